Context: an optimization exercise on an open-source flow, tuned for small area and a short achievable clock period. The choices shown serve that exercise and are no tape-out recipe. In this exercise RTL edits were held to simulation tests only and were not proved equivalent to the original. Order is by start time. A run may have started before the one above it ended, and the first run may already hold edits. The series may have gaps, and a smaller design here may also do less where the tests do not look. No activity file was given, so power comes from the tool's default toggle rates.

## design/flow/constraint.sdc

```tcl
create_clock -name core_clock -period 8.0 [get_ports {clk_125}]
set_input_delay 1.6000 -clock core_clock [delete_from_list [all_inputs] [get_ports {clk_125}]]
set_output_delay 1.6000 -clock core_clock [all_outputs]
set_load 0.01 [all_outputs]
```

## design/flow/run.sh

```bash
#!/bin/bash
# synth_recipe.tcl (not shown) runs the flow's synth.tcl, then flattens the netlist and writes it again
# the make line also repeats each setting of config.mk as NAME=value (left out here)
make -C /OpenROAD-flow-scripts/flow DESIGN_CONFIG=/design/flow/config.mk WORK_HOME=/design/flow/orfs CLKGATE_MAP_FILE= SYNTH_SCRIPT=/design/flow/synth_recipe.tcl finish
```

## design/flow/design.v

```verilog
package eth_stream_pkg;
	localparam int DATA_W = 32;  
	localparam int BLOCK_WORDS = 16;  
	localparam int BLOCK_BYTES = 64;  
	localparam int HDR_WORDS = 8;
	localparam int FIFO_DEPTH = 64;  
	localparam int FILL_W = 7;
	localparam int SLOTS = 2;  
	localparam int RESTART_CYCLES = 1000;  
	localparam int WORD_AW = $clog2(BLOCK_WORDS);  
	localparam int FIFO_AW = $clog2(FIFO_DEPTH);
	localparam int SLOT_W = $clog2(SLOTS);
	localparam int SLOT_CNT_W = $clog2(SLOTS + 1);  
	localparam int FRAME_WORDS = HDR_WORDS + BLOCK_WORDS + 1;  
	localparam int BEAT_W = $clog2(FRAME_WORDS);
	localparam int RESTART_W = $clog2(RESTART_CYCLES + 1);
	localparam int SPI_ADDR_W = 8;
	localparam int SPI_DATA_W = 64;
	localparam int SPI_XFER_BITS = SPI_ADDR_W + SPI_DATA_W;  
	localparam int SPI_CNT_W = $clog2(SPI_XFER_BITS + 1);
	localparam logic [SPI_ADDR_W-1:0] ADDR_CONTROL = 8'd15;  
	localparam logic [SPI_ADDR_W-1:0] ADDR_IP = 8'd21;
	localparam logic [SPI_ADDR_W-1:0] ADDR_PORT = 8'd22;
	localparam logic [SPI_ADDR_W-1:0] ADDR_MAC_MY = 8'd23;
	localparam logic [SPI_ADDR_W-1:0] ADDR_MAC_DEST = 8'd24;
	typedef struct packed {
		logic [31:0] ip_my;
		logic [31:0] ip_dest;
	} cfg_ip_t;
	typedef struct packed {
		logic [31:0] unused;
		logic [15:0] port_my;
		logic [15:0] port_dest;  
	} cfg_port_t;
	typedef struct packed {
		logic [15:0] unused;
		logic [47:0] mac;
	} cfg_mac_t;
	typedef union packed {
		cfg_ip_t ip;
		cfg_port_t port;
		cfg_mac_t mac;
	} cfg_payload_u;
	typedef struct packed {
		logic [31:0] ip_my;
		logic [31:0] ip_dest;
		logic [15:0] port_my;
		logic [15:0] port_dest;
		logic [47:0] mac_my;
		logic [47:0] mac_dest;
		logic stream_off;  
	} stream_cfg_t;
	typedef struct packed {
		logic [DATA_W-1:0] data;
		logic wr;
	} sample_in_t;
	typedef struct packed {
		logic en;
		logic [SLOT_W-1:0] slot;
		logic [WORD_AW-1:0] addr;
		logic [DATA_W-1:0] data;
	} buf_wr_t;
	typedef struct packed {
		logic [SLOT_W-1:0] slot;
		logic [7:0] channel;
		logic [15:0] length;  
		logic [DATA_W-1:0] checksum;  
		logic [31:0] stamp;  
	} block_desc_t;
	typedef struct packed {
		logic [DATA_W-1:0] data;
		logic sop;
		logic eop;
		logic wren;
	} tx_word_t;
endpackage
module spi_config_regs (
	input logic clk_125,
	input logic rst_crc,
	input logic spi_sclk,
	input logic spi_mosi,
	input logic spi_cs_n,
	output logic stream_off,
	output logic [31:0] ip_my,
	output logic [31:0] ip_dest,
	output logic [15:0] port_my,
	output logic [15:0] port_dest_p1,  
	output logic [47:0] mac_my,
	output logic [47:0] mac_dest
);
	logic [2:0] sclk_q;  
	logic [1:0] mosi_q;  
	logic [2:0] cs_q;
	logic sclk_rise;
	logic cs_rise;
	logic cs_active;
	logic [71:0] shift_q;
	logic [6:0] bit_cnt;
	logic [7:0] addr;
	logic xfer_ok;
	always_ff @(posedge clk_125)
	begin
		if (rst_crc)
		begin
			sclk_q <= '0;
			mosi_q <= '0;
			cs_q <= '1;
		end
		else
		begin
			sclk_q <= {sclk_q[1:0], spi_sclk};
			mosi_q <= {mosi_q[0], spi_mosi};
			cs_q <= {cs_q[1:0], spi_cs_n};
		end
	end
	assign sclk_rise = sclk_q[1] && !sclk_q[2];
	assign cs_rise = cs_q[1] && !cs_q[2];
	assign cs_active = !cs_q[1];
	always_ff @(posedge clk_125)
	begin
		if (cs_active && sclk_rise)
			shift_q <= {shift_q[70:0], mosi_q[1]};
	end
	always_ff @(posedge clk_125)
	begin
		if (rst_crc)
			bit_cnt <= '0;
		else if (!cs_active)
			bit_cnt <= '0;
		else if (sclk_rise && bit_cnt != '1)
			bit_cnt <= bit_cnt + 1'b1;
	end
	assign addr = shift_q[71:64];
	assign xfer_ok = cs_rise && (bit_cnt == 7'd72);
	always_ff @(posedge clk_125)
	begin
		if (rst_crc)
		begin
			stream_off <= 1'b1;
			ip_my <= '0;
			ip_dest <= '0;
			port_my <= '0;
			port_dest_p1 <= 16'd1;
			mac_my <= '0;
			mac_dest <= '0;
		end
		else if (xfer_ok)
		begin
			case (addr)
				8'd15: stream_off <= shift_q[0];
				8'd21:
				begin
					ip_my <= shift_q[63:32];
					ip_dest <= shift_q[31:0];
				end
				8'd22:
				begin
					port_my <= shift_q[31:16];
					port_dest_p1 <= shift_q[15:0] + 16'd1;
				end
				8'd23: mac_my <= shift_q[47:0];
				8'd24: mac_dest <= shift_q[47:0];
				default: ;
			endcase
		end
	end
endmodule
module channel_fifo (
	input logic clk_125,
	input logic rst_crc,
	input logic flush,
	input logic wr,
	input logic [31:0] din,
	input logic rd,  
	input logic [3:0] wc,  
	output logic [31:0] dout,
	output logic rdy  
);
	logic [31:0] mem [64];
	logic [5:0] wr_ptr;
	logic [1:0] rd_blk;
	logic [6:0] fill;
	logic wr_ok;
	assign wr_ok = wr && !flush && !fill[6];  
	assign rdy = |fill[6:4];
	always_ff @(posedge clk_125)
	begin
		if (wr_ok)
			mem[wr_ptr] <= din;
	end
	always_ff @(posedge clk_125)
	begin
		if (rst_crc || flush)
		begin
			wr_ptr <= '0;
			rd_blk <= '0;
			fill <= '0;
		end
		else
		begin
			if (wr_ok)
				wr_ptr <= wr_ptr + 1'b1;
			if (rd && wc == 4'd15)
				rd_blk <= rd_blk + 1'b1;
			case ({wr_ok, rd})
				2'b10: fill <= fill + 1'b1;
				2'b01: fill <= fill - 1'b1;
				default: ;
			endcase
		end
	end
	assign dout = mem[{rd_blk, wc}];
endmodule
module block_assembler (
	input logic clk_125,
	input logic rst_crc,
	input logic stream_off,
	input logic time_clr,
	input logic rdy0,
	input logic rdy1,
	input logic frame_done,
	output logic can_start,
	output logic pick,  
	output logic [15:0] pkt_cnt,
	output logic reading,
	output logic sel,  
	output logic [3:0] word_cnt,
	output logic wr_slot,
	output logic desc_valid
);
	localparam logic [1:0] S_IDLE = 2'd0;
	localparam logic [1:0] S_READ = 2'd1;
	localparam logic [1:0] S_DONE = 2'd2;
	logic [1:0] state;
	logic [9:0] wait_cnt;
	logic go;
	logic restart;
	logic prefer;
	logic [1:0] slots_used;
	assign restart = time_clr || stream_off;
	assign go = wait_cnt == 10'd1000;
	assign pick = (rdy0 && rdy1) ? prefer : rdy1;
	assign can_start = (state == S_IDLE) && go && !restart && !desc_valid
		&& (slots_used < 2'd2) && (rdy0 || rdy1);
	assign reading = state == S_READ;
	always_ff @(posedge clk_125)
	begin
		if (rst_crc || restart)
			wait_cnt <= '0;
		else if (!go)
			wait_cnt <= wait_cnt + 1'b1;
	end
	always_ff @(posedge clk_125)
	begin
		if (rst_crc)
		begin
			state <= S_IDLE;
			word_cnt <= '0;
			sel <= 1'b0;
			prefer <= 1'b0;
			wr_slot <= 1'b0;
			desc_valid <= 1'b0;
		end
		else
		begin
			desc_valid <= 1'b0;
			if (stream_off)
				state <= S_IDLE;
			else
			begin
				case (state)
					S_IDLE:
					begin
						if (can_start)
						begin
							state <= S_READ;
							sel <= pick;
							prefer <= !pick;
							word_cnt <= '0;
						end
					end
					S_READ:
					begin
						word_cnt <= word_cnt + 1'b1;
						if (word_cnt == 4'd15)
							state <= S_DONE;
					end
					S_DONE:
					begin
						desc_valid <= 1'b1;
						wr_slot <= !wr_slot;
						state <= S_IDLE;
					end
					default: state <= S_IDLE;
				endcase
			end
		end
	end
	always_ff @(posedge clk_125)
	begin
		if (rst_crc || time_clr)
			pkt_cnt <= '0;
		else if (can_start)
			pkt_cnt <= pkt_cnt + 1'b1;
	end
	always_ff @(posedge clk_125)
	begin
		if (rst_crc)
			slots_used <= '0;
		else
		begin
			case ({desc_valid, frame_done})
				2'b10: slots_used <= slots_used + 1'b1;
				2'b01: slots_used <= slots_used - 1'b1;
				default: ;
			endcase
		end
	end
endmodule
module stream_framer (
	input logic clk_125,
	input logic rst_crc,
	input logic [31:0] ip_my,
	input logic [31:0] ip_dest,
	input logic [15:0] port_my,
	input logic [15:0] port_dest_p1,
	input logic [47:0] mac_my,
	input logic [47:0] mac_dest,
	input logic can_start,
	input logic pick,
	input logic [31:0] stamp_in,
	input logic wr_slot,
	input logic wr_en,
	input logic [31:0] wr_data,
	input logic desc_valid,
	input logic tx_rdy,
	output logic [31:0] tx_data,
	output logic tx_sop,
	output logic tx_eop,
	output logic tx_wren,
	output logic frame_done
);
	logic [31:0] sr0 [16];
	logic [31:0] sr1 [16];
	logic [31:0] stamp0;
	logic [31:0] stamp1;
	logic chan0;
	logic chan1;
	logic q_valid;
	logic busy;
	logic [4:0] beat;
	logic cur;  
	logic take;
	logic accept;
	logic last_beat;
	logic pay_shift;
	logic [15:0] h_mac_dest_lo;
	logic [47:0] h_mac_my;
	logic [31:0] h_ip_my;
	logic [31:0] h_ip_dest;
	logic [15:0] h_port_my;
	logic [15:0] h_port_dest_p1;
	logic [31:0] txd;
	logic [31:0] acc;
	logic [31:0] sum;
	logic [31:0] next_word;
	logic sop_q;
	logic eop_q;
	assign take = !busy && q_valid;
	assign accept = busy && tx_rdy;
	assign last_beat = beat == 5'd24;
	assign frame_done = accept && last_beat;
	assign pay_shift = accept && (beat >= 5'd8) && (beat <= 5'd22);
	always_ff @(posedge clk_125)
	begin
		if ((wr_en && !wr_slot) || (pay_shift && !cur))
		begin
			for (int i = 0; i < 15; i++)
				sr0[i] <= sr0[i + 1];
			sr0[15] <= wr_data;
		end
		if ((wr_en && wr_slot) || (pay_shift && cur))
		begin
			for (int i = 0; i < 15; i++)
				sr1[i] <= sr1[i + 1];
			sr1[15] <= wr_data;
		end
	end
	always_ff @(posedge clk_125)
	begin
		if (can_start && !wr_slot)
		begin
			stamp0 <= stamp_in;
			chan0 <= pick;
		end
		if (can_start && wr_slot)
		begin
			stamp1 <= stamp_in;
			chan1 <= pick;
		end
	end
	always_ff @(posedge clk_125)
	begin
		if (rst_crc)
			q_valid <= 1'b0;
		else
		begin
			if (take)
				q_valid <= 1'b0;
			if (desc_valid)
				q_valid <= 1'b1;
		end
	end
	always_ff @(posedge clk_125)
	begin
		if (rst_crc)
		begin
			busy <= 1'b0;
			beat <= '0;
			cur <= 1'b0;
			sop_q <= 1'b0;
			eop_q <= 1'b0;
		end
		else if (take)
		begin
			busy <= 1'b1;
			beat <= '0;
			sop_q <= 1'b1;
			eop_q <= 1'b0;
		end
		else if (accept)
		begin
			sop_q <= 1'b0;
			eop_q <= beat == 5'd23;
			if (last_beat)
			begin
				busy <= 1'b0;
				beat <= '0;
				cur <= !cur;
			end
			else
				beat <= beat + 1'b1;
		end
	end
	always_ff @(posedge clk_125)
	begin
		if (take)
		begin
			h_mac_dest_lo <= mac_dest[15:0];
			h_mac_my <= mac_my;
			h_ip_my <= ip_my;
			h_ip_dest <= ip_dest;
			h_port_my <= port_my;
			h_port_dest_p1 <= port_dest_p1;
		end
	end
	assign sum = acc + txd;
	always_ff @(posedge clk_125)
	begin
		if (accept && (beat >= 5'd8) && (beat <= 5'd22))
			acc <= (beat == 5'd8) ? txd : sum;
	end
	always_comb
	begin
		case (beat)
			5'd0: next_word = {h_mac_dest_lo, h_mac_my[47:32]};
			5'd1: next_word = h_mac_my[31:0];
			5'd2: next_word = h_ip_my;
			5'd3: next_word = h_ip_dest;
			5'd4: next_word = {h_port_my, h_port_dest_p1};
			5'd5: next_word = cur ? stamp1 : stamp0;
			5'd6: next_word = {15'd0, cur ? chan1 : chan0, 16'd64};
			5'd7: next_word = cur ? sr1[0] : sr0[0];
			5'd23: next_word = sum;
			default: next_word = cur ? sr1[1] : sr0[1];
		endcase
	end
	always_ff @(posedge clk_125)
	begin
		if (take)
			txd <= mac_dest[47:16];
		else if (accept)
			txd <= next_word;
	end
	assign tx_data = txd;
	assign tx_sop = sop_q;
	assign tx_eop = eop_q;
	assign tx_wren = accept;
endmodule
module eth_stream_top (
	input logic clk_125,
	input logic rst_crc,
	input logic spi_sclk,
	input logic spi_mosi,
	input logic spi_cs_n,
	input logic [31:0] ch0_data,
	input logic ch0_wr,
	input logic [31:0] ch1_data,
	input logic ch1_wr,
	input logic [15:0] numb_inter,
	input logic time_clr,
	input logic tx_rdy,
	output logic [31:0] tx_data,
	output logic tx_sop,
	output logic tx_eop,
	output logic tx_wren
);
	logic stream_off;
	logic [31:0] ip_my;
	logic [31:0] ip_dest;
	logic [15:0] port_my;
	logic [15:0] port_dest_p1;
	logic [47:0] mac_my;
	logic [47:0] mac_dest;
	logic [31:0] data0;
	logic [31:0] data1;
	logic rdy0;
	logic rdy1;
	logic can_start;
	logic pick;
	logic [15:0] pkt_cnt;
	logic reading;
	logic sel;
	logic [3:0] word_cnt;
	logic wr_slot;
	logic desc_valid;
	logic frame_done;
	spi_config_regs u_spi (
		.clk_125(clk_125), .rst_crc(rst_crc),
		.spi_sclk(spi_sclk), .spi_mosi(spi_mosi), .spi_cs_n(spi_cs_n),
		.stream_off(stream_off), .ip_my(ip_my), .ip_dest(ip_dest),
		.port_my(port_my), .port_dest_p1(port_dest_p1),
		.mac_my(mac_my), .mac_dest(mac_dest)
	);
	channel_fifo u_fifo0 (
		.clk_125(clk_125), .rst_crc(rst_crc), .flush(stream_off),
		.wr(ch0_wr), .din(ch0_data), .rd(reading && !sel), .wc(word_cnt),
		.dout(data0), .rdy(rdy0)
	);
	channel_fifo u_fifo1 (
		.clk_125(clk_125), .rst_crc(rst_crc), .flush(stream_off),
		.wr(ch1_wr), .din(ch1_data), .rd(reading && sel), .wc(word_cnt),
		.dout(data1), .rdy(rdy1)
	);
	block_assembler u_asm (
		.clk_125(clk_125), .rst_crc(rst_crc), .stream_off(stream_off),
		.time_clr(time_clr), .rdy0(rdy0), .rdy1(rdy1), .frame_done(frame_done),
		.can_start(can_start), .pick(pick), .pkt_cnt(pkt_cnt),
		.reading(reading), .sel(sel), .word_cnt(word_cnt),
		.wr_slot(wr_slot), .desc_valid(desc_valid)
	);
	stream_framer u_framer (
		.clk_125(clk_125), .rst_crc(rst_crc),
		.ip_my(ip_my), .ip_dest(ip_dest), .port_my(port_my),
		.port_dest_p1(port_dest_p1), .mac_my(mac_my), .mac_dest(mac_dest),
		.can_start(can_start), .pick(pick), .stamp_in({numb_inter, pkt_cnt}),
		.wr_slot(wr_slot), .wr_en(reading), .wr_data(sel ? data1 : data0),
		.desc_valid(desc_valid),
		.tx_rdy(tx_rdy), .tx_data(tx_data), .tx_sop(tx_sop), .tx_eop(tx_eop),
		.tx_wren(tx_wren), .frame_done(frame_done)
	);
endmodule
```

## design/flow/config.mk

```make
export PLATFORM = sky130hd
export DESIGN_NAME = eth_stream_top
export DESIGN_NICKNAME = eth_stream_top
export VERILOG_FILES = /design/flow/design.v
export SDC_FILE = /design/flow/constraint.sdc
export NUM_CORES = 4
export LEC_CHECK = 0
export CAP_MARGIN = 20
export CORE_MARGIN = 2
export CORE_UTILIZATION = 40
export SLEW_MARGIN = 20
```

==> results.json, run 1 <==
{
  "status": "timing/DRC/antenna clean",
  "vias": 98908,
  "drc": 0,
  "dieArea_um2": 540000,
  "cts.sinks": 5768,
  "clock_latency_ns": 1.10,
  "p_sw_share_pct": 19.9,
  "grt_pass1_wl_um": 719000,
  "antenna_left": 0,
  "core_um2": 532000,
  "grt_pass1_vias": 97462,
  "grt_overflow_total": 0,
  "worst-path-buf-inv": 2,
  "clkTransAtPathRegs_ns": 0.06,
  "place_area_um2": 225000,
  "critPathSlowestCell": "nor2_4",
  "setup_violations": 0,
  "arrival_ns": 5.58,
  "cts.htree.levels": 6,
  "hold_path_class": "reg2reg",
  "num-nets-final": 10159,
  "synth_fp_nets": 9667,
  "cap_violations": 0,
  "fp-row-count": 268,
  "power_leakage_nw": 72.8,
  "worst_pin_slew_ns": 1.21,
  "drt-total-wl_um": 506000,
  "synth_cell_type_count": 68,
  "synth_seq_cells": 5768,
  "cts_root_buf": "clkbuf_16",
  "synth_top_area_share_pct": 77.1,
  "period_share_pct": 61.4,
  "antenna_found_initial": 61,
  "finalClockSkew_ns": 0.0931,
  "layout-drive-gt1-share_pct": 26.0,
  "grt.total_usage_pct": 18.3,
  "drt_first_pass_iters": 7,
  "p_clk_share_pct": 44.6,
  "cts_inserted_buffers": 593,
  "synthFlopType": "edfxtp_1",
  "area_growth_pct": 14.4,
  "yosysTopAreaCell": "edfxtp_1",
  "clockBufferDepth": 4,
  "crit_chain": "clkdlybuf4s50_1, and2_1, inv_1, nor2_1, nand3_1, nor2_4",
  "combPwrFrac_pct": 0.8,
  "start_kind": "primary input",
  "seqCellArea_um2": 170000,
  "ys_warn_count": 6,
  "finalInstanceArea_um2": 244000,
  "fin_cells": 17533,
  "timing.setup.tns_ns": 0,
  "max_stage_delay_ns": 1.13,
  "dp.cells": 16419,
  "synthArstFlopShare_pct": 0,
  "synthTopCellsByArea": "edfxtp_1 77%, mux4_2 14%, dfxtp_1 2.7%, nand2_1 0.93%, a21oi_1 0.64%",
  "p_per_area_nw_per_um2": 247,
  "seq_area_frac_synth_pct": 79.7,
  "routed_via_density": 5.64,
  "p_switching_mw": 12.0,
  "ir_worst_vdd_uv": 265,
  "start_util_pct": 40.1,
  "die_x_um": 735,
  "rsz0062_at_grt": "no",
  "die_h_um": 735,
  "io_pins": 124,
  "relSlewSlack_pct": 19.6,
  "seqPwrFrac_pct": 54.6,
  "cp_data_required_time_ns": 8.67,
  "multi_input_area_um2": 42300,
  "postCtsHoldBufs": 0,
  "n_fill_cell": 43141,
  "syn_avg_cell_area_um2": 22.4,
  "slew_violations": 0,
  "synth_edf_count": 5482,
  "setup.worst_path.class": "in2reg",
  "drt_iter0_markers": 13041,
  "grt_max_degree": 193,
  "syn_area_um2": 214000,
  "routedWlPerCell_um": 28.9,
  "synth_cells": 9518,
  "max_freq_mhz": 204,
  "post_cts_buffers": 0,
  "io_buffer_count": 123,
  "fin_crit_ns": 4.91,
  "internal_power_mw": 48.3,
  "path_delay_family": "simple AND/OR/NAND/NOR gates",
  "routabilityCongestion": 0.883,
  "postCtsResizedCells": 0,
  "hpwl_um": 296000,
  "cts_tree": "done",
  "end_kind": "flop",
  "finalHoldViolCount": 0,
  "crit_fanout": 32
}
## power by group through the flow
stage / logic, mW / clock network, mW / registers, mW
floorplan: 0.0207 / 0 / 33.5
global placement: 0.459 / 0 / 33.5
detailed placement: 0.496 / 0 / 33.5
CTS: 0.495 / 27.4 / 32.9
global route: 0.524 / 28.6 / 32.9
finish: 0.488 / 26.9 / 32.9
## layout by cell type, fill, tap and decap left out, types with 127 or more instances in the layout
master and instances:
edfxtp_1 5482, mux4_2 1344, clkbuf_16 602, nand2_1 526
dfxtp_1 276, a21oi_1 273, nor2_1 192, buf_4 192
nor2_4 128, clkinv_1 127
## layout make-up
type                    count  share of cell area [%]
diodes                     18                  0.0184
clock buffers             738                    6.44
clock inverters           342                    1.33
inverters                  34                  0.0543
multi-input cells        3245                    17.3
flip-flops and latches   5768                    69.7
well taps                7020                    3.60
repair buffers            368                    1.51
## path summary, 6_finish.rpt
check / startpoint / endpoint / slack (ns) / cells past startpoint
setup / recovery: ch1_wr / u_fifo1.mem[30][10]$_DFFE_PP_ / 3.09 / 6
hold / removal: u_framer.sr1[15][25]$_DFFE_PP_ / u_framer.sr1[14][25]$_DFFE_PP_ / 0.37 / 0
setup reg to reg: u_asm.word_cnt[0]$_SDFFE_PP0P_ / u_framer.sr0[15][25]$_DFFE_PP_ / 3.40 / 6
hold reg to reg: u_framer.sr1[15][25]$_DFFE_PP_ / u_framer.sr1[14][25]$_DFFE_PP_ / 0.37 / 0
## flip-flops by register name, summed over array words and instances, names as in the netlist, 48 cells and up
name               cells
u_fifo0.mem         2048
u_fifo1.mem         2048
u_framer.h_mac_my     48
u_framer.sr0         512
u_framer.sr1         512
u_spi.mac_dest        48
u_spi.mac_my          48
u_spi.shift_q         72
## cell families (layout without fill, tap and decap cells)
| logic type | after synthesis | count (layout) | share of synthesized area, % |
|---|---|---|---|
| DFF | 5768 | 5768 | 79.7 |
| adders and majority gates | 60 | 60 | 0.362 |
| and+or+nand+nor | 1079 | 1079 | 2.14 |
| buffers and inverters | 505 | 1482 | 0.965 |
| AOI/OAI and AO/OA | 541 | 541 | 1.61 |
| muxes | 1468 | 1468 | 14.8 |
| xor gates and xnor gates | 97 | 97 | 0.398 |
| other | 0 | 18 | 0 |
## layer usage
metal	wire, um	vias up	global-route usage (%)	part of all wire [%]
met5	165	-	0	0.033
met4	17700	26	5.92	3.5
met2	227000	4419	27.1	45
met3	44100	714	3.27	8.7
met1	218000	53079	27.7	43
li1	-	40670	-	-
## synth_stat cells, drive strengths merged (15+ instances only)
| library cell | count |
|---|---|
| nand3 | 66 |
| dfxtp | 286 |
| edfxtp | 5482 |
| ha | 57 |
| xor2 | 55 |
| xnor2 | 42 |
| mux4 | 1344 |
| a21oi | 273 |
| mux2i | 65 |
| nor2 | 320 |
| a221oi | 38 |
| a211oi | 24 |
| o21ai | 55 |
| mux2 | 59 |
| and3 | 20 |
| a222oi | 30 |
| nand2 | 527 |
| or2 | 15 |
| a21o | 17 |
| inv | 34 |
| clkbuf | 327 |
| nor2b | 19 |
| nor3 | 29 |
| buf | 144 |
## stage by stage
step                      power (mW)  hold slack [ns]  setup WS, ns  utilization (%)
after detailed placement        34.0            0.401          2.09             42.3
after CTS                       60.8            0.368          3.23             45.8
after floorplan                 33.6            0.386         -5.85                -
final                           60.3            0.374          3.09             45.9
after global routing            62.0            0.378          3.01             45.9
after global placement          34.0            0.401          2.02             42.2
==> inputs of run 2 (changes only) <==
--- a/design/flow/design.v
+++ b/design/flow/design.v
@@ -172,9 +172,11 @@
 	input logic wr,
-	input logic [31:0] din,
 	input logic rd,  
 	input logic [3:0] wc,  
-	output logic [31:0] dout,
+	input logic [3:0] new_blk,  
+	output logic wr_ok,
+	output logic [3:0] wr_blk,  
+	output logic alloc,  
+	output logic [3:0] head_blk,  
 	output logic rdy  
 );
-	logic [31:0] mem [64];
 	logic [5:0] wr_ptr;
@@ -182,9 +184,16 @@
 	logic [6:0] fill;
-	logic wr_ok;
+	logic [3:0] sec_blk [4];
+	logic [3:0] cur_blk;
 	assign wr_ok = wr && !flush && !fill[6];  
 	assign rdy = |fill[6:4];
+	assign alloc = wr_ok && (wr_ptr[3:0] == 4'd0);
+	assign wr_blk = (wr_ptr[3:0] == 4'd0) ? new_blk : cur_blk;
+	assign head_blk = sec_blk[rd_blk];
 	always_ff @(posedge clk_125)
 	begin
-		if (wr_ok)
-			mem[wr_ptr] <= din;
+		if (alloc)
+		begin
+			sec_blk[wr_ptr[5:4]] <= new_blk;
+			cur_blk <= new_blk;
+		end
 	end
@@ -211,3 +220,89 @@
 	end
-	assign dout = mem[{rd_blk, wc}];
+endmodule
+module block_pool (
+	input logic clk_125,
+	input logic rst_crc,
+	input logic flush,  
+	input logic wr_ok0,
+	input logic [3:0] wr_blk0,
+	input logic alloc0,
+	input logic [31:0] din0,
+	input logic wr_ok1,
+	input logic [3:0] wr_blk1,
+	input logic alloc1,
+	input logic [31:0] din1,
+	output logic [3:0] new_blk0,
+	output logic [3:0] new_blk1,
+	input logic take_blk,  
+	input logic [3:0] take_id,
+	input logic commit,  
+	input logic [3:0] burst_id,
+	input logic rd_shift,  
+	input logic free_blk,  
+	input logic [3:0] rd_id,
+	output logic [31:0] rd_word  
+);
+	localparam logic [1:0] B_FREE = 2'd0;
+	localparam logic [1:0] B_FIFO = 2'd1;
+	localparam logic [1:0] B_BURST = 2'd2;
+	localparam logic [1:0] B_SLOT = 2'd3;
+	logic [31:0] blk [10][16];
+	logic [1:0] st [10];
+	logic [9:0] is_free;
+	logic [9:0] en;
+	logic [9:0] w1;
+	always_comb
+	begin
+		for (int b = 0; b < 10; b++)
+			is_free[b] = st[b] == B_FREE;
+		new_blk0 = 4'd9;
+		for (int b = 8; b >= 0; b--)
+			if (is_free[b])
+				new_blk0 = 4'(b);
+		new_blk1 = 4'd0;
+		for (int b = 1; b < 10; b++)
+			if (is_free[b])
+				new_blk1 = 4'(b);
+		for (int b = 0; b < 10; b++)
+		begin
+			w1[b] = wr_ok1 && (wr_blk1 == 4'(b));
+			en[b] = (wr_ok0 && (wr_blk0 == 4'(b))) || w1[b]
+				|| (rd_shift && (rd_id == 4'(b)));
+		end
+	end
+	always_ff @(posedge clk_125)
+	begin
+		for (int b = 0; b < 10; b++)
+			if (en[b])
+			begin
+				for (int i = 0; i < 15; i++)
+					blk[b][i] <= blk[b][i + 1];
+				blk[b][15] <= w1[b] ? din1 : din0;
+			end
+	end
+	always_ff @(posedge clk_125)
+	begin
+		for (int b = 0; b < 10; b++)
+		begin
+			if (rst_crc)
+				st[b] <= B_FREE;
+			else if ((alloc0 && new_blk0 == 4'(b)) || (alloc1 && new_blk1 == 4'(b)))
+				st[b] <= B_FIFO;
+			else if (take_blk && take_id == 4'(b))
+				st[b] <= B_BURST;
+			else if (flush && (st[b] == B_FIFO || st[b] == B_BURST))
+				st[b] <= B_FREE;
+			else if (commit && burst_id == 4'(b))
+				st[b] <= B_SLOT;
+			else if (free_blk && rd_id == 4'(b))
+				st[b] <= B_FREE;
+		end
+	end
+	always_comb
+	begin
+		rd_word = '0;
+		for (int b = 0; b < 10; b++)
+			if (rd_id == 4'(b))
+				rd_word = blk[b][0];
+	end
 endmodule
@@ -221,2 +316,4 @@
 	input logic frame_done,
+	input logic [3:0] head0,  
+	input logic [3:0] head1,
 	output logic can_start,
@@ -228,3 +325,5 @@
 	output logic wr_slot,
-	output logic desc_valid
+	output logic desc_valid,
+	output logic [3:0] burst_id,  
+	output logic commit  
 );
@@ -245,2 +344,8 @@
 	assign reading = state == S_READ;
+	assign commit = (state == S_DONE) && !stream_off;
+	always_ff @(posedge clk_125)
+	begin
+		if (can_start)
+			burst_id <= pick ? head1 : head0;
+	end
 	always_ff @(posedge clk_125)
@@ -332,5 +437,7 @@
 	input logic wr_slot,
-	input logic wr_en,
-	input logic [31:0] wr_data,
 	input logic desc_valid,
+	input logic [3:0] burst_id,
+	output logic [3:0] rd_id,
+	output logic rd_shift,
+	input logic [31:0] rd_word,
 	input logic tx_rdy,
@@ -342,4 +449,2 @@
 );
-	logic [31:0] sr0 [16];
-	logic [31:0] sr1 [16];
 	logic [31:0] stamp0;
@@ -349,2 +454,4 @@
 	logic q_valid;
+	logic [3:0] q_blk;
+	logic [3:0] cur_blk;
 	logic busy;
@@ -355,3 +462,2 @@
 	logic last_beat;
-	logic pay_shift;
 	logic [15:0] h_mac_dest_lo;
@@ -372,18 +478,4 @@
 	assign frame_done = accept && last_beat;
-	assign pay_shift = accept && (beat >= 5'd8) && (beat <= 5'd22);
-	always_ff @(posedge clk_125)
-	begin
-		if ((wr_en && !wr_slot) || (pay_shift && !cur))
-		begin
-			for (int i = 0; i < 15; i++)
-				sr0[i] <= sr0[i + 1];
-			sr0[15] <= wr_data;
-		end
-		if ((wr_en && wr_slot) || (pay_shift && cur))
-		begin
-			for (int i = 0; i < 15; i++)
-				sr1[i] <= sr1[i + 1];
-			sr1[15] <= wr_data;
-		end
-	end
+	assign rd_shift = accept && (beat >= 5'd7) && (beat <= 5'd22);
+	assign rd_id = cur_blk;
 	always_ff @(posedge clk_125)
@@ -415,2 +507,9 @@
 	begin
+		if (desc_valid)
+			q_blk <= burst_id;
+		if (take)
+			cur_blk <= q_blk;
+	end
+	always_ff @(posedge clk_125)
+	begin
 		if (rst_crc)
@@ -472,5 +571,4 @@
 			5'd6: next_word = {15'd0, cur ? chan1 : chan0, 16'd64};
-			5'd7: next_word = cur ? sr1[0] : sr0[0];
 			5'd23: next_word = sum;
-			default: next_word = cur ? sr1[1] : sr0[1];
+			default: next_word = rd_word;
 		endcase
@@ -514,6 +612,14 @@
 	logic [47:0] mac_dest;
-	logic [31:0] data0;
-	logic [31:0] data1;
 	logic rdy0;
 	logic rdy1;
+	logic wr_ok0;
+	logic wr_ok1;
+	logic [3:0] wr_blk0;
+	logic [3:0] wr_blk1;
+	logic alloc0;
+	logic alloc1;
+	logic [3:0] new_blk0;
+	logic [3:0] new_blk1;
+	logic [3:0] head0;
+	logic [3:0] head1;
 	logic can_start;
@@ -526,3 +632,8 @@
 	logic desc_valid;
+	logic [3:0] burst_id;
+	logic commit;
 	logic frame_done;
+	logic [3:0] rd_id;
+	logic rd_shift;
+	logic [31:0] rd_word;
 	spi_config_regs u_spi (
@@ -536,4 +647,4 @@
 		.clk_125(clk_125), .rst_crc(rst_crc), .flush(stream_off),
-		.wr(ch0_wr), .din(ch0_data), .rd(reading && !sel), .wc(word_cnt),
-		.dout(data0), .rdy(rdy0)
+		.wr(ch0_wr), .rd(reading && !sel), .wc(word_cnt), .new_blk(new_blk0),
+		.wr_ok(wr_ok0), .wr_blk(wr_blk0), .alloc(alloc0), .head_blk(head0), .rdy(rdy0)
 	);
@@ -541,4 +652,13 @@
 		.clk_125(clk_125), .rst_crc(rst_crc), .flush(stream_off),
-		.wr(ch1_wr), .din(ch1_data), .rd(reading && sel), .wc(word_cnt),
-		.dout(data1), .rdy(rdy1)
+		.wr(ch1_wr), .rd(reading && sel), .wc(word_cnt), .new_blk(new_blk1),
+		.wr_ok(wr_ok1), .wr_blk(wr_blk1), .alloc(alloc1), .head_blk(head1), .rdy(rdy1)
+	);
+	block_pool u_pool (
+		.clk_125(clk_125), .rst_crc(rst_crc), .flush(stream_off),
+		.wr_ok0(wr_ok0), .wr_blk0(wr_blk0), .alloc0(alloc0), .din0(ch0_data),
+		.wr_ok1(wr_ok1), .wr_blk1(wr_blk1), .alloc1(alloc1), .din1(ch1_data),
+		.new_blk0(new_blk0), .new_blk1(new_blk1),
+		.take_blk(can_start), .take_id(pick ? head1 : head0),
+		.commit(commit), .burst_id(burst_id),
+		.rd_shift(rd_shift), .free_blk(frame_done), .rd_id(rd_id), .rd_word(rd_word)
 	);
@@ -547,5 +667,7 @@
 		.time_clr(time_clr), .rdy0(rdy0), .rdy1(rdy1), .frame_done(frame_done),
+		.head0(head0), .head1(head1),
 		.can_start(can_start), .pick(pick), .pkt_cnt(pkt_cnt),
 		.reading(reading), .sel(sel), .word_cnt(word_cnt),
-		.wr_slot(wr_slot), .desc_valid(desc_valid)
+		.wr_slot(wr_slot), .desc_valid(desc_valid),
+		.burst_id(burst_id), .commit(commit)
 	);
@@ -556,4 +678,4 @@
 		.can_start(can_start), .pick(pick), .stamp_in({numb_inter, pkt_cnt}),
-		.wr_slot(wr_slot), .wr_en(reading), .wr_data(sel ? data1 : data0),
-		.desc_valid(desc_valid),
+		.wr_slot(wr_slot), .desc_valid(desc_valid), .burst_id(burst_id),
+		.rd_id(rd_id), .rd_shift(rd_shift), .rd_word(rd_word),
 		.tx_rdy(tx_rdy), .tx_data(tx_data), .tx_sop(tx_sop), .tx_eop(tx_eop),
--- a/design/flow/config.mk
+++ b/design/flow/config.mk
@@ -10,2 +10,3 @@
 export CORE_UTILIZATION = 40
+export SETUP_SLACK_MARGIN = 4.4
 export SLEW_MARGIN = 20
==> run 2 against run 1 <==
Still clean; sequential share of layout area rose by 8.6 points; register-to-register slack improved by 1.1 ns; clock skew is 0.049 ns lower; core utilization increased by 0.53 points; fmax is 37% higher; count of clock-buffer cells in the layout shrank 14; die area is 11% lower; area after synthesis decreased by 11%; hold slack improved by 0.0093 ns; flip-flop and latch count grew 76; design area is 9.9% lower; largest cell class unchanged.
==> results.json, run 2 <==
{
  "rrSetupSlack_ns": 4.46,
  "synth_fp_nets": 8804,
  "synth_edf_count": 5534,
  "grt_pass1_wl_um": 521000,
  "synth_top_area_share_pct": 87.4,
  "cts_root_buf": "clkbuf_16",
  "cap_violations": 0,
  "hold_path_class": "reg2reg",
  "ff2ff_path_depth": 9,
  "max_stage_delay_ns": 0.13,
  "layout-drive-gt1-share_pct": 15.6,
  "seq_area_frac_synth_pct": 90.6,
  "antenna_found_initial": 51,
  "synthFlopType": "edfxtp_1",
  "hold_ws_ns": 0.383,
  "arrival_ns": 1.99,
  "routedWlPerCell_um": 22.5,
  "grt_overflow_total": 0,
  "final_common_cell": "edfxtp_1",
  "synthArstFlopShare_pct": 0,
  "antenna_left": 0,
  "synth_comb_area_leader": "compound AO/OA/AOI/OAI gates",
  "worst_slack_ns": 4.41,
  "yosysTopAreaCell": "edfxtp_1",
  "synth-adder-area-share_pct": 0.485,
  "synth_cells": 8643,
  "layout_common_cells": "5534 x edfxtp_1, 578 x clkbuf_16, 534 x nand2_1",
  "largest_register_ffs": 5120,
  "synth-xor-area-share_pct": 0.428,
  "core_um2": 474000,
  "slew_violations": 0,
  "yosysMostFrequentCell": "edfxtp_1",
  "grt_pass1_vias": 77989,
  "clkTransAtPathRegs_ns": 0.06,
  "num-nets-final": 9499,
  "critPathSlowestCell": "buf_6",
  "postCtsHoldBufs": 0,
  "finalClockSkew_ns": 0.0443,
  "dp_slack_ns": 2.16,
  "crit_fanout": 2,
  "routabilityCongestion": 0.840,
  "period_share_pct": 44.8,
  "end_kind": "output port",
  "fp-row-count": 253,
  "rr_startpoint": "u_framer.cur_blk[0]$_DFFE_PP_",
  "setup_violations": 0,
  "grt.total_usage_pct": 14.6,
  "worst_pin_slew_ns": 1.30,
  "muxShareOfSynthArea_pct": 2.42,
  "relSlewSlack_pct": 13.6,
  "clockBufferDepth": 4,
  "cts.htree.levels": 6,
  "area_growth_pct": 15.8,
  "start_util_pct": 40.1,
  "syn_avg_cell_area_um2": 22.0,
  "syn_area_um2": 190000,
  "routed_via_density": 4.91,
  "rsz0062_at_grt": "yes",
  "synthTopCellsByArea": "edfxtp_1 87%, dfxtp_1 3.3%, mux2_2 1.9%, nand2_1 1.1%, a21oi_1 0.82%",
  "synth_common_cells": "5534 x edfxtp_1, 543 x nand2_1, 321 x mux2_2",
  "hold_path.startpoint": "u_pool.blk[85][25]$_DFFE_PP_",
  "drt_first_pass_iters": 8,
  "max_freq_mhz": 279,
  "dieArea_um2": 481000,
  "cp-startpoint": "tx_rdy",
  "fin_crit_ns": 3.59,
  "die_h_um": 694,
  "die_x_um": 694,
  "crit_chain": "buf_8, nand2_8, clkinvlp_4, buf_6",
  "synth_cell_type_count": 95,
  "cts_tree": "done",
  "cts.sinks": 5844,
  "endpoint": "tx_wren",
  "reg_top3": "u_pool.blk (5120), u_spi.shift_q (72)",
  "worstReg2RegEnd": "u_framer.txd[15]$_DFFE_PP_",
  "seqCellArea_um2": 172000,
  "n_fill_cell": 38592,
  "drt-total-wl_um": 361000,
  "finalHoldViolCount": 0,
  "vias": 78842,
  "top_register": "u_pool.blk",
  "drc": 0,
  "fin_util_pct": 46.4,
  "drt_iter0_markers": 8902,
  "synthSimpleGateAreaFrac_pct": 2.60,
  "synth_seq_cells": 5844,
  "io_buffer_count": 123,
  "ys_warn_count": 7,
  "io_pins": 124,
  "cts_inserted_buffers": 566,
  "start_kind": "primary input",
  "cp_data_required_time_ns": 6.40,
  "status": "timing/DRC/antenna clean",
  "setup.worst_path.class": "in2out",
  "grt_max_degree": 197,
  "multi_input_area_um2": 17200,
  "clock_latency_ns": 1.05,
  "synth_compound_area_share_pct": 2.65,
  "hpwl_um": 199000
}
run 2: what timing repair did:
item / CTS / global route
gates resized for setup: 189 / 46
endpoints found under the setup margin: 5073 / 3912
cloned: 38 / 3
setup buffers: 57 / 16
pin swaps: 23 / 10
run 2: worst max-delay path, delay by kind of cell:
family	cells	cell delay [ns]
and+or+nand+nor	1	0.06
buffers and inverters	3	0.33
run 2: per-stage QoR:
step,cells,setup TNS [ns],area [um2]
after global routing,16034,0,220000
final,16045,0,220000
after global placement,14900,0,200000
after floorplan,8643,-6459.62,190000
after detailed placement,14901,0,200000
after CTS,16012,0,220000
run 2: worst min path at each step:
stage	end	cells past startpoint	slack (ns)
3_3_place_gp	u_pool.blk[24][1]$_DFFE_PP_	0	0.40
2_1_floorplan	u_spi.shift_q[0]$_DFFE_PP_	0	0.39
6_report	u_pool.blk[84][25]$_DFFE_PP_	0	0.38
5_1_grt	u_pool.blk[130][12]$_DFFE_PP_	0	0.39
3_5_place_dp	u_spi.shift_q[0]$_DFFE_PP_	0	0.39
4_1_cts	u_pool.blk[84][25]$_DFFE_PP_	0	0.39
run 2: cell families after synthesis:
kind of cell    Yosys count
simple gates           1095
flops                  5844
compound gates          773
xor+xnor                 93
buf+inv                 357
fa+ha+maj                72
mux                     409
run 2: layer usage:
layer  up-vias  GRT usage, %  routed length, um
li1      35476             -                  -
met3       672          2.48              22300
met1     40299          20.1             156000
met4         4          5.17              11800
met2      2391          23.4             171000
met5         -             0                 26
run 2: layout make-up:
cell class | instances | area share [%]
timing repair buffer | 389 | 2.07
tap | 6247 | 3.55
antenna | 12 | 0.0136
clock buffer | 724 | 6.82
sequential | 5844 | 78.3
clock inverter | 292 | 1.31
multi-input combinational | 2458 | 7.79
inverter | 79 | 0.146
Power of run 2 is not shown: the default activity estimate is doubtful for this run.
==> inputs of run 3 (changes only) <==
--- a/design/flow/design.v
+++ b/design/flow/design.v
@@ -174,5 +174,5 @@
 	input logic [3:0] wc,  
-	input logic [3:0] new_blk,  
+	input logic [9:0] new_oh,  
 	output logic wr_ok,
-	output logic [3:0] wr_blk,  
+	output logic [9:0] wr_oh,  
 	output logic alloc,  
@@ -185,8 +185,18 @@
 	logic [3:0] sec_blk [4];
-	logic [3:0] cur_blk;
+	logic [9:0] cur_oh;
+	logic [3:0] new_id;
+	logic start;
+	assign start = wr_ptr[3:0] == 4'd0;
 	assign wr_ok = wr && !flush && !fill[6];  
-	assign rdy = |fill[6:4];
-	assign alloc = wr_ok && (wr_ptr[3:0] == 4'd0);
-	assign wr_blk = (wr_ptr[3:0] == 4'd0) ? new_blk : cur_blk;
+	assign alloc = wr_ok && start;
+	assign wr_oh = start ? new_oh : cur_oh;
 	assign head_blk = sec_blk[rd_blk];
+	assign rdy = |fill[6:4];
+	always_comb
+	begin
+		new_id = '0;
+		for (int b = 0; b < 10; b++)
+			if (new_oh[b])
+				new_id = new_id | 4'(b);
+	end
 	always_ff @(posedge clk_125)
@@ -195,4 +205,4 @@
 		begin
-			sec_blk[wr_ptr[5:4]] <= new_blk;
-			cur_blk <= new_blk;
+			sec_blk[wr_ptr[5:4]] <= new_id;
+			cur_oh <= new_oh;
 		end
@@ -226,3 +236,3 @@
 	input logic wr_ok0,
-	input logic [3:0] wr_blk0,
+	input logic [9:0] wr_oh0,
 	input logic alloc0,
@@ -230,7 +240,7 @@
 	input logic wr_ok1,
-	input logic [3:0] wr_blk1,
+	input logic [9:0] wr_oh1,
 	input logic alloc1,
 	input logic [31:0] din1,
-	output logic [3:0] new_blk0,
-	output logic [3:0] new_blk1,
+	output logic [9:0] new_oh0,
+	output logic [9:0] new_oh1,
 	input logic take_blk,  
@@ -241,3 +251,3 @@
 	input logic free_blk,  
-	input logic [3:0] rd_id,
+	input logic [9:0] rd_oh,
 	output logic [31:0] rd_word  
@@ -250,5 +260,7 @@
 	logic [1:0] st [10];
-	logic [9:0] is_free;
+	logic [1:0] st_n [10];
+	logic [9:0] free_n;
 	logic [9:0] en;
-	logic [9:0] w1;
+	logic [9:0] low_seen;
+	logic [9:0] high_seen;
 	always_comb
@@ -256,16 +268,4 @@
 		for (int b = 0; b < 10; b++)
-			is_free[b] = st[b] == B_FREE;
-		new_blk0 = 4'd9;
-		for (int b = 8; b >= 0; b--)
-			if (is_free[b])
-				new_blk0 = 4'(b);
-		new_blk1 = 4'd0;
-		for (int b = 1; b < 10; b++)
-			if (is_free[b])
-				new_blk1 = 4'(b);
-		for (int b = 0; b < 10; b++)
 		begin
-			w1[b] = wr_ok1 && (wr_blk1 == 4'(b));
-			en[b] = (wr_ok0 && (wr_blk0 == 4'(b))) || w1[b]
-				|| (rd_shift && (rd_id == 4'(b)));
+			en[b] = (wr_ok0 && wr_oh0[b]) || (wr_ok1 && wr_oh1[b]) || (rd_shift && rd_oh[b]);
 		end
@@ -279,6 +279,6 @@
 					blk[b][i] <= blk[b][i + 1];
-				blk[b][15] <= w1[b] ? din1 : din0;
+				blk[b][15] <= (wr_ok1 && wr_oh1[b]) ? din1 : din0;
 			end
 	end
-	always_ff @(posedge clk_125)
+	always_comb
 	begin
@@ -286,15 +286,30 @@
 		begin
+			st_n[b] = st[b];
 			if (rst_crc)
-				st[b] <= B_FREE;
-			else if ((alloc0 && new_blk0 == 4'(b)) || (alloc1 && new_blk1 == 4'(b)))
-				st[b] <= B_FIFO;
+				st_n[b] = B_FREE;
+			else if ((alloc0 && new_oh0[b]) || (alloc1 && new_oh1[b]))
+				st_n[b] = B_FIFO;
 			else if (take_blk && take_id == 4'(b))
-				st[b] <= B_BURST;
+				st_n[b] = B_BURST;
 			else if (flush && (st[b] == B_FIFO || st[b] == B_BURST))
-				st[b] <= B_FREE;
+				st_n[b] = B_FREE;
 			else if (commit && burst_id == 4'(b))
-				st[b] <= B_SLOT;
-			else if (free_blk && rd_id == 4'(b))
-				st[b] <= B_FREE;
+				st_n[b] = B_SLOT;
+			else if (free_blk && rd_oh[b])
+				st_n[b] = B_FREE;
+			free_n[b] = st_n[b] == B_FREE;
 		end
+		low_seen[0] = 1'b0;
+		for (int b = 1; b < 10; b++)
+			low_seen[b] = low_seen[b - 1] || free_n[b - 1];
+		high_seen[9] = 1'b0;
+		for (int b = 8; b >= 0; b--)
+			high_seen[b] = high_seen[b + 1] || free_n[b + 1];
+	end
+	always_ff @(posedge clk_125)
+	begin
+		for (int b = 0; b < 10; b++)
+			st[b] <= st_n[b];
+		new_oh0 <= free_n & ~low_seen;
+		new_oh1 <= free_n & ~high_seen;
 	end
@@ -304,4 +319,3 @@
 		for (int b = 0; b < 10; b++)
-			if (rd_id == 4'(b))
-				rd_word = blk[b][0];
+			rd_word = rd_word | (blk[b][0] & {32{rd_oh[b]}});
 	end
@@ -439,3 +453,3 @@
 	input logic [3:0] burst_id,
-	output logic [3:0] rd_id,
+	output logic [9:0] rd_oh,  
 	output logic rd_shift,
@@ -454,4 +468,4 @@
 	logic q_valid;
-	logic [3:0] q_blk;
-	logic [3:0] cur_blk;
+	logic [9:0] q_oh;
+	logic [9:0] cur_oh;
 	logic busy;
@@ -479,3 +493,3 @@
 	assign rd_shift = accept && (beat >= 5'd7) && (beat <= 5'd22);
-	assign rd_id = cur_blk;
+	assign rd_oh = cur_oh;
 	always_ff @(posedge clk_125)
@@ -508,5 +522,6 @@
 		if (desc_valid)
-			q_blk <= burst_id;
+			for (int b = 0; b < 10; b++)
+				q_oh[b] <= burst_id == 4'(b);
 		if (take)
-			cur_blk <= q_blk;
+			cur_oh <= q_oh;
 	end
@@ -616,8 +631,8 @@
 	logic wr_ok1;
-	logic [3:0] wr_blk0;
-	logic [3:0] wr_blk1;
+	logic [9:0] wr_oh0;
+	logic [9:0] wr_oh1;
 	logic alloc0;
 	logic alloc1;
-	logic [3:0] new_blk0;
-	logic [3:0] new_blk1;
+	logic [9:0] new_oh0;
+	logic [9:0] new_oh1;
 	logic [3:0] head0;
@@ -635,3 +650,3 @@
 	logic frame_done;
-	logic [3:0] rd_id;
+	logic [9:0] rd_oh;
 	logic rd_shift;
@@ -647,4 +662,4 @@
 		.clk_125(clk_125), .rst_crc(rst_crc), .flush(stream_off),
-		.wr(ch0_wr), .rd(reading && !sel), .wc(word_cnt), .new_blk(new_blk0),
-		.wr_ok(wr_ok0), .wr_blk(wr_blk0), .alloc(alloc0), .head_blk(head0), .rdy(rdy0)
+		.wr(ch0_wr), .rd(reading && !sel), .wc(word_cnt), .new_oh(new_oh0),
+		.wr_ok(wr_ok0), .wr_oh(wr_oh0), .alloc(alloc0), .head_blk(head0), .rdy(rdy0)
 	);
@@ -652,4 +667,4 @@
 		.clk_125(clk_125), .rst_crc(rst_crc), .flush(stream_off),
-		.wr(ch1_wr), .rd(reading && sel), .wc(word_cnt), .new_blk(new_blk1),
-		.wr_ok(wr_ok1), .wr_blk(wr_blk1), .alloc(alloc1), .head_blk(head1), .rdy(rdy1)
+		.wr(ch1_wr), .rd(reading && sel), .wc(word_cnt), .new_oh(new_oh1),
+		.wr_ok(wr_ok1), .wr_oh(wr_oh1), .alloc(alloc1), .head_blk(head1), .rdy(rdy1)
 	);
@@ -657,8 +672,8 @@
 		.clk_125(clk_125), .rst_crc(rst_crc), .flush(stream_off),
-		.wr_ok0(wr_ok0), .wr_blk0(wr_blk0), .alloc0(alloc0), .din0(ch0_data),
-		.wr_ok1(wr_ok1), .wr_blk1(wr_blk1), .alloc1(alloc1), .din1(ch1_data),
-		.new_blk0(new_blk0), .new_blk1(new_blk1),
+		.wr_ok0(wr_ok0), .wr_oh0(wr_oh0), .alloc0(alloc0), .din0(ch0_data),
+		.wr_ok1(wr_ok1), .wr_oh1(wr_oh1), .alloc1(alloc1), .din1(ch1_data),
+		.new_oh0(new_oh0), .new_oh1(new_oh1),
 		.take_blk(can_start), .take_id(pick ? head1 : head0),
 		.commit(commit), .burst_id(burst_id),
-		.rd_shift(rd_shift), .free_blk(frame_done), .rd_id(rd_id), .rd_word(rd_word)
+		.rd_shift(rd_shift), .free_blk(frame_done), .rd_oh(rd_oh), .rd_word(rd_word)
 	);
@@ -679,3 +694,3 @@
 		.wr_slot(wr_slot), .desc_valid(desc_valid), .burst_id(burst_id),
-		.rd_id(rd_id), .rd_shift(rd_shift), .rd_word(rd_word),
+		.rd_oh(rd_oh), .rd_shift(rd_shift), .rd_word(rd_word),
 		.tx_rdy(tx_rdy), .tx_data(tx_data), .tx_sop(tx_sop), .tx_eop(tx_eop),
--- a/design/flow/config.mk
+++ b/design/flow/config.mk
@@ -9,3 +9,6 @@
 export CORE_MARGIN = 2
-export CORE_UTILIZATION = 40
+export CORE_UTILIZATION = 55
+export CTS_CLUSTER_DIAMETER = 80
+export CTS_CLUSTER_SIZE = 30
+export PLACE_DENSITY = 0.68
 export SETUP_SLACK_MARGIN = 4.4
==> run 3 against run 2 <==
Design area is 6.1% lower; first-iteration DRC count up 1.2%; still clean; clock skew increased by 0.026 ns; hold slack got worse by 0.0012 ns.
==> results.json, run 3 <==
{
  "status": "timing/DRC/antenna clean",
  "largest_register_ffs": 5120,
  "cts.sinks": 5888,
  "slew_violations": 0,
  "synthSimpleGateAreaFrac_pct": 2.48,
  "cap_violations": 0,
  "muxShareOfSynthArea_pct": 2.28,
  "yosysTopAreaCell": "edfxtp_1",
  "cts_root_buf": "clkbuf_16",
  "synth-adder-area-share_pct": 0.418,
  "rsz0062_at_grt": "yes",
  "synth-xor-area-share_pct": 0.500,
  "drt-total-wl_um": 335000,
  "grt.total_usage_pct": 18.8,
  "dieArea_um2": 352000,
  "arrival_ns": 4.30,
  "vias": 75957,
  "timing.setup.tns_ns": 0,
  "ys_warn_count": 8,
  "crit_fanout": 157,
  "drc": 0,
  "io_buffer_count": 123,
  "period_share_pct": 46.5,
  "grt_pass1_vias": 73242,
  "grt_max_degree": 195,
  "drt_iter0_markers": 9005,
  "synth_seq_cells": 5888,
  "cp_data_required_time_ns": 8.58,
  "synthTopCellsByArea": "edfxtp_1 87%, dfxtp_1 3.5%, mux2_2 1.9%, nand2_1 1.1%, a21oi_1 0.72%",
  "num-nets-final": 9082,
  "cts.htree.levels": 4,
  "finalHoldViolCount": 0,
  "die_x_um": 593,
  "synth_cells": 8598,
  "layout-drive-gt1-share_pct": 10.8,
  "start_kind": "primary input",
  "fin_crit_ns": 3.72,
  "cts_inserted_buffers": 228,
  "grt_overflow_total": 0,
  "grt_pass1_wl_um": 485000,
  "synth_comb_area_leader": "compound AO/OA/AOI/OAI gates",
  "reg_top3": "u_pool.blk (5120), u_spi.shift_q (72)",
  "antenna_left": 0,
  "drt_first_pass_iters": 6,
  "synthFlopType": "edfxtp_1",
  "layout_common_cells": "5558 x edfxtp_1, 532 x nand2_1, 329 x dfxtp_1",
  "setup.worst_path.class": "in2reg",
  "synth_common_cells": "5558 x edfxtp_1, 540 x nand2_1, 330 x dfxtp_1",
  "synth_edf_count": 5558,
  "synth_cell_type_count": 91,
  "synth_fp_nets": 8749,
  "start_util_pct": 55.2,
  "hpwl_um": 186000,
  "synth_top_area_share_pct": 87.4,
  "clockBufferDepth": 4,
  "io_pins": 124,
  "max_freq_mhz": 269,
  "antenna_found_initial": 14,
  "final_common_cell": "edfxtp_1",
  "synthArstFlopShare_pct": 0,
  "clkTransAtPathRegs_ns": 0.10,
  "core_um2": 346000,
  "synth_compound_area_share_pct": 2.80,
  "die_h_um": 593,
  "yosysMostFrequentCell": "edfxtp_1",
  "fp-row-count": 216,
  "hold_path_class": "reg2reg",
  "top_register": "u_pool.blk",
  "routedWlPerCell_um": 24.7,
  "syn_area_um2": 191000,
  "area_growth_pct": 8.37,
  "end_kind": "flop",
  "worst_pin_slew_ns": 1.21,
  "syn_avg_cell_area_um2": 22.2,
  "cts_tree": "done",
  "clock_latency_ns": 1.01,
  "relSlewSlack_pct": 18.7,
  "setup_violations": 0,
  "routabilityCongestion": 0.849,
  "seq_area_frac_synth_pct": 90.9,
  "postCtsHoldBufs": 0,
  "routed_via_density": 5.59,
  "finalClockSkew_ns": 0.0700
}
## run 3: cell families after synthesis
group                      after synthesis
DFF                                   5888
and+or+nand+nor                       1042
AOI/OAI and AO/OA                      804
muxes                                  383
buffers and inverters                  310
xor gates and xnor gates               109
adders and majority gates               62
## run 3: layout make-up
| class | count | area, um2 |
|---|---|---|
| clock inverter | 36 | 526 |
| antenna | 8 | 20.0 |
| timing repair buffer | 346 | 3900 |
| inverter | 49 | 201 |
| sequential | 5888 | 174000 |
| tap | 4578 | 5730 |
| fill | 23579 | 139000 |
| multi-input combinational | 2418 | 17000 |
| clock buffer | 273 | 5940 |
## run 3: timing repair
action,in CTS,in global routing
pin swaps,20,14
cloned,28,2
endpoints found under the hold margin,0,0
resized for setup,105,45
setup buffers,52,24
setup endpoints to repair,5237,875
## run 3: final timing paths
check / from / endpoint / slack [ns] / cells after the start
worst max-delay path: ch1_wr / u_pool.blk[96][26]$_DFFE_PP_ / 4.28 / 7
worst min-delay path: u_pool.blk[45][8]$_DFFE_PP_ / u_pool.blk[44][8]$_DFFE_PP_ / 0.38 / 0
worst max register to register: u_framer.beat[1]$_SDFFE_PP0N_ / u_pool.blk[96][26]$_DFFE_PP_ / 4.36 / 6
worst min register to register: u_pool.blk[45][8]$_DFFE_PP_ / u_pool.blk[44][8]$_DFFE_PP_ / 0.38 / 0
## run 3: routing by layer
layer	wire, um	global-route usage, %	part of all wire [%]	vias up
li1	-	-	-	34143
met1	146000	27.4	43	39082
met2	158000	29.8	47	2239
met3	20000	2.44	6.0	491
met4	12000	6.47	3.6	2
met5	12	0	0.0036	-
## run 3: metrics by stage
| step | cell area, um2 | utilization [%] | worst slack (ns) | hold slack [ns] | std cells |
|---|---|---|---|---|---|
| 2_1_floorplan | 191000 | - | 1.52 | 0.386 | 8598 |
| 3_3_place_gp | 199000 | 57.4 | 1.99 | 0.396 | 13172 |
| 3_5_place_dp | 199000 | 57.4 | 1.87 | 0.394 | 13172 |
| 4_1_cts | 206000 | 59.7 | 4.36 | 0.372 | 13561 |
| 5_1_grt | 207000 | 59.8 | 4.18 | 0.374 | 13592 |
| 6_report | 207000 | 59.8 | 4.28 | 0.382 | 13596 |
## run 3: worst max-delay path, cell delays in order
cell	delay (ns)
clkdlybuf4s50_1	0.48
nor3b_4	0.25
clkinvlp_4	0.14
buf_12	0.16
nor2_4	0.09
a221o_4	0.68
buf_12	0.55
Power of run 3 is not shown: the default activity estimate is doubtful for this run.
==> inputs of run 4 (changes only) <==
--- a/design/flow/design.v
+++ b/design/flow/design.v
@@ -263,4 +263,16 @@
 	logic [9:0] en;
+	logic [9:0] wq0;
+	logic [9:0] wq1;
+	logic [31:0] dq0;
+	logic [31:0] dq1;
+	logic [9:0] hit;
 	logic [9:0] low_seen;
 	logic [9:0] high_seen;
+	always_ff @(posedge clk_125)
+	begin
+		wq0 <= wr_ok0 ? wr_oh0 : '0;
+		wq1 <= wr_ok1 ? wr_oh1 : '0;
+		dq0 <= din0;
+		dq1 <= din1;
+	end
 	always_comb
@@ -268,5 +280,3 @@
 		for (int b = 0; b < 10; b++)
-		begin
-			en[b] = (wr_ok0 && wr_oh0[b]) || (wr_ok1 && wr_oh1[b]) || (rd_shift && rd_oh[b]);
-		end
+			en[b] = wq0[b] || wq1[b] || (rd_shift && rd_oh[b]);
 	end
@@ -279,3 +289,3 @@
 					blk[b][i] <= blk[b][i + 1];
-				blk[b][15] <= (wr_ok1 && wr_oh1[b]) ? din1 : din0;
+				blk[b][15] <= wq1[b] ? dq1 : dq0;
 			end
@@ -299,3 +309,6 @@
 				st_n[b] = B_FREE;
-			free_n[b] = st_n[b] == B_FREE;
+			hit[b] = (alloc0 && new_oh0[b]) || (alloc1 && new_oh1[b]);
+			free_n[b] = rst_crc || (!hit[b] && ((st[b] == B_FREE)
+				|| (flush && (st[b] == B_FIFO || st[b] == B_BURST))
+				|| (free_blk && rd_oh[b])));
 		end
--- a/design/flow/config.mk
+++ b/design/flow/config.mk
@@ -9,6 +9,5 @@
 export CORE_MARGIN = 2
-export CORE_UTILIZATION = 55
+export CORE_UTILIZATION = 40
 export CTS_CLUSTER_DIAMETER = 80
 export CTS_CLUSTER_SIZE = 30
-export PLACE_DENSITY = 0.68
 export SETUP_SLACK_MARGIN = 4.4
==> run 4 against run 3 <==
Still clean on timing, DRC and antenna; hold slack improved by 0.011 ns; via count rose by 0.85%; synthesized cell count up 0.48%; sequential share of layout area fell by 0.74 points; setup slack better by 0.11 ns; global-route usage decreased by 5.2 points; critical path depth fell by 3; die area up 38%; register-to-register slack gained 0.16 ns; flip-flop and latch count is 84 higher; design area up 1.9%; highest routed layer unchanged.
==> results.json, run 4 <==
{
  "postCtsHoldBufs": 0,
  "drt_iter0_markers": 8986,
  "path_delay_family": "buffers and inverters",
  "worst-path-buf-inv": 3,
  "synthFlopType": "edfxtp_1",
  "largest_register_ffs": 5120,
  "synth_cell_type_count": 71,
  "seq_area_frac_synth_pct": 91.2,
  "drc": 0,
  "clockBufferDepth": 4,
  "layout_common_cells": "5558 x edfxtp_1, 503 x nand2_1, 397 x dfxtp_1",
  "clkTransAtPathRegs_ns": 0.10,
  "synth_edf_count": 5558,
  "slew_violations": 0,
  "yosysMostFrequentCell": "edfxtp_1",
  "finalClockSkew_ns": 0.0763,
  "grt_pass1_vias": 74487,
  "synth_cells": 8639,
  "grt_overflow_total": 0,
  "cp_data_required_time_ns": 6.40,
  "max_stage_delay_ns": 0.12,
  "hpwl_um": 201000,
  "die_x_um": 697,
  "top_register": "u_pool.blk",
  "final_common_cell": "edfxtp_1",
  "reg_top3": "u_pool.blk (5120), u_spi.shift_q (72)",
  "worst_pin_slew_ns": 1.15,
  "cts_root_buf": "clkbuf_16",
  "synth_common_cells": "5558 x edfxtp_1, 506 x nand2_1, 414 x dfxtp_1",
  "die_h_um": 697,
  "arrival_ns": 2.01,
  "synthTopCellsByArea": "edfxtp_1 87%, dfxtp_1 4.3%, mux2_2 1.9%, nand2_1 0.99%, a21oi_1 0.77%",
  "antenna_found_initial": 34,
  "critPathSlowestCell": "buf_12",
  "end_kind": "output port",
  "setup_violations": 0,
  "period_share_pct": 45.1,
  "io_buffer_count": 123,
  "finalHoldViolCount": 0,
  "cts_inserted_buffers": 262,
  "timing.setup.tns_ns": 0,
  "start_kind": "primary input",
  "synth_top_area_share_pct": 86.8,
  "crit_fanout": 7,
  "area_growth_pct": 9.64,
  "dieArea_um2": 486000,
  "grt_pass1_wl_um": 496000,
  "hold_path_class": "reg2reg",
  "synthArstFlopShare_pct": 0,
  "cp_num_cells": 4,
  "routedWlPerCell_um": 22.4,
  "cts_tree": "done",
  "grt.total_usage_pct": 13.6,
  "relSlewSlack_pct": 23.4,
  "crit_chain": "buf_12, nand2_8, inv_8, buf_6",
  "cap_violations": 0,
  "drt-total-wl_um": 347000,
  "routed_via_density": 4.95,
  "fin_crit_ns": 3.61,
  "cts.sinks": 5972,
  "fp-row-count": 254,
  "num-nets-final": 9088,
  "seqCellArea_um2": 175000,
  "setup.worst_path.class": "in2out",
  "yosysTopAreaCell": "edfxtp_1",
  "synth_fp_nets": 8800,
  "antenna_left": 0,
  "syn_avg_cell_area_um2": 22.2,
  "ff2ff_path_depth": 10,
  "rsz0062_at_grt": "yes",
  "grt_max_degree": 202,
  "drt_first_pass_iters": 6,
  "n_fill_cell": 40076,
  "io_pins": 124,
  "cts.htree.levels": 5,
  "ys_warn_count": 8,
  "status": "timing/DRC/antenna clean",
  "multi_input_area_um2": 16100,
  "max_freq_mhz": 277,
  "routabilityCongestion": 0.843,
  "layout-drive-gt1-share_pct": 10.4,
  "core_um2": 479000,
  "start_util_pct": 40.2,
  "synth_seq_cells": 5972,
  "syn_area_um2": 192000,
  "clock_latency_ns": 0.99,
  "vias": 76599,
  "hold_depth": 0
}
[run 4: path summary, 6_finish.rpt]
check | from | end | slack [ns]
setup reg to reg | u_framer.txd[0]$_DFFE_PP_ | u_framer.txd[12]$_DFFE_PP_ | 4.52
hold / removal | u_pool.blk[118][25]$_DFFE_PP_ | u_pool.blk[117][25]$_DFFE_PP_ | 0.39
hold reg to reg | u_pool.blk[118][25]$_DFFE_PP_ | u_pool.blk[117][25]$_DFFE_PP_ | 0.39
setup / recovery | tx_rdy | tx_wren | 4.39
[run 4: area by class of cell]
class | count | share of cell area [%]
flip-flops and latches | 5972 | 83.2
inverters | 69 | 0.129
multi-input cells | 2345 | 7.63
repair buffers | 277 | 1.38
clock inverters | 80 | 0.600
well taps | 6400 | 3.80
diodes | 8 | 0.00950
clock buffers | 316 | 3.30
[run 4: what timing repair did]
item	4_1_cts	5_1_grt
gates resized for setup	68	23
setup endpoints to repair	4719	2956
setup buffers	21	11
gates cloned	1	5
pin swaps	2	5
[run 4: worst register-to-register path: stages (launching register included)]
cell and delay, ns:
edfxtp_1 0.44, ha_1 0.26, fa_1 0.46, a21oi_1 0.21
o21ai_0 0.15, a21oi_2 0.24, a31oi_1 0.21, a21bo_2 0.28
xnor2_1 0.57, o211ai_1 0.19, a22o_1 0.25
[run 4: layer usage]
layer	vias to the layer above	global-route usage [%]	share of wire, %
met5	-	0	0.014
met4	8	3.86	3.0
met3	508	2.22	6.1
met2	2183	21.6	47
met1	39739	19.5	44
li1	34161	-	-
[run 4: cells by family after synthesis]
family                     after synthesis  synth area share [%]
buffers and inverters                  328                 0.650
AOI/OAI and AO/OA                      811                  2.84
DFF                                   5972                  91.2
adders and majority gates               72                 0.480
xor gates and xnor gates                98                 0.447
and+or+nand+nor                        988                  2.24
muxes                                  370                  2.19
[run 4: per-stage QoR]
| step | instance area [um2] | util (%) | instances | worst slack (ns) | hold WS [ns] |
|---|---|---|---|---|---|
| floorplan | 192000 | - | 8639 | 2.12 | 0.386 |
| global placement | 202000 | 42.2 | 15024 | 2.71 | 0.400 |
| detailed placement | 202000 | 42.2 | 15025 | 2.63 | 0.397 |
| CTS | 210000 | 44.0 | 15443 | 4.20 | 0.377 |
| global route | 211000 | 44.0 | 15460 | 4.36 | 0.395 |
| finish | 211000 | 44.0 | 15467 | 4.39 | 0.393 |
Power of run 4 is not shown: the default activity estimate is doubtful for this run.
==> inputs of run 5 (changes only) <==
--- a/design/flow/config.mk
+++ b/design/flow/config.mk
@@ -9,6 +9,7 @@
 export CORE_MARGIN = 2
-export CORE_UTILIZATION = 40
+export CORE_UTILIZATION = 55
 export CTS_CLUSTER_DIAMETER = 80
 export CTS_CLUSTER_SIZE = 30
-export SETUP_SLACK_MARGIN = 4.4
+export PLACE_DENSITY = 0.68
+export SETUP_SLACK_MARGIN = 4.5
 export SLEW_MARGIN = 20
==> run 5 against run 4 <==
Still clean on timing, DRC and antenna; global-route usage increased by 4.7 points; via count decreased by 1.0%; flip-flop and latch count unchanged; routed wire length decreased by 4.4%; sequential share of layout area grew 1.4 points; non-clock buffer count fell by 15; core utilization is 15 points higher.
==> results.json, run 5 <==
{
  "status": "timing/DRC/antenna clean",
  "setup_violations": 0,
  "n_fill_cell": 24188,
  "dieArea_um2": 354000,
  "clkTransAtPathRegs_ns": 0.11,
  "synth_seq_cells": 5972,
  "synth_top_area_share_pct": 86.8,
  "postCtsHoldBufs": 0,
  "synth_common_cells": "5558 x edfxtp_1, 506 x nand2_1, 414 x dfxtp_1",
  "relSlewSlack_pct": 23.5,
  "routabilityCongestion": 0.874,
  "clockBufferDepth": 4,
  "grt_pass1_wl_um": 479000,
  "largest_register_ffs": 5120,
  "drc": 0,
  "drt-total-wl_um": 332000,
  "fin_crit_ns": 3.58,
  "core_um2": 349000,
  "fp-row-count": 217,
  "slew_violations": 0,
  "die_x_um": 595,
  "yosysMostFrequentCell": "edfxtp_1",
  "synth_edf_count": 5558,
  "crit_fanout": 2,
  "ys_warn_count": 8,
  "drt_iter0_markers": 9002,
  "grt_pass1_vias": 72260,
  "setup.worst_path.class": "in2out",
  "finalClockSkew_ns": 0.0685,
  "yosysTopAreaCell": "edfxtp_1",
  "layout_common_cells": "5558 x edfxtp_1, 503 x nand2_1, 401 x dfxtp_1",
  "hpwl_um": 188000,
  "cts_root_buf": "clkbuf_16",
  "cts.sinks": 5972,
  "start_util_pct": 55.1,
  "final_common_cell": "edfxtp_1",
  "finalHoldViolCount": 0,
  "start_kind": "primary input",
  "routed_via_density": 5.56,
  "layout-drive-gt1-share_pct": 9.39,
  "num-nets-final": 9042,
  "reg_top3": "u_pool.blk (5120), u_spi.shift_q (72)",
  "hold_path_class": "reg2reg",
  "grt_max_degree": 201,
  "antenna_found_initial": 26,
  "synthFlopType": "edfxtp_1",
  "cts.htree.levels": 4,
  "arrival_ns": 1.98,
  "grt.total_usage_pct": 18.3,
  "max_freq_mhz": 280,
  "grt_overflow_total": 0,
  "worst_pin_slew_ns": 1.15,
  "syn_area_um2": 192000,
  "synthArstFlopShare_pct": 0,
  "rsz0062_at_grt": "yes",
  "period_share_pct": 44.7,
  "antenna_left": 0,
  "vias": 75804,
  "synth_cells": 8639,
  "cts_tree": "done",
  "seq_area_frac_synth_pct": 91.2,
  "synthTopCellsByArea": "edfxtp_1 87%, dfxtp_1 4.3%, mux2_2 1.9%, nand2_1 0.99%, a21oi_1 0.77%",
  "timing.setup.tns_ns": 0,
  "end_kind": "output port",
  "cts_inserted_buffers": 232,
  "synth_fp_nets": 8800,
  "top_register": "u_pool.blk",
  "die_h_um": 595,
  "clock_latency_ns": 0.97,
  "cap_violations": 0,
  "synth_cell_type_count": 71,
  "routedWlPerCell_um": 24.3,
  "io_pins": 124,
  "syn_avg_cell_area_um2": 22.2,
  "cp_data_required_time_ns": 6.40,
  "io_buffer_count": 123,
  "area_growth_pct": 7.78,
  "drt_first_pass_iters": 6
}
[run 5: cell counts after synthesis]
Identical to the previous run, type by type.
[run 5: cell families (layout without fill, tap and decap cells)]
kind of cell,after synthesis,count (layout),share of synthesized area [%]
AOI/OAI and AO/OA,811,816,2.84
xor gates and xnor gates,98,98,0.447
adders and majority gates,72,72,0.480
buffers and inverters,328,723,0.650
DFF,5972,5972,91.2
muxes,370,370,2.19
other,0,4,0
and+or+nand+nor,988,988,2.24
[run 5: worst paths after layout]
check / startpoint / to / slack (ns) / cells past startpoint
hold / removal: u_pool.blk[127][15]$_DFFE_PP_ / u_pool.blk[126][15]$_DFFE_PP_ / 0.39 / 0
hold reg to reg: u_pool.blk[127][15]$_DFFE_PP_ / u_pool.blk[126][15]$_DFFE_PP_ / 0.39 / 0
setup reg to reg: u_framer.cur_oh[8]$_DFFE_PP_ / u_pool.blk[140][14]$_DFFE_PP_ / 4.54 / 4
setup / recovery: tx_rdy / tx_wren / 4.42 / 4
[run 5: area by class of cell]
cell class                      instances  area (um2)  share of cell area (%)
Antenna cell                            4        10.0                 0.00483
Clock buffer                          350        6320                    3.05
Clock inverter                         42         642                   0.310
Inverter                               69         268                   0.129
Multi-Input combinational cell       2344       16100                    7.79
Sequential cell                      5972      175000                    84.6
Tap cell                             4599        5750                    2.78
Timing Repair Buffer                  262        2800                    1.35
[run 5: stage by stage]
stage	hold slack, ns	utilization [%]	setup slack (ns)	cell area [um2]	cells
floorplan	0.386	-	2.12	192000	8639
global placement	0.400	57.3	3.02	200000	13209
detailed placement	0.396	57.3	3.02	200000	13211
CTS	0.385	59.3	4.17	207000	13630
global route	0.387	59.4	4.41	207000	13640
finish	0.389	59.4	4.42	207000	13642
[run 5: critical path: stages]
cell	delay (ns)
buf_6	0.11
nand2_8	0.06
clkinvlp_4	0.08
buf_6	0.12
[run 5: layer usage]
layer | up-vias | global-route usage, % | routed length (um)
met1 | 39044 | 27.4 | 147000
met5 | - | 0 | 12
met2 | 2273 | 28.6 | 155000
li1 | 34060 | - | -
met4 | 2 | 5.07 | 9260
met3 | 425 | 2.64 | 21200
[run 5: what timing repair did]
action / 4_1_cts / 5_1_grt
setup endpoints to repair: 3732 / 210
hold endpoints to repair: 0 / 0
setup buffers: 22 / 4
gates cloned: 5 / 2
gates resized for setup: 53 / 32
pin swaps: 6 / 9
Power of run 5 is not shown: the default activity estimate is doubtful for this run.
==> inputs of run 6 (changes only) <==
--- a/design/flow/design.v
+++ b/design/flow/design.v
@@ -185,4 +185,5 @@
 	logic [3:0] sec_blk [4];
-	logic [9:0] cur_oh;
+	logic [3:0] cur_id;
 	logic [3:0] new_id;
+	logic [9:0] cur_oh;
 	logic start;
@@ -192,2 +193,5 @@
 	assign wr_oh = start ? new_oh : cur_oh;
+	always_comb
+		for (int b = 0; b < 10; b++)
+			cur_oh[b] = cur_id == 4'(b);
 	assign head_blk = sec_blk[rd_blk];
@@ -206,3 +210,3 @@
 			sec_blk[wr_ptr[5:4]] <= new_id;
-			cur_oh <= new_oh;
+			cur_id <= new_id;
 		end
@@ -260,4 +264,3 @@
 	logic [1:0] st [10];
-	logic [1:0] st_n [10];
-	logic [9:0] free_n;
+	logic [9:0] is_free;
 	logic [9:0] en;
@@ -267,3 +270,2 @@
 	logic [31:0] dq1;
-	logic [9:0] hit;
 	logic [9:0] low_seen;
@@ -295,27 +297,11 @@
 		for (int b = 0; b < 10; b++)
-		begin
-			st_n[b] = st[b];
-			if (rst_crc)
-				st_n[b] = B_FREE;
-			else if ((alloc0 && new_oh0[b]) || (alloc1 && new_oh1[b]))
-				st_n[b] = B_FIFO;
-			else if (take_blk && take_id == 4'(b))
-				st_n[b] = B_BURST;
-			else if (flush && (st[b] == B_FIFO || st[b] == B_BURST))
-				st_n[b] = B_FREE;
-			else if (commit && burst_id == 4'(b))
-				st_n[b] = B_SLOT;
-			else if (free_blk && rd_oh[b])
-				st_n[b] = B_FREE;
-			hit[b] = (alloc0 && new_oh0[b]) || (alloc1 && new_oh1[b]);
-			free_n[b] = rst_crc || (!hit[b] && ((st[b] == B_FREE)
-				|| (flush && (st[b] == B_FIFO || st[b] == B_BURST))
-				|| (free_blk && rd_oh[b])));
-		end
+			is_free[b] = st[b] == B_FREE;
 		low_seen[0] = 1'b0;
 		for (int b = 1; b < 10; b++)
-			low_seen[b] = low_seen[b - 1] || free_n[b - 1];
+			low_seen[b] = low_seen[b - 1] || is_free[b - 1];
 		high_seen[9] = 1'b0;
 		for (int b = 8; b >= 0; b--)
-			high_seen[b] = high_seen[b + 1] || free_n[b + 1];
+			high_seen[b] = high_seen[b + 1] || is_free[b + 1];
+		new_oh0 = is_free & ~low_seen;
+		new_oh1 = is_free & ~high_seen;
 	end
@@ -324,5 +310,16 @@
 		for (int b = 0; b < 10; b++)
-			st[b] <= st_n[b];
-		new_oh0 <= free_n & ~low_seen;
-		new_oh1 <= free_n & ~high_seen;
+		begin
+			if (rst_crc)
+				st[b] <= B_FREE;
+			else if ((alloc0 && new_oh0[b]) || (alloc1 && new_oh1[b]))
+				st[b] <= B_FIFO;
+			else if (take_blk && take_id == 4'(b))
+				st[b] <= B_BURST;
+			else if (flush && (st[b] == B_FIFO || st[b] == B_BURST))
+				st[b] <= B_FREE;
+			else if (commit && burst_id == 4'(b))
+				st[b] <= B_SLOT;
+			else if (free_blk && rd_oh[b])
+				st[b] <= B_FREE;
+		end
 	end
@@ -481,3 +478,3 @@
 	logic q_valid;
-	logic [9:0] q_oh;
+	logic [3:0] q_blk;
 	logic [9:0] cur_oh;
@@ -535,6 +532,6 @@
 		if (desc_valid)
-			for (int b = 0; b < 10; b++)
-				q_oh[b] <= burst_id == 4'(b);
+			q_blk <= burst_id;
 		if (take)
-			cur_oh <= q_oh;
+			for (int b = 0; b < 10; b++)
+				cur_oh[b] <= q_blk == 4'(b);
 	end
==> run 6 against run 5 <==
Still clean; hold slack better by 0.0085 ns; largest cell class unchanged; setup slack improved by 0.040 ns; global-route usage grew 0.23 points; final cell count decreased by 0.15%; highest routed layer unchanged; via count barely moved.
==> results.json, run 6 <==
{
  "status": "timing/DRC/antenna clean",
  "synth_comb_area_leader": "compound AO/OA/AOI/OAI gates",
  "cp_data_required_time_ns": 6.40,
  "max_freq_mhz": 283,
  "n_fill_cell": 23666,
  "worst-path-buf-inv": 3,
  "slew_violations": 0,
  "synth_edf_count": 5540,
  "crit_chain": "buf_6, nand2_4, inv_4, buf_6",
  "io_pins": 124,
  "grt_pass1_vias": 73693,
  "cts_tree": "done",
  "grt.total_usage_pct": 18.5,
  "cts_inserted_buffers": 236,
  "clockBufferDepth": 4,
  "synth-adder-area-share_pct": 0.482,
  "synth_cells": 8617,
  "drt_first_pass_iters": 6,
  "routed_via_density": 5.56,
  "hold_path_class": "reg2reg",
  "die_x_um": 594,
  "path_common_cell": "buf_6",
  "synth_compound_area_share_pct": 2.77,
  "timing.setup.tns_ns": 0,
  "top_register": "u_pool.blk",
  "postCtsHoldBufs": 0,
  "crit_fanout": 5,
  "muxShareOfSynthArea_pct": 2.32,
  "drc": 0,
  "finalClockSkew_ns": 0.0695,
  "worst_pin_slew_ns": 1.10,
  "rrSetupSlack_ns": 4.54,
  "synth_cell_type_count": 77,
  "yosysTopAreaCell": "edfxtp_1",
  "synthTopCellsByArea": "edfxtp_1 87%, dfxtp_1 4.1%, mux2_2 2.0%, nand2_1 1.0%, a21oi_1 0.73%",
  "synth_seq_cells": 5934,
  "synthSimpleGateAreaFrac_pct": 2.30,
  "io_buffer_count": 123,
  "grt_max_degree": 156,
  "core_um2": 346000,
  "synthArstFlopShare_pct": 0,
  "clkTransAtPathRegs_ns": 0.10,
  "routabilityCongestion": 0.867,
  "setup.worst_path.class": "in2out",
  "yosysMostFrequentCell": "edfxtp_1",
  "start_util_pct": 55.3,
  "syn_area_um2": 191000,
  "largest_register_ffs": 5120,
  "fin_crit_ns": 3.54,
  "cap_violations": 0,
  "grt_pass1_wl_um": 486000,
  "antenna_left": 0,
  "start_kind": "primary input",
  "end_kind": "output port",
  "die_h_um": 594,
  "final_common_cell": "edfxtp_1",
  "rsz0062_at_grt": "yes",
  "antenna_found_initial": 19,
  "setup_violations": 0,
  "hpwl_um": 188000,
  "cts.sinks": 5934,
  "synth_top_area_share_pct": 86.9,
  "syn_avg_cell_area_um2": 22.2,
  "clock_latency_ns": 0.98,
  "cts_root_buf": "clkbuf_16",
  "grt_overflow_total": 0,
  "finalHoldViolCount": 0,
  "reg_top3": "u_pool.blk (5120), u_spi.shift_q (72)",
  "cts.htree.levels": 4,
  "path_delay_family": "buffers and inverters",
  "drt-total-wl_um": 335000,
  "fp-row-count": 216,
  "seq_area_frac_synth_pct": 91.0,
  "layout_common_cells": "5540 x edfxtp_1, 525 x nand2_1, 382 x dfxtp_1",
  "synth_common_cells": "5540 x edfxtp_1, 526 x nand2_1, 394 x dfxtp_1",
  "synth-xor-area-share_pct": 0.444,
  "ys_warn_count": 7,
  "max_stage_delay_ns": 0.12,
  "area_growth_pct": 8.17,
  "period_share_pct": 44.2,
  "drt_iter0_markers": 9238,
  "vias": 75762,
  "dieArea_um2": 353000,
  "routedWlPerCell_um": 24.6,
  "critPathSlowestCell": "buf_6",
  "relSlewSlack_pct": 26.6,
  "num-nets-final": 9058,
  "synth_fp_nets": 8778,
  "synthFlopType": "edfxtp_1",
  "layout-drive-gt1-share_pct": 10.1,
  "arrival_ns": 1.94
}
run 6: changes by cell type after synthesis, moves of 12 or more:
cell / before / now
nand4_1: 34 / 46
nor2_1: 215 / 199
nand2_1: 506 / 526
mux2_2: 322 / 344
edfxtp_1: 5558 / 5540
a22oi_1: 101 / 125
nor3_1: 33 / 47
a21oi_1: 294 / 280
a22o_1: 70 / 47
dfxtp_1: 414 / 394
nand3_1: 72 / 52
nor4_1: 4 / 16
o211ai_1: 18 / 4
run 6: timing repair:
| action | in CTS | in global routing |
|---|---|---|
| hold endpoints to repair | 0 | 0 |
| resized for setup | 119 | 35 |
| setup buffers | 22 | 21 |
| setup endpoints to repair | 2123 | 3477 |
| cloned | 8 | 11 |
| pin swaps | 3 | 7 |
run 6: path summary, 6_finish.rpt:
kind / start / to / depth (start not counted)
setup / recovery: tx_rdy / tx_wren / 4
hold / removal: u_pool.blk[57][16]$_DFFE_PP_ / u_pool.blk[56][16]$_DFFE_PP_ / 0
setup reg to reg: u_framer.cur_oh[1]$_DFFE_PP_ / u_framer.txd[18]$_DFFE_PP_ / 8
hold reg to reg: u_pool.blk[57][16]$_DFFE_PP_ / u_pool.blk[56][16]$_DFFE_PP_ / 0
run 6: area by class of cell:
type / instances / area (um2) / area share [%]
timing repair buffer: 286 / 3210 / 1.55
inverter: 75 / 295 / 0.143
multi-input combinational: 2364 / 16400 / 7.92
clock inverter: 41 / 726 / 0.350
sequential: 5934 / 174000 / 84.2
antenna: 4 / 10.0 / 0.00483
tap: 4578 / 5730 / 2.77
clock buffer: 340 / 6450 / 3.11
run 6: routing by layer:
layer | up-vias | part of all wire, % | global-route usage, %
met4 | 2 | 2.5 | 4.54
met2 | 2315 | 47 | 29.3
met3 | 412 | 6.5 | 2.93
li1 | 34118 | - | -
met1 | 38915 | 44 | 27.4
met5 | - | 0.0054 | 0
run 6: cell families after synthesis:
logic type / count (synthesis)
buf+inv: 332
xor+xnor: 97
flops: 5934
mux: 391
simple gates: 998
fa+ha+maj: 72
compound gates: 793
run 6: through the flow:
stage	hold WS, ns	std cells	worst slack [ns]	area [um2]	utilization, %
floorplan	0.386	8617	1.80	192000	-
global placement	0.400	13175	2.88	199000	57.5
finish	0.398	13622	4.46	207000	59.8
global route	0.393	13619	4.46	207000	59.8
CTS	0.398	13586	4.29	206000	59.6
detailed placement	0.394	13175	2.98	199000	57.5
run 6: worst reg2reg max path: cells and delay by family (launching register included):
| family | cells | cell delay, ns |
|---|---|---|
| AO/OA/AOI/OAI | 4 | 1.12 |
| flip-flops | 1 | 0.77 |
| buffers and inverters | 2 | 0.65 |
| AND/OR/NAND/NOR | 2 | 0.65 |
Power of run 6 is not shown: the default activity estimate is doubtful for this run.
==> inputs of run 7 (changes only) <==
--- a/design/flow/config.mk
+++ b/design/flow/config.mk
@@ -9,7 +9,7 @@
 export CORE_MARGIN = 2
-export CORE_UTILIZATION = 55
+export CORE_UTILIZATION = 62
 export CTS_CLUSTER_DIAMETER = 80
 export CTS_CLUSTER_SIZE = 30
-export PLACE_DENSITY = 0.68
-export SETUP_SLACK_MARGIN = 4.5
+export PLACE_DENSITY = 0.74
+export SETUP_SLACK_MARGIN = 4.6
 export SLEW_MARGIN = 20
==> run 7 against run 6 <==
Still clean; clock skew up 0.0055 ns; fmax down 0.36%; first-iteration DRC count grew 16%; routed wire length up 7.1%; flip-flop and latch count unchanged; core utilization up 7.3 points; final cell count down 3.0%; global-route usage grew 3.8 points; critical endpoint unchanged.
==> results.json, run 7 <==
{
  "status": "timing/DRC/antenna clean",
  "rr_startpoint": "u_framer.beat[1]$_SDFFE_PP0P_",
  "cp-startpoint": "tx_rdy",
  "start_kind": "primary input",
  "hold_path_class": "reg2reg",
  "finalHoldViolCount": 0,
  "top_register": "u_pool.blk",
  "hold_ws_ns": 0.382,
  "crit_fanout": 3,
  "synth_cells": 8617,
  "largest_register_ffs": 5120,
  "rsz0062_at_grt": "yes",
  "fp-row-count": 204,
  "setup_violations": 0,
  "cts_root_buf": "clkbuf_16",
  "grt.total_usage_pct": 22.3,
  "setup.worst_path.class": "in2out",
  "cts_tree": "done",
  "die_h_um": 560,
  "num-nets-final": 9086,
  "synthFlopType": "edfxtp_1",
  "start_util_pct": 62.1,
  "synthArstFlopShare_pct": 0,
  "syn_avg_cell_area_um2": 22.2,
  "clockBufferDepth": 4,
  "antenna_left": 0,
  "synth_common_cells": "5540 x edfxtp_1, 526 x nand2_1, 394 x dfxtp_1",
  "postCtsHoldBufs": 0,
  "reg_top3": "u_pool.blk (5120), u_spi.shift_q (72)",
  "die_x_um": 560,
  "arrival_ns": 1.95,
  "cts.htree.levels": 4,
  "synth_cell_type_count": 77,
  "synth_fp_nets": 8778,
  "synth_top_area_share_pct": 86.9,
  "synthTopCellsByArea": "edfxtp_1 87%, dfxtp_1 4.1%, mux2_2 2.0%, nand2_1 1.0%, a21oi_1 0.73%",
  "grt_overflow_total": 0,
  "fin_cells": 13209,
  "cap_violations": 0,
  "final_common_cell": "edfxtp_1",
  "antenna_found_initial": 33,
  "period_share_pct": 44.4,
  "area_growth_pct": 7.94,
  "rrSetupSlack_ns": 4.66,
  "ff2ff_path_depth": 6,
  "syn_area_um2": 191000,
  "timing.setup.tns_ns": 0,
  "grt_max_degree": 133,
  "io_pins": 124,
  "synth_edf_count": 5540,
  "dieArea_um2": 313000,
  "relSlewSlack_pct": 23.5,
  "slew_violations": 0,
  "drt_iter0_markers": 10696,
  "yosysMostFrequentCell": "edfxtp_1",
  "max_freq_mhz": 282,
  "layout-drive-gt1-share_pct": 10.6,
  "dp.cells": 12725,
  "cts.sinks": 5934,
  "end_kind": "output port",
  "hold_depth": 0,
  "layout_common_cells": "5540 x edfxtp_1, 525 x nand2_1, 378 x dfxtp_1",
  "seq_area_frac_synth_pct": 91.0,
  "vias": 78074,
  "drt_first_pass_iters": 6,
  "routed_via_density": 5.91,
  "fin_crit_ns": 3.55,
  "synth_seq_cells": 5934,
  "worst_pin_slew_ns": 1.15,
  "worstReg2RegEnd": "u_pool.blk[141][7]$_DFFE_PP_",
  "core_um2": 308000,
  "hpwl_um": 192000,
  "grt_pass1_wl_um": 510000,
  "drt-total-wl_um": 359000,
  "holdPathEnd": "u_pool.blk[32][30]$_DFFE_PP_",
  "ys_warn_count": 7,
  "routedWlPerCell_um": 27.2,
  "hold_path.startpoint": "u_pool.blk[33][30]$_DFFE_PP_",
  "cp_data_required_time_ns": 6.40,
  "cts_inserted_buffers": 230,
  "io_buffer_count": 123,
  "yosysTopAreaCell": "edfxtp_1",
  "drc": 0,
  "clkTransAtPathRegs_ns": 0.10,
  "clock_latency_ns": 0.97,
  "grt_pass1_vias": 75849,
  "finalClockSkew_ns": 0.0750,
  "routabilityCongestion": 0.845
}
[run 7: cell counts after synthesis]
No cell type changed its count.
[run 7: cells by family (layout without fill, tap and decap cells)]
kind of cell	count (synthesis)	count (layout)	synth area share, %
adders and majority gates	72	72	0.482
DFF	5934	5934	91.0
muxes	391	391	2.32
other	0	5	0
buffers and inverters	332	782	0.666
xor gates and xnor gates	97	97	0.444
AOI/OAI and AO/OA	793	810	2.77
and+or+nand+nor	998	998	2.30
[run 7: cell type report]
| class | count | area [um2] |
|---|---|---|
| well taps | 4120 | 5150 |
| clock buffers | 357 | 6390 |
| inverters | 75 | 295 |
| fillers | 18491 | 101000 |
| repair buffers | 316 | 3540 |
| clock inverters | 34 | 488 |
| diodes | 5 | 12.5 |
| flip-flops and latches | 5934 | 174000 |
| multi-input cells | 2368 | 16500 |
[run 7: worst max-delay path by stage]
stage / to
after floorplan: u_pool.blk[0][0]$_DFFE_PP_
after global placement: u_fifo1.fill[6]$_SDFFE_PP0P_
after detailed placement: u_pool.blk[29][5]$_DFFE_PP_
after CTS: tx_wren
after global routing: tx_wren
final: tx_wren
[run 7: what timing repair did]
item	in CTS	in global routing
gates resized for setup	172	36
pin swaps	5	9
gates cloned	24	1
endpoints found under the setup margin	4179	2482
setup buffers	37	26
[run 7: metal layers]
metal	up-vias	share of wire, %	global-route usage, %
li1	34208	-	-
met1	40204	40	32.3
met2	3160	49	36.6
met3	492	7.7	2.91
met4	10	3.1	6.13
met5	-	0.020	0
[run 7: through the flow]
| step | area (um2) | setup WS (ns) | util (%) |
|---|---|---|---|
| final | 207000 | 4.45 | 67.1 |
| after global routing | 207000 | 4.44 | 67.1 |
| after CTS | 206000 | 4.29 | 66.9 |
| after detailed placement | 198000 | 2.97 | 64.4 |
| after global placement | 198000 | 2.95 | 64.4 |
| after floorplan | 192000 | 1.80 | - |
[run 7: worst max-delay path: stages]
cell and delay, ns:
buf_2 0.12, nand2_4 0.07, inv_4 0.04, buf_6 0.11
Power of run 7 is not shown: the default activity estimate is doubtful for this run.
==> inputs of run 8 (changes only) <==
--- a/design/flow/design.v
+++ b/design/flow/design.v
@@ -176,2 +176,3 @@
 	output logic wr_ok,
+	output logic ok,  
 	output logic [9:0] wr_oh,  
@@ -190,3 +191,4 @@
 	assign start = wr_ptr[3:0] == 4'd0;
-	assign wr_ok = wr && !flush && !fill[6];  
+	assign ok = !flush && !fill[6];  
+	assign wr_ok = wr && ok;
 	assign alloc = wr_ok && start;
@@ -239,3 +241,4 @@
 	input logic flush,  
-	input logic wr_ok0,
+	input logic wr0,  
+	input logic ok0,  
 	input logic [9:0] wr_oh0,
@@ -243,3 +246,4 @@
 	input logic [31:0] din0,
-	input logic wr_ok1,
+	input logic wr1,
+	input logic ok1,
 	input logic [9:0] wr_oh1,
@@ -266,15 +270,6 @@
 	logic [9:0] en;
-	logic [9:0] wq0;
-	logic [9:0] wq1;
-	logic [31:0] dq0;
-	logic [31:0] dq1;
+	logic [9:0] w0;
+	logic [9:0] w1;
 	logic [9:0] low_seen;
 	logic [9:0] high_seen;
-	always_ff @(posedge clk_125)
-	begin
-		wq0 <= wr_ok0 ? wr_oh0 : '0;
-		wq1 <= wr_ok1 ? wr_oh1 : '0;
-		dq0 <= din0;
-		dq1 <= din1;
-	end
 	always_comb
@@ -282,3 +277,7 @@
 		for (int b = 0; b < 10; b++)
-			en[b] = wq0[b] || wq1[b] || (rd_shift && rd_oh[b]);
+		begin
+			w0[b] = wr0 && ok0 && wr_oh0[b];
+			w1[b] = wr1 && ok1 && wr_oh1[b];
+			en[b] = w0[b] || w1[b] || (rd_shift && rd_oh[b]);
+		end
 	end
@@ -291,3 +290,3 @@
 					blk[b][i] <= blk[b][i + 1];
-				blk[b][15] <= wq1[b] ? dq1 : dq0;
+				blk[b][15] <= w1[b] ? din1 : din0;
 			end
@@ -641,2 +640,4 @@
 	logic wr_ok1;
+	logic ok0;
+	logic ok1;
 	logic [9:0] wr_oh0;
@@ -673,3 +674,3 @@
 		.wr(ch0_wr), .rd(reading && !sel), .wc(word_cnt), .new_oh(new_oh0),
-		.wr_ok(wr_ok0), .wr_oh(wr_oh0), .alloc(alloc0), .head_blk(head0), .rdy(rdy0)
+		.wr_ok(wr_ok0), .ok(ok0), .wr_oh(wr_oh0), .alloc(alloc0), .head_blk(head0), .rdy(rdy0)
 	);
@@ -678,3 +679,3 @@
 		.wr(ch1_wr), .rd(reading && sel), .wc(word_cnt), .new_oh(new_oh1),
-		.wr_ok(wr_ok1), .wr_oh(wr_oh1), .alloc(alloc1), .head_blk(head1), .rdy(rdy1)
+		.wr_ok(wr_ok1), .ok(ok1), .wr_oh(wr_oh1), .alloc(alloc1), .head_blk(head1), .rdy(rdy1)
 	);
@@ -682,4 +683,4 @@
 		.clk_125(clk_125), .rst_crc(rst_crc), .flush(stream_off),
-		.wr_ok0(wr_ok0), .wr_oh0(wr_oh0), .alloc0(alloc0), .din0(ch0_data),
-		.wr_ok1(wr_ok1), .wr_oh1(wr_oh1), .alloc1(alloc1), .din1(ch1_data),
+		.wr0(ch0_wr), .ok0(ok0), .wr_oh0(wr_oh0), .alloc0(alloc0), .din0(ch0_data),
+		.wr1(ch1_wr), .ok1(ok1), .wr_oh1(wr_oh1), .alloc1(alloc1), .din1(ch1_data),
 		.new_oh0(new_oh0), .new_oh1(new_oh1),
--- a/design/flow/config.mk
+++ b/design/flow/config.mk
@@ -9,7 +9,7 @@
 export CORE_MARGIN = 2
-export CORE_UTILIZATION = 62
+export CORE_UTILIZATION = 55
 export CTS_CLUSTER_DIAMETER = 80
 export CTS_CLUSTER_SIZE = 30
-export PLACE_DENSITY = 0.74
-export SETUP_SLACK_MARGIN = 4.6
+export PLACE_DENSITY = 0.68
+export SETUP_SLACK_MARGIN = 4.5
 export SLEW_MARGIN = 20
==> run 8 against run 7 <==
Register-to-register slack got worse by 0.12 ns; global-route usage down 2.9 points; die area grew 12%; via count down 1.2%; first-iteration DRC count shrank 17%; design area grew 0.77%; final cell count is 3.4% higher; hold slack worse by 0.011 ns; clock skew is 0.0020 ns higher.
==> results.json, run 8 <==
{
  "status": "timing/DRC/antenna clean",
  "grt_pass1_wl_um": 495000,
  "routed_via_density": 5.64,
  "start_kind": "primary input",
  "synth_edf_count": 5540,
  "final_common_cell": "edfxtp_1",
  "ff2ff_path_depth": 8,
  "finalHoldViolCount": 0,
  "slew_violations": 0,
  "end_kind": "flop",
  "max_stage_delay_ns": 0.44,
  "syn_area_um2": 190000,
  "antenna_left": 0,
  "drt_first_pass_iters": 6,
  "syn_avg_cell_area_um2": 22.0,
  "yosysMostFrequentCell": "edfxtp_1",
  "worstReg2RegEnd": "u_framer.txd[6]$_DFFE_PP_",
  "synthFlopType": "edfxtp_1",
  "die_x_um": 592,
  "grt_max_degree": 151,
  "drt-total-wl_um": 348000,
  "period_share_pct": 45.0,
  "cts_tree": "done",
  "rsz0062_at_grt": "yes",
  "largest_register_ffs": 5120,
  "reg_top3": "u_pool.blk (5120), u_spi.shift_q (72)",
  "seq_area_frac_synth_pct": 90.7,
  "fin_cells": 13663,
  "dp.cells": 13179,
  "setup_violations": 0,
  "synth_common_cells": "5540 x edfxtp_1, 564 x nand2_1, 310 x a21oi_1, 310 x dfxtp_1, 212 x nor2_1",
  "max_freq_mhz": 278,
  "clock_latency_ns": 0.98,
  "die_h_um": 592,
  "clockBufferDepth": 4,
  "cap_violations": 0,
  "arrival_ns": 4.46,
  "start_util_pct": 55.4,
  "hold_depth": 0,
  "drc": 0,
  "synth_seq_cells": 5850,
  "fp-row-count": 215,
  "area_growth_pct": 9.47,
  "dieArea_um2": 351000,
  "finalClockSkew_ns": 0.0769,
  "io_pins": 124,
  "hold_path_class": "reg2reg",
  "cts.htree.levels": 4,
  "rr_startpoint": "u_framer.beat[1]$_SDFFE_PP0P_",
  "synthTopCellsByArea": "edfxtp_1 87%, dfxtp_1 3.3%, nand2_1 1.1%, mux2_1 1.1%, mux2_2 0.85%",
  "cts_inserted_buffers": 227,
  "synth_top_area_share_pct": 87.5,
  "synth_fp_nets": 8794,
  "layout-drive-gt1-share_pct": 9.50,
  "path_delay_family": "simple AND/OR/NAND/NOR gates",
  "timing.setup.tns_ns": 0,
  "num-nets-final": 9166,
  "cts_root_buf": "clkbuf_16",
  "vias": 77099,
  "crit_fanout": 6,
  "clkTransAtPathRegs_ns": 0.11,
  "hold_path.startpoint": "u_pool.blk[2][4]$_DFFE_PP_",
  "hpwl_um": 193000,
  "cts.sinks": 5850,
  "antenna_found_initial": 27,
  "postCtsHoldBufs": 0,
  "relSlewSlack_pct": 18.0,
  "hold_ws_ns": 0.371,
  "fin_crit_ns": 3.60,
  "ys_warn_count": 7,
  "yosysTopAreaCell": "edfxtp_1",
  "synthArstFlopShare_pct": 0,
  "worst-path-buf-inv": 5,
  "setup.worst_path.class": "in2reg",
  "core_um2": 344000,
  "critPathSlowestCell": "fa_1",
  "crit_chain": "clkdlybuf4s15_2, nor3b_4, buf_4, buf_4, inv_2, ha_2, inv_1, fa_1, nor2b_1, o21ai_0, a21boi_1, o21ai_0, and3_1, nor3_1, xnor2_1, nor2_1",
  "synth_cell_type_count": 88,
  "top_register": "u_pool.blk",
  "routabilityCongestion": 0.857,
  "drt_iter0_markers": 8868,
  "cp_data_required_time_ns": 8.86,
  "worst_pin_slew_ns": 1.23,
  "grt_overflow_total": 0,
  "grt.total_usage_pct": 19.5,
  "holdPathEnd": "u_pool.blk[1][4]$_DFFE_PP_",
  "rrSetupSlack_ns": 4.54,
  "grt_pass1_vias": 73579,
  "layout_common_cells": "5540 x edfxtp_1, 555 x nand2_1, 308 x dfxtp_1",
  "synth_cells": 8633,
  "io_buffer_count": 123,
  "routedWlPerCell_um": 25.5
}
==> run 8: cell count changes in the layout (fill, tap and decap cells not counted), moves of 30 or more <==
cell | before | now
mux2_1 | 0 | 180
dfxtp_1 | 378 | 308
nand2_1 | 525 | 555
clkbuf_1 | 118 | 53
a22oi_1 | 125 | 91
a21oi_1 | 276 | 307
mux2_2 | 344 | 143
buf_16 | 15 | 69
==> run 8: how the worst max path moves through the flow <==
| stage | startpoint | endpoint | slack [ns] | depth (start not counted) |
|---|---|---|---|---|
| after floorplan | ch1_wr | u_pool.blk[112][0]$_DFFE_PP_ | -19.60 | 5 |
| after global placement | ch1_wr | u_pool.blk[79][17]$_DFFE_PP_ | 1.80 | 11 |
| after detailed placement | ch1_wr | u_pool.blk[68][17]$_DFFE_PP_ | 1.72 | 11 |
| after CTS | ch0_wr | u_pool.blk[87][10]$_DFFE_PP_ | 4.44 | 9 |
| after global routing | ch1_wr | u_fifo1.fill[6]$_SDFFE_PP0P_ | 4.25 | 16 |
| final | ch1_wr | u_fifo1.fill[6]$_SDFFE_PP0P_ | 4.40 | 16 |
==> run 8: final cells by class <==
type                       instances  area [um2]
sequential                      5850      173000
multi-input combinational       2432       17000
antenna                           11        27.5
clock buffer                     283        5950
inverter                          71         282
clock inverter                    36         587
tap                             4557        5700
fill                           23097      135000
timing repair buffer             423        6090
==> run 8: stage by stage <==
step	area, um2	utilization (%)	setup slack [ns]
floorplan	190000	-	-19.60
global placement	198000	57.6	1.80
detailed placement	198000	57.6	1.72
CTS	207000	60.4	4.44
global route	208000	60.6	4.25
finish	208000	60.6	4.40
==> run 8: layer usage <==
layer | part of all wire (%) | up-vias | global-route usage (%)
met3 | 6.1 | 460 | 2.71
met4 | 2.9 | 4 | 5.24
li1 | - | 34300 | -
met2 | 48 | 2486 | 31.7
met1 | 43 | 39849 | 28.0
met5 | 0.0078 | - | 0
==> run 8: what timing repair did <==
action,4_1_cts,5_1_grt
endpoints found under the setup margin,5432,3336
pin swaps,18,9
cloned,53,17
gates resized for setup,237,64
setup buffers,69,15
==> run 8: worst register-to-register path, delay by kind of cell, from the launching register on <==
kind	cells	cell delay (ns)
and+or+nand+nor	2	1.23
AOI/OAI and AO/OA	3	0.68
DFF	1	0.52
buffers and inverters	2	0.44
adders and majority gates	1	0.29
==> run 8: cells by family (layout without fill, tap and decap cells) <==
| kind of cell | Yosys count | after routing | share of synthesized area [%] |
|---|---|---|---|
| AND/OR/NAND/NOR | 1075 | 1083 | 2.52 |
| multiplexers | 386 | 386 | 2.30 |
| buffers and inverters | 362 | 813 | 0.785 |
| other | 0 | 11 | 0 |
| XOR/XNOR | 93 | 93 | 0.428 |
| AO/OA/AOI/OAI | 795 | 798 | 2.76 |
| flip-flops | 5850 | 5850 | 90.7 |
| adder cells (fa/ha/maj) | 72 | 72 | 0.485 |
Power of run 8 is not shown: the default activity estimate is doubtful for this run.
==> inputs of run 9 (changes only) <==
--- a/design/flow/design.v
+++ b/design/flow/design.v
@@ -176,3 +176,2 @@
 	output logic wr_ok,
-	output logic ok,  
 	output logic [9:0] wr_oh,  
@@ -191,4 +190,3 @@
 	assign start = wr_ptr[3:0] == 4'd0;
-	assign ok = !flush && !fill[6];  
-	assign wr_ok = wr && ok;
+	assign wr_ok = wr && !flush && !fill[6];  
 	assign alloc = wr_ok && start;
@@ -241,4 +239,3 @@
 	input logic flush,  
-	input logic wr0,  
-	input logic ok0,  
+	input logic wr_ok0,
 	input logic [9:0] wr_oh0,
@@ -246,4 +243,3 @@
 	input logic [31:0] din0,
-	input logic wr1,
-	input logic ok1,
+	input logic wr_ok1,
 	input logic [9:0] wr_oh1,
@@ -270,6 +266,15 @@
 	logic [9:0] en;
-	logic [9:0] w0;
-	logic [9:0] w1;
+	logic [9:0] wq0;
+	logic [9:0] wq1;
+	logic [31:0] dq0;
+	logic [31:0] dq1;
 	logic [9:0] low_seen;
 	logic [9:0] high_seen;
+	always_ff @(posedge clk_125)
+	begin
+		wq0 <= wr_ok0 ? wr_oh0 : '0;
+		wq1 <= wr_ok1 ? wr_oh1 : '0;
+		dq0 <= din0;
+		dq1 <= din1;
+	end
 	always_comb
@@ -277,7 +282,3 @@
 		for (int b = 0; b < 10; b++)
-		begin
-			w0[b] = wr0 && ok0 && wr_oh0[b];
-			w1[b] = wr1 && ok1 && wr_oh1[b];
-			en[b] = w0[b] || w1[b] || (rd_shift && rd_oh[b]);
-		end
+			en[b] = wq0[b] || wq1[b] || (rd_shift && rd_oh[b]);
 	end
@@ -290,3 +291,3 @@
 					blk[b][i] <= blk[b][i + 1];
-				blk[b][15] <= w1[b] ? din1 : din0;
+				blk[b][15] <= (dq0 & {32{wq0[b]}}) | (dq1 & {32{wq1[b]}});
 			end
@@ -640,4 +641,2 @@
 	logic wr_ok1;
-	logic ok0;
-	logic ok1;
 	logic [9:0] wr_oh0;
@@ -674,3 +673,3 @@
 		.wr(ch0_wr), .rd(reading && !sel), .wc(word_cnt), .new_oh(new_oh0),
-		.wr_ok(wr_ok0), .ok(ok0), .wr_oh(wr_oh0), .alloc(alloc0), .head_blk(head0), .rdy(rdy0)
+		.wr_ok(wr_ok0), .wr_oh(wr_oh0), .alloc(alloc0), .head_blk(head0), .rdy(rdy0)
 	);
@@ -679,3 +678,3 @@
 		.wr(ch1_wr), .rd(reading && sel), .wc(word_cnt), .new_oh(new_oh1),
-		.wr_ok(wr_ok1), .ok(ok1), .wr_oh(wr_oh1), .alloc(alloc1), .head_blk(head1), .rdy(rdy1)
+		.wr_ok(wr_ok1), .wr_oh(wr_oh1), .alloc(alloc1), .head_blk(head1), .rdy(rdy1)
 	);
@@ -683,4 +682,4 @@
 		.clk_125(clk_125), .rst_crc(rst_crc), .flush(stream_off),
-		.wr0(ch0_wr), .ok0(ok0), .wr_oh0(wr_oh0), .alloc0(alloc0), .din0(ch0_data),
-		.wr1(ch1_wr), .ok1(ok1), .wr_oh1(wr_oh1), .alloc1(alloc1), .din1(ch1_data),
+		.wr_ok0(wr_ok0), .wr_oh0(wr_oh0), .alloc0(alloc0), .din0(ch0_data),
+		.wr_ok1(wr_ok1), .wr_oh1(wr_oh1), .alloc1(alloc1), .din1(ch1_data),
 		.new_oh0(new_oh0), .new_oh1(new_oh1),
==> run 9 against run 8 <==
Fmax barely moved; die area increased by 0.48%; core utilization shrank 1.1 points; area after synthesis is 0.49% higher.
==> results.json, run 9 <==
{
  "antenna_left": 0,
  "vias": 77534,
  "grt_overflow_total": 0,
  "cp_data_required_time_ns": 8.58,
  "layout_common_cells": "5540 x edfxtp_1, 573 x nand2_1, 367 x a22o_1",
  "seq_area_frac_synth_pct": 91.2,
  "cts_root_buf": "clkbuf_16",
  "cts.sinks": 5934,
  "worst-path-buf-inv": 1,
  "hold_path_class": "reg2reg",
  "start_kind": "flop",
  "cts.htree.levels": 4,
  "setup_violations": 0,
  "max_stage_delay_ns": 0.68,
  "period_share_pct": 45.0,
  "synthArstFlopShare_pct": 0,
  "start_util_pct": 55.3,
  "final_common_cell": "edfxtp_1",
  "status": "timing/DRC/antenna clean",
  "seqCellArea_um2": 174000,
  "synth_seq_cells": 5934,
  "io_buffer_count": 123,
  "reg_top3": "u_pool.blk (5120), u_spi.shift_q (72)",
  "critPathSlowestCell": "a211o_4",
  "drt-total-wl_um": 353000,
  "yosysTopAreaCell": "edfxtp_1",
  "drt_iter0_markers": 10115,
  "routed_via_density": 5.67,
  "routabilityCongestion": 0.871,
  "finalInstanceArea_um2": 206000,
  "core_um2": 346000,
  "rsz0062_at_grt": "yes",
  "dieArea_um2": 352000,
  "top_register": "u_pool.blk",
  "synthTopCellsByArea": "edfxtp_1 87%, dfxtp_1 4.1%, a22o_1 1.7%, nand2_1 1.1%, a21oi_1 0.80%",
  "worst_pin_slew_ns": 1.20,
  "ys_warn_count": 7,
  "crit_fanout": 154,
  "fp-row-count": 216,
  "synth_top_area_share_pct": 87.0,
  "yosysMostFrequentCell": "edfxtp_1",
  "synth_cells": 8757,
  "hpwl_um": 208000,
  "cap_violations": 0,
  "syn_avg_cell_area_um2": 21.8,
  "timing.setup.tns_ns": 0,
  "setup.worst_path.class": "reg2reg",
  "grt_pass1_wl_um": 501000,
  "clkTransAtPathRegs_ns": 0.11,
  "clock_latency_ns": 0.97,
  "synth_cell_type_count": 88,
  "cts_inserted_buffers": 232,
  "largest_register_ffs": 5120,
  "place_area_um2": 198000,
  "multi_input_area_um2": 15600,
  "grt.total_usage_pct": 19.6,
  "dp_slack_ns": 3.03,
  "n_fill_cell": 23731,
  "worst_slack_ns": 4.40,
  "synth_edf_count": 5540,
  "synthFlopType": "edfxtp_1",
  "grt_max_degree": 198,
  "synth_common_cells": "5540 x edfxtp_1, 574 x nand2_1, 394 x dfxtp_1",
  "io_pins": 124,
  "antenna_found_initial": 34,
  "finalHoldViolCount": 0,
  "layout-drive-gt1-share_pct": 6.25,
  "slew_violations": 0,
  "routedWlPerCell_um": 25.8,
  "finalClockSkew_ns": 0.0905,
  "relSlewSlack_pct": 20.1,
  "path_delay_family": "compound AO/OA/AOI/OAI gates",
  "drt_first_pass_iters": 7,
  "arrival_ns": 4.18,
  "area_growth_pct": 7.78,
  "die_h_um": 594,
  "num-nets-final": 9105,
  "die_x_um": 594,
  "crit_chain": "ha_1, nor2_1, o21ai_0, and3_4, a211o_4, buf_16",
  "max_freq_mhz": 278,
  "fin_crit_ns": 3.60,
  "clockBufferDepth": 4,
  "cts_tree": "done",
  "drc": 0,
  "postCtsHoldBufs": 0,
  "synth_fp_nets": 8918,
  "end_kind": "flop",
  "syn_area_um2": 191000,
  "grt_pass1_vias": 72941
}
## run 9: changes by cell type in the layout (fill, tap and decap cells not counted), moves of 38 or more
cell,previous run,this run
a22o_1,51,367
buf_16,69,17
clkbuf_1,53,103
dfxtp_1,308,346
dfxtp_2,2,44
mux2_1,180,0
mux2_2,143,1
## run 9: cell families after synthesis
logic type,after synthesis,synth area share [%]
AO/OA/AOI/OAI,1121,4.26
XOR/XNOR,92,0.422
multiplexers,52,0.325
AND/OR/NAND/NOR,1077,2.51
flip-flops,5934,91.2
adder cells (fa/ha/maj),72,0.483
buffers and inverters,409,0.835
## run 9: per-stage QoR
step           util (%)  hold slack [ns]  instances
6_report           59.6            0.384      13675
5_1_grt            59.5            0.385      13670
4_1_cts            59.4            0.376      13645
3_5_place_dp       57.3            0.396      13246
3_3_place_gp       57.3            0.399      13245
2_1_floorplan         -            0.386       8757
## run 9: area by class of cell
type / count / share of cell area, %
Timing Repair Buffer: 281 / 1.50
Multi-Input combinational cell: 2422 / 7.60
Sequential cell: 5934 / 84.6
Clock buffer: 340 / 3.05
Inverter: 73 / 0.140
Antenna cell: 10 / 0.0121
Tap cell: 4578 / 2.78
Clock inverter: 37 / 0.307
## run 9: path summary, 6_finish.rpt
check / slack (ns) / from / to / cells past startpoint
worst min-delay path: 0.38 / u_pool.blk[141][8]$_DFFE_PP_ / u_pool.blk[140][8]$_DFFE_PP_ / 0
worst max register to register: 4.40 / u_framer.beat[1]$_SDFFE_PP0P_ / u_pool.blk[62][24]$_DFFE_PP_ / 6
worst min register to register: 0.38 / u_pool.blk[141][8]$_DFFE_PP_ / u_pool.blk[140][8]$_DFFE_PP_ / 0
worst max-delay path: 4.40 / u_framer.beat[1]$_SDFFE_PP0P_ / u_pool.blk[62][24]$_DFFE_PP_ / 6
## run 9: layer usage
metal	up-vias	global-route usage [%]	part of all wire [%]
li1	34569	-	-
met1	39621	30.3	44
met2	2846	29.7	45
met3	494	2.86	7.9
met4	4	4.88	2.7
met5	-	0	0.0076
## run 9: worst reg2reg max path: stages (launching register included)
cell	delay, ns
dfxtp_1	0.49
ha_1	0.32
nor2_1	0.09
o21ai_0	0.16
and3_4	0.60
a211o_4	0.75
buf_16	0.46
## run 9: timing repair
item                                    4_1_cts  5_1_grt
endpoints found under the setup margin     3662     3712
setup buffers                                14       11
gates resized for setup                      63       39
gates cloned                                  8        9
pin swaps                                     2        4
Power of run 9 is not shown: the default activity estimate is doubtful for this run.
==> inputs of run 10 (changes only) <==
--- a/design/flow/config.mk
+++ b/design/flow/config.mk
@@ -13,3 +13,3 @@
 export PLACE_DENSITY = 0.68
-export SETUP_SLACK_MARGIN = 4.5
+export SETUP_SLACK_MARGIN = 4.45
 export SLEW_MARGIN = 20
==> run 10 against run 9 <==
Still clean; critical path depth unchanged; clock skew grew 0.0060 ns; count of clock-buffer cells in the layout stayed put; setup slack better by 0.039 ns; final cell count shrank 0.15%; core utilization fell by 0.13 points; area after synthesis unchanged; critical path type unchanged; largest cell class unchanged.
==> results.json, run 10 <==
{
  "vias": 77216,
  "synth_top_area_share_pct": 87.0,
  "globalRouteMet1Util_pct": 30.1,
  "cts_tree": "done",
  "num-nets-final": 9088,
  "reg_top3": "u_pool.blk (5120), u_spi.shift_q (72)",
  "syn_area_um2": 191000,
  "rr_startpoint": "u_framer.beat[1]$_SDFFE_PP0P_",
  "hold_depth": 0,
  "holdPathEnd": "u_pool.blk[140][8]$_DFFE_PP_",
  "setup.worst_path.class": "reg2reg",
  "dieArea_um2": 352000,
  "drt_first_pass_iters": 6,
  "cts.sinks": 5934,
  "start_kind": "flop",
  "synth_cells": 8757,
  "seq_area_frac_synth_pct": 91.2,
  "synth_seq_cells": 5934,
  "synthFlopType": "edfxtp_1",
  "synth_edf_count": 5540,
  "die_x_um": 594,
  "clkTransAtPathRegs_ns": 0.11,
  "crit_fanout": 171,
  "clock_latency_ns": 0.98,
  "n_fill_cell": 23780,
  "die_h_um": 594,
  "grt_pass1_wl_um": 497000,
  "relSlewSlack_pct": 20.6,
  "worstReg2RegEnd": "u_pool.blk[141][8]$_DFFE_PP_",
  "rrSetupSlack_ns": 4.44,
  "syn_avg_cell_area_um2": 21.8,
  "gr-max-usage-layer": "met1",
  "top_register": "u_pool.blk",
  "layout-drive-gt1-share_pct": 6.02,
  "end_kind": "flop",
  "drc": 0,
  "cap_violations": 0,
  "synth_fp_nets": 8918,
  "met3_usage_pct": 2.90,
  "largest_register_ffs": 5120,
  "hold_ws_ns": 0.383,
  "status": "timing/DRC/antenna clean",
  "timing.setup.tns_ns": 0,
  "cp_data_required_time_ns": 8.52,
  "grt.total_usage_pct": 19.4,
  "rsz0062_at_grt": "yes",
  "slew_violations": 0,
  "grt_pass1_vias": 72744,
  "worst_pin_slew_ns": 1.19,
  "cts_inserted_buffers": 232,
  "fin_crit_ns": 3.56,
  "arrival_ns": 4.08,
  "routabilityCongestion": 0.871,
  "fin_util_pct": 59.4,
  "hold_path.startpoint": "u_pool.blk[141][8]$_DFFE_PP_",
  "cts_root_buf": "clkbuf_16",
  "synthArstFlopShare_pct": 0,
  "clockBufferDepth": 4,
  "antenna_found_initial": 33,
  "core_um2": 346000,
  "hpwl_um": 208000,
  "grt_overflow_total": 0,
  "ys_warn_count": 7,
  "routed_via_density": 5.65,
  "final_common_cell": "edfxtp_1",
  "use_met2_pct": 29.3,
  "yosysTopAreaCell": "edfxtp_1",
  "area_growth_pct": 7.55,
  "antenna_left": 0,
  "io_buffer_count": 123,
  "cts.htree.levels": 4,
  "routedWlPerCell_um": 25.5,
  "start_util_pct": 55.3,
  "yosysMostFrequentCell": "edfxtp_1",
  "layout_common_cells": "5540 x edfxtp_1, 573 x nand2_1, 367 x a22o_1",
  "synth_common_cells": "5540 x edfxtp_1, 574 x nand2_1, 394 x dfxtp_1",
  "grt_max_degree": 198,
  "postCtsHoldBufs": 0,
  "finalClockSkew_ns": 0.0965,
  "setup_violations": 0,
  "hold_path_class": "reg2reg",
  "synthTopCellsByArea": "edfxtp_1 87%, dfxtp_1 4.1%, a22o_1 1.7%, nand2_1 1.1%, a21oi_1 0.80%",
  "fp-row-count": 216,
  "period_share_pct": 44.5,
  "ff2ff_path_depth": 6,
  "io_pins": 124,
  "drt_iter0_markers": 10298,
  "max_freq_mhz": 281,
  "finalHoldViolCount": 0,
  "synth_cell_type_count": 88,
  "drt-total-wl_um": 348000
}
-- run 10: cell count changes in the layout (fill, tap and decap cells not counted), moves of 3 or more --
cell,before,now
a211o_2,8,1
buf_12,11,21
buf_16,17,5
buf_4,108,112
buf_8,3,0
clkbuf_16,242,236
diode_2,10,7
-- run 10: routing by layer --
metal  wire [um]  share of wire [%]
met1      156000                 45
met3       26000                7.5
met2      157000                 45
met5          27             0.0078
met4        9220                2.6
-- run 10: worst max-delay path by stage --
stage | startpoint | to | cells past startpoint
finish | u_framer.beat[1]$_SDFFE_PP0P_ | u_pool.blk[141][8]$_DFFE_PP_ | 6
global route | u_framer.beat[1]$_SDFFE_PP0P_ | u_pool.blk[79][23]$_DFFE_PP_ | 6
CTS | tx_rdy | tx_wren | 4
detailed placement | tx_rdy | u_pool.blk[1][9]$_DFFE_PP_ | 6
global placement | ch1_wr | u_fifo1.fill[6]$_SDFFE_PP0P_ | 13
floorplan | tx_rdy | u_pool.blk[0][0]$_DFFE_PP_ | 5
-- run 10: what timing repair did --
action,4_1_cts,5_1_grt
resized for setup,47,26
setup buffers,14,8
cloned,1,2
pin swaps,0,2
setup endpoints to repair,3229,2409
-- run 10: area by class of cell --
class / count / area (um2) / share of cell area, %
sequential: 5934 / 174000 / 84.8
multi-input combinational: 2415 / 15600 / 7.58
clock buffer: 340 / 6280 / 3.06
tap: 4578 / 5730 / 2.79
timing repair buffer: 271 / 2730 / 1.33
clock inverter: 37 / 633 / 0.308
inverter: 73 / 289 / 0.141
antenna: 7 / 17.5 / 0.00852
-- run 10: cells by family after synthesis --
group                      synth area share (%)
xor gates and xnor gates                  0.422
adders and majority gates                 0.483
DFF                                        91.2
and+or+nand+nor                            2.51
muxes                                     0.325
buffers and inverters                     0.835
AOI/OAI and AO/OA                          4.26
-- run 10: through the flow --
stage	worst slack, ns	instances	cell area (um2)
floorplan	2.08	8757	191000
finish	4.44	13655	206000
global placement	2.90	13245	198000
detailed placement	3.03	13246	198000
global route	4.22	13651	206000
CTS	4.30	13638	205000
-- run 10: critical path: stages, from the launching register on --
cell,delay [ns]
dfxtp_1,0.47
ha_1,0.32
nand2_1,0.19
nand2_1,0.12
and3_4,0.38
a211o_4,0.69
buf_12,0.67
Power of run 10 is not shown: the default activity estimate is doubtful for this run.
==> inputs of run 11 (changes only) <==
--- a/design/flow/design.v
+++ b/design/flow/design.v
@@ -498,2 +498,3 @@
 	logic eop_q;
+	logic pay_q;  
 	assign take = !busy && q_valid;
@@ -502,3 +503,3 @@
 	assign frame_done = accept && last_beat;
-	assign rd_shift = accept && (beat >= 5'd7) && (beat <= 5'd22);
+	assign rd_shift = accept && pay_q;
 	assign rd_oh = cur_oh;
@@ -546,2 +547,3 @@
 			eop_q <= 1'b0;
+			pay_q <= 1'b0;
 		end
@@ -553,2 +555,3 @@
 			eop_q <= 1'b0;
+			pay_q <= 1'b0;
 		end
@@ -558,2 +561,3 @@
 			eop_q <= beat == 5'd23;
+			pay_q <= (beat >= 5'd6) && (beat <= 5'd21);
 			if (last_beat)
--- a/design/flow/config.mk
+++ b/design/flow/config.mk
@@ -13,3 +13,3 @@
 export PLACE_DENSITY = 0.68
-export SETUP_SLACK_MARGIN = 4.45
+export SETUP_SLACK_MARGIN = 4.5
 export SLEW_MARGIN = 20
==> run 11 against run 10 <==
Still clean; flip-flop and latch count grew 1; die area shrank 0.19%; fmax shrank 1.2%; setup slack lost 0.042 ns; sequential share of layout area grew 0.14 points; count of clock-buffer cells in the layout grew 1; global-route usage shrank 0.16 points; design area shrank 0.16%; core utilization shrank 0.050 points; highest routed layer is now met4.
==> results.json, run 11 <==
{
  "met3_usage_pct": 2.37,
  "relSlewSlack_pct": 19.5,
  "die_h_um": 593,
  "status": "timing/DRC/antenna clean",
  "rrSetupSlack_ns": 4.65,
  "seq_area_frac_synth_pct": 91.4,
  "drt-total-wl_um": 342000,
  "worstReg2RegEnd": "u_framer.txd[26]$_DFFE_PP_",
  "synth_cells": 8677,
  "seqCellArea_um2": 174000,
  "grt_pass1_vias": 71949,
  "grt_pass1_wl_um": 491000,
  "holdPathEnd": "u_pool.blk[93][21]$_DFFE_PP_",
  "arrival_ns": 2.00,
  "routabilityCongestion": 0.842,
  "synth_edf_count": 5540,
  "cts_tree": "done",
  "layout_common_cells": "5540 x edfxtp_1, 531 x nand2_1, 362 x a22o_1",
  "drt_iter0_markers": 9835,
  "dieArea_um2": 352000,
  "gr-max-usage-layer": "met1",
  "grt_overflow_total": 0,
  "reg_top3": "u_pool.blk (5120), u_spi.shift_q (72)",
  "hpwl_um": 203000,
  "start_util_pct": 55.2,
  "largest_register_ffs": 5120,
  "rsz0062_at_grt": "yes",
  "ff2ff_path_depth": 10,
  "cap_violations": 0,
  "grt_max_degree": 210,
  "vias": 76367,
  "routedWlPerCell_um": 25.2,
  "clockBufferDepth": 4,
  "synth_top_area_share_pct": 87.2,
  "start_kind": "primary input",
  "end_kind": "output port",
  "antenna_found_initial": 26,
  "syn_avg_cell_area_um2": 22.0,
  "die_x_um": 593,
  "hold_path_class": "reg2reg",
  "timing.setup.tns_ns": 0,
  "num-nets-final": 9001,
  "finalHoldViolCount": 0,
  "routed_via_density": 5.63,
  "final_common_cell": "edfxtp_1",
  "grt.total_usage_pct": 19.2,
  "rr_startpoint": "u_framer.beat[4]$_SDFFE_PP0P_",
  "fp-row-count": 216,
  "hold_path.startpoint": "u_pool.blk[94][21]$_DFFE_PP_",
  "period_share_pct": 45.0,
  "crit_fanout": 5,
  "ys_warn_count": 7,
  "max_stage_delay_ns": 0.14,
  "worst_pin_slew_ns": 1.21,
  "setup.worst_path.class": "in2out",
  "postCtsHoldBufs": 0,
  "finalClockSkew_ns": 0.0772,
  "io_buffer_count": 123,
  "core_um2": 346000,
  "multi_input_area_um2": 15200,
  "cp_data_required_time_ns": 6.40,
  "area_growth_pct": 7.59,
  "io_pins": 124,
  "drt_first_pass_iters": 6,
  "syn_area_um2": 191000,
  "synth_cell_type_count": 77,
  "cts_inserted_buffers": 234,
  "layout-drive-gt1-share_pct": 5.98,
  "synthFlopType": "edfxtp_1",
  "critPathSlowestCell": "buf_4",
  "yosysTopAreaCell": "edfxtp_1",
  "synth_fp_nets": 8838,
  "setup_violations": 0,
  "globalRouteMet1Util_pct": 30.2,
  "synth_seq_cells": 5935,
  "max_freq_mhz": 278,
  "cts.sinks": 5935,
  "hold_depth": 0,
  "clock_latency_ns": 0.98,
  "synthArstFlopShare_pct": 0,
  "fin_crit_ns": 3.60,
  "drc": 0,
  "slew_violations": 0,
  "n_fill_cell": 23651,
  "synth_common_cells": "5540 x edfxtp_1, 532 x nand2_1, 395 x dfxtp_1",
  "cts_root_buf": "clkbuf_16",
  "yosysMostFrequentCell": "edfxtp_1",
  "synthTopCellsByArea": "edfxtp_1 87%, dfxtp_1 4.1%, a22o_1 1.7%, nand2_1 1.0%, a21oi_1 0.74%",
  "crit_chain": "buf_2, nand2_4, clkinv_4, buf_4",
  "cts.htree.levels": 4,
  "top_register": "u_pool.blk",
  "clkTransAtPathRegs_ns": 0.11,
  "use_met2_pct": 28.8,
  "antenna_left": 0
}
[run 11: area by class of cell]
class                      instances  area share, %
clock inverter                    41          0.372
antenna                            6        0.00732
inverter                          65          0.127
multi-input combinational       2344           7.40
tap                             4578           2.79
clock buffer                     341           3.08
sequential                      5935           84.9
timing repair buffer             260           1.28
[run 11: cell families (layout without fill, tap and decap cells)]
family          after synthesis  in the layout  synth area share [%]
simple gates               1002           1002                  2.31
xor+xnor                    104            104                 0.477
fa+ha+maj                    72             72                 0.484
flops                      5935           5935                  91.4
mux                          67             67                 0.418
buf+inv                     398            707                 0.785
compound gates             1099           1099                  4.17
other cells                   0              6                     0
[run 11: what timing repair did]
action,in CTS,in global routing
hold endpoints to repair,0,0
pin swaps,1,0
setup endpoints to repair,805,31
resized for setup,53,8
setup buffers,19,4
gates cloned,0,0
[run 11: routing by layer]
| metal | vias to the layer above | wire (um) |
|---|---|---|
| met4 | 0 | 10100 |
| li1 | 34226 | - |
| met1 | 39208 | 154000 |
| met2 | 2475 | 155000 |
| met3 | 458 | 22200 |
| met5 | - | 0 |
[run 11: worst max-delay path: cells and delay by family]
kind | cells | cell delay, ns
AND/OR/NAND/NOR | 1 | 0.07
buffers and inverters | 3 | 0.33
[run 11: worst max-delay path by stage]
| stage | slack [ns] | startpoint | depth (start not counted) | end |
|---|---|---|---|---|
| 2_1_floorplan | 2.22 | tx_rdy | 3 | u_pool.blk[0][0]$_DFFE_PP_ |
| 3_3_place_gp | 3.17 | ch0_wr | 13 | u_fifo0.fill[6]$_SDFFE_PP0P_ |
| 3_5_place_dp | 3.20 | tx_rdy | 4 | u_pool.blk[0][2]$_DFFE_PP_ |
| 4_1_cts | 4.28 | tx_rdy | 4 | tx_wren |
| 5_1_grt | 4.38 | tx_rdy | 4 | tx_wren |
| 6_report | 4.40 | tx_rdy | 4 | tx_wren |
[run 11: per-stage QoR]
| step | instances | util [%] | instance area (um2) | hold WS [ns] | setup WS [ns] |
|---|---|---|---|---|---|
| 2_1_floorplan | 8677 | - | 191000 | 0.386 | 2.22 |
| 5_1_grt | 13565 | 59.4 | 205000 | 0.364 | 4.38 |
| 3_3_place_gp | 13154 | 57.2 | 198000 | 0.397 | 3.17 |
| 3_5_place_dp | 13154 | 57.2 | 198000 | 0.405 | 3.20 |
| 4_1_cts | 13555 | 59.3 | 205000 | 0.365 | 4.28 |
| 6_report | 13570 | 59.4 | 205000 | 0.364 | 4.40 |
Power of run 11 is not shown: the default activity estimate is doubtful for this run.
==> inputs of run 12 (changes only) <==
--- a/design/flow/config.mk
+++ b/design/flow/config.mk
@@ -13,3 +13,3 @@
 export PLACE_DENSITY = 0.68
-export SETUP_SLACK_MARGIN = 4.5
+export SETUP_SLACK_MARGIN = 4.6
 export SLEW_MARGIN = 20
==> run 12 against run 11 <==
Flip-flop and latch count stayed put; core utilization about the same; sequential share of layout area shrank 0.060 points; synthesized cell count unchanged; design area barely moved; still clean; routed wire length grew 0.35%; highest routed layer is now met5.
==> results.json, run 12 <==
{
  "status": "timing/DRC/antenna clean",
  "synth_seq_cells": 5935,
  "clockBufferDepth": 4,
  "dp.cells": 13154,
  "clkTransAtPathRegs_ns": 0.11,
  "synth-xor-area-share_pct": 0.477,
  "cts.htree.levels": 4,
  "core_um2": 346000,
  "n_fill_cell": 23646,
  "synth_edf_count": 5540,
  "synth_compound_area_share_pct": 4.17,
  "timing.setup.tns_ns": 0,
  "finalHoldViolCount": 0,
  "cts_inserted_buffers": 234,
  "max_freq_mhz": 283,
  "muxShareOfSynthArea_pct": 0.418,
  "slew_violations": 0,
  "fp-row-count": 216,
  "postCtsHoldBufs": 0,
  "start_kind": "primary input",
  "antenna_found_initial": 29,
  "final_common_cell": "edfxtp_1",
  "start_util_pct": 55.2,
  "synth_top_area_share_pct": 87.2,
  "largest_register_ffs": 5120,
  "finalClockSkew_ns": 0.0757,
  "seq_area_frac_synth_pct": 91.4,
  "routabilityCongestion": 0.842,
  "cts_tree": "done",
  "cts_root_buf": "clkbuf_16",
  "drt_iter0_markers": 10066,
  "seqCellArea_um2": 174000,
  "cts.sinks": 5935,
  "max_stage_delay_ns": 0.11,
  "hpwl_um": 203000,
  "grt_max_degree": 210,
  "synth_fp_nets": 8838,
  "arrival_ns": 1.93,
  "routedWlPerCell_um": 25.2,
  "synthSimpleGateAreaFrac_pct": 2.31,
  "worst_pin_slew_ns": 1.16,
  "num-nets-final": 9012,
  "yosysMostFrequentCell": "edfxtp_1",
  "crit_chain": "buf_8, nand2_4, clkinv_4, buf_6",
  "synth_cells": 8677,
  "fin_util_pct": 59.4,
  "hold_path_class": "reg2reg",
  "die_x_um": 593,
  "synthFlopType": "edfxtp_1",
  "area_growth_pct": 7.66,
  "layout_common_cells": "5540 x edfxtp_1, 531 x nand2_1, 362 x a22o_1",
  "cp_data_required_time_ns": 6.40,
  "grt_overflow_total": 0,
  "die_h_um": 593,
  "rsz0062_at_grt": "yes",
  "synthTopCellsByArea": "edfxtp_1 87%, dfxtp_1 4.1%, a22o_1 1.7%, nand2_1 1.0%, a21oi_1 0.74%",
  "synth-adder-area-share_pct": 0.484,
  "grt_pass1_vias": 71974,
  "setup_violations": 0,
  "ys_warn_count": 7,
  "grt.total_usage_pct": 19.2,
  "period_share_pct": 44.1,
  "rrSetupSlack_ns": 4.72,
  "yosysTopAreaCell": "edfxtp_1",
  "layout-drive-gt1-share_pct": 6.28,
  "drt-total-wl_um": 343000,
  "cap_violations": 0,
  "clock_latency_ns": 0.98,
  "critPathSlowestCell": "buf_6",
  "drc": 0,
  "synthArstFlopShare_pct": 0,
  "io_pins": 124,
  "top_register": "u_pool.blk",
  "reg_top3": "u_pool.blk (5120), u_spi.shift_q (72)",
  "setup.worst_path.class": "in2out",
  "fin_crit_ns": 3.53,
  "routed_via_density": 5.64,
  "synth_comb_area_leader": "compound AO/OA/AOI/OAI gates",
  "crit_fanout": 2,
  "relSlewSlack_pct": 22.4,
  "finalInstanceArea_um2": 205000,
  "dieArea_um2": 352000,
  "syn_area_um2": 191000,
  "synth_common_cells": "5540 x edfxtp_1, 532 x nand2_1, 395 x dfxtp_1",
  "place_area_um2": 198000,
  "antenna_left": 0,
  "vias": 76577,
  "end_kind": "output port",
  "drt_first_pass_iters": 6,
  "syn_avg_cell_area_um2": 22.0,
  "fin_cells": 13580,
  "synth_cell_type_count": 77,
  "grt_pass1_wl_um": 491000,
  "io_buffer_count": 123,
  "multi_input_area_um2": 15300
}
## run 12: final cells by class
type | count | share of cell area, %
Sequential cell | 5935 | 84.9
Clock buffer | 341 | 3.08
Tap cell | 4578 | 2.79
Timing Repair Buffer | 268 | 1.31
Inverter | 65 | 0.127
Antenna cell | 5 | 0.00609
Multi-Input combinational cell | 2347 | 7.44
Clock inverter | 41 | 0.372
## run 12: critical path, delay by kind of cell
family / cells / cell delay (ns)
AND/OR/NAND/NOR: 1 / 0.06
buffers and inverters: 3 / 0.26
## run 12: timing repair
action,4_1_cts,5_1_grt
cloned,1,2
setup buffers,24,8
gates resized for setup,93,25
setup endpoints to repair,1686,51
pin swaps,2,3
## run 12: routing by layer
layer / track usage, % / vias up / wire (um)
met5: 0 / - / 9
li1: - / 34241 / -
met3: 2.39 / 462 / 23800
met2: 28.9 / 2605 / 155000
met4: 5.32 / 2 / 10100
met1: 30.2 / 39267 / 154000
## run 12: final timing paths
| kind | to | from | depth (start not counted) |
|---|---|---|---|
| min reg2reg | u_pool.blk[93][21]$_DFFE_PP_ | u_pool.blk[94][21]$_DFFE_PP_ | 0 |
| max | tx_wren | tx_rdy | 4 |
| min | u_pool.blk[93][21]$_DFFE_PP_ | u_pool.blk[94][21]$_DFFE_PP_ | 0 |
| max reg2reg | u_framer.txd[18]$_DFFE_PP_ | u_framer.cur_oh[3]$_DFFE_PP_ | 7 |
## run 12: cells by family (layout without fill, tap and decap cells)
logic type / Yosys count / in the layout
flops: 5935 / 5935
compound gates: 1099 / 1102
simple gates: 1002 / 1002
buf+inv: 398 / 715
xor+xnor: 104 / 104
fa+ha+maj: 72 / 72
mux: 67 / 67
other cells: 0 / 5
## run 12: metrics by stage
stage / setup slack (ns) / hold WS, ns
floorplan: 2.22 / 0.386
global placement: 3.17 / 0.397
detailed placement: 3.20 / 0.405
CTS: 4.44 / 0.365
global route: 4.46 / 0.364
finish: 4.47 / 0.366
Power of run 12 is not shown: the default activity estimate is doubtful for this run.

## re-timing with driven ports
No port has a modelled driver above. Below, the same layouts with a new extraction and two added sets of constraints.
Step 1, drivers: a clkbuf_16 drives clk_125 and a buf_2 each remaining input, both assumed.
Step 2 moves the port delays by t, midway between the first and last clock arrival at a register: inputs arrive t later, outputs are due t later. That takes back most of the time a late clock gives input paths.
a / b / c = no drivers / after step 1 / after step 2; a / b = the first two.
run	t, ns	setup slack, ns	hold slack, ns	worst setup path at the end	worst register clock-pin slew, ns
run 1	1.165	3.091 / 3.181 / 2.017	0.374 / 0.374 / 0.374	input to register	0.08 / 0.08
run 2	1.126	4.413 / 4.369 / 3.383	0.383 / 0.383 / 0.383	input to register	0.07 / 0.07
run 3	1.070	4.283 / 4.268 / 3.199	0.382 / 0.382 / 0.382	input to register	0.12 / 0.12
run 4	1.062	4.393 / 4.334 / 3.503	0.393 / 0.393 / 0.393	input to register	0.12 / 0.12
run 5	1.046	4.425 / 4.389 / 3.690	0.389 / 0.389 / 0.389	input to register	0.12 / 0.12
run 6	1.056	4.465 / 4.428 / 3.662	0.398 / 0.398 / 0.398	input to register	0.12 / 0.12
run 7	1.042	4.452 / 4.432 / 3.723	0.382 / 0.382 / 0.382	input to register	0.12 / 0.12
run 8	1.054	4.400 / 4.475 / 3.427	0.371 / 0.371 / 0.371	input to register	0.12 / 0.12
run 9	1.030	4.401 / 4.401 / 3.521	0.384 / 0.384 / 0.384	input to register	0.12 / 0.12
run 10	1.037	4.440 / 4.419 / 3.497	0.383 / 0.383 / 0.383	input to register	0.12 / 0.12
run 11	1.046	4.398 / 4.377 / 3.606	0.364 / 0.364 / 0.364	input to register	0.12 / 0.12
run 12	1.048	4.470 / 4.429 / 3.690	0.366 / 0.366 / 0.366	input to register	0.12 / 0.12
After both steps every run listed still meets setup and hold. For run 3, which loses most, drivers alone change the setup slack by -0.015 ns; drivers and shift together by -1.084 ns.
